Background: an optimization exercise with open tools, aiming at small area. Do not read the settings as production practice.
Only simulation tests tie the RTL to the original design; equivalence was not proved.
Order is by start time. A run may have started before the one above it ended, and the first run may already hold edits.
Not every run is shown, and edits may drop behaviour that the tests do not exercise.
Power and IR drop assume default switching activity.

[flow/config.mk]
export PLATFORM = sky130hd
export DESIGN_NAME = phong_sphere_pixel_shader
export DESIGN_NICKNAME = phong_sphere_pixel_shader
export VERILOG_FILES = /design/flow/design.v
export SDC_FILE = /design/flow/constraint.sdc
export NUM_CORES = 4
export LEC_CHECK = 0
export CAP_MARGIN = 20
export CORE_MARGIN = 2
export CORE_UTILIZATION = 40
export SLEW_MARGIN = 20
[flow/run.sh]
#!/bin/bash
# synth_recipe.tcl (not shown) runs the flow's synth.tcl, then flattens the netlist and writes it again
# the make line also repeats each setting of config.mk as NAME=value (left out here)
make -C /OpenROAD-flow-scripts/flow DESIGN_CONFIG=/design/flow/config.mk WORK_HOME=/design/flow/orfs CLKGATE_MAP_FILE= SYNTH_SCRIPT=/design/flow/synth_recipe.tcl finish
[flow/design.v]
module pss_iter_unit (
	input  logic [34:0] x,
	input  logic [34:0] y,
	input  logic        sub,
	input  logic        cin,
	output logic [34:0] s
);
	assign s = x + (sub ? ~y : y) + 35'(sub ^ cin);
endmodule
module phong_sphere_pixel_shader #(
	parameter int COORD_BITS    = 11,
	parameter int SHININESS_MAX = 255
) (
	input  logic                         clk,
	input  logic                         arst_n,
	input  logic                         pixel_in_valid,
	output logic                         pixel_in_ready,
	input  logic signed [COORD_BITS-1:0] pixel_in_pixel_x,
	input  logic signed [COORD_BITS-1:0] pixel_in_pixel_y,
	input  logic signed [15:0]           pixel_in_light_pos_x,
	input  logic signed [15:0]           pixel_in_light_pos_y,
	input  logic signed [15:0]           pixel_in_light_pos_z,
	input  logic [15:0]                  pixel_in_light_red,
	input  logic [15:0]                  pixel_in_light_green,
	input  logic [15:0]                  pixel_in_light_blue,
	input  logic                         pixel_in_light_is_directional,
	input  logic                         pixel_in_last_light,
	output logic                         shade_out_valid,
	input  logic                         shade_out_ready,
	output logic [15:0]                  shade_out_red,
	output logic [15:0]                  shade_out_green,
	output logic [15:0]                  shade_out_blue,
	output logic                         shade_out_outside_sphere,
	input  logic                         cfg_valid,
	output logic                         cfg_ready,
	input  logic [2:0]                   cfg_index,
	input  logic [47:0]                  cfg_data
);
	localparam logic [5:0]
		S_IDLE = 6'd0,  S_D0 = 6'd1,   S_D1 = 6'd2,   S_D2 = 6'd3,   S_D3 = 6'd4,
		S_DC = 6'd5,    S_ZA = 6'd6,   S_ZB = 6'd7,   S_V0 = 6'd8,   S_V1 = 6'd9,
		S_V2 = 6'd10,   S_V3 = 6'd11,  S_SQ0 = 6'd12, S_SA = 6'd13,  S_SB = 6'd14,
		S_AL = 6'd15,   S_L0 = 6'd16,  S_L1 = 6'd17,  S_N0 = 6'd18,  S_N1 = 6'd19,
		S_N2 = 6'd20,   S_NZ = 6'd21,  S_DM = 6'd22,  S_DT0 = 6'd23, S_DT1 = 6'd24,
		S_DT2 = 6'd25,  S_DT3 = 6'd26, S_RZ = 6'd27,  S_R1 = 6'd28,  S_R2 = 6'd29,
		S_R3 = 6'd30,   S_R4 = 6'd31,  S_PC = 6'd32,  S_PM = 6'd33,  S_PS = 6'd34,
		S_CP = 6'd35,   S_CD = 6'd36,  S_CQ = 6'd37,  S_CS = 6'd38,  S_RPRE = 6'd39,
		S_RMAC = 6'd40, S_RPOST = 6'd41, S_WB = 6'd42, S_FIN = 6'd43;
	localparam logic [3:0]
		OP_S = 4'd0, OP_AMB = 4'd1, OP_DOT = 4'd2, OP_RZ = 4'd3, OP_PM = 4'd4,
		OP_PS = 4'd5, OP_CP = 4'd6, OP_CD = 4'd7, OP_CQ = 4'd8, OP_CS = 4'd9;
	localparam logic [1:0] X_ZERO = 2'd0, X_A = 2'd1, X_A2 = 2'd2, X_RING = 2'd3;
	localparam logic [3:0]
		Y_ZERO = 4'd0, Y_A = 4'd1, Y_R = 4'd2, Y_LEN = 4'd3, Y_LEN01 = 4'd4,
		Y_POS = 4'd5, Y_CRD = 4'd6, Y_Z = 4'd7, Y_QL1 = 4'd8, Y_QN1 = 4'd9,
		Y_RGB = 4'd10, Y_C32 = 4'd11, Y_C14 = 4'd12;
	logic [9:0]  rad;
	logic [7:0]  shin;
	logic [47:0] ka, kd, ks;
	logic [5:0]  ph;
	logic [5:0]  st;
	logic [3:0]  rop;
	logic [5:0]  k;
	logic [1:0]  ch;
	logic [2:0]  bi;
	logic        md;		 
	logic        sv, msub, dsgn, sc, outf, inpix, oval, outs;
	logic [33:0] P;
	logic [26:0] B;
	logic [32:0] A;
	logic [25:0] LEN;
	logic [21:0] Z;
	logic [16:0] QL, QN;
	logic [16:0] DOT;
	logic [15:0] sum [3];
	logic [1:0]  xsel;
	logic [3:0]  ysel;
	logic        xbit, sub, cin;
	logic [34:0] xv, yv, s;
	logic        ge;
	logic        dir, last;
	logic signed [15:0] pos_c;
	logic [15:0] rgb_c;
	logic        csel;
	logic signed [10:0] crd;
	logic        crd_neg;
	logic        tap;
	logic        mbit, mstep;
	logic [5:0]  pre_n, post_n, nb;
	logic        sync;
	logic [16:0] sat_in;
	assign dir  = pixel_in_light_is_directional;
	assign last = pixel_in_last_light;
	always_comb begin
		unique case (ch)
			2'd0:    begin pos_c = pixel_in_light_pos_x; rgb_c = pixel_in_light_red;   end
			2'd1:    begin pos_c = pixel_in_light_pos_y; rgb_c = pixel_in_light_green; end
			default: begin pos_c = pixel_in_light_pos_z; rgb_c = pixel_in_light_blue;  end
		endcase
	end
	assign crd     = csel ? pixel_in_pixel_y : pixel_in_pixel_x;
	assign crd_neg = (ch == 2'd0) ? pixel_in_pixel_x[10] : (ch == 2'd1) ? pixel_in_pixel_y[10] : 1'b0;
	assign tap     = B[26];
	assign cfg_ready      = (ph == 6'd47);
	assign pixel_in_ready = (st == S_FIN);
	assign shade_out_valid          = oval;
	assign shade_out_red            = sum[0];
	assign shade_out_green          = sum[1];
	assign shade_out_blue           = sum[2];
	assign shade_out_outside_sphere = outs;
	always_comb begin
		pre_n  = 6'd0;
		post_n = 6'd0;
		nb     = 6'd17;
		sync   = 1'b0;
		unique case (rop)
			OP_S:   nb = 6'd27;
			OP_AMB: begin pre_n = 6'd42; post_n = 6'd18; nb = 6'd16; sync = 1'b1; end
			OP_RZ:  post_n = 6'd14;
			OP_PM, OP_PS: post_n = 6'd15;
			OP_CP, OP_CQ: begin nb = 6'd16; sync = 1'b1; end
			OP_CD, OP_CS: begin pre_n = 6'd27; post_n = 6'd33; end
			default: ;
		endcase
	end
	always_comb begin
		unique case (rop)
			OP_S, OP_PS:  mbit = A[k];
			OP_AMB:       mbit = ka[0];
			OP_CP:        mbit = kd[0];
			OP_CQ:        mbit = ks[0];
			OP_RZ, OP_CD: mbit = (k < 6'd17) ? DOT[k] : 1'b0;
			default:      mbit = ((k + 6'd1) < 6'd17 ? QN[k + 6'd1] : 1'b0) ^ sc;
		endcase
	end
	assign mstep = (st == S_RMAC) && (k < nb) && !(sync && k == 6'd0 && ph != {ch, 4'd0});
	always_comb begin
		xsel = X_ZERO;
		ysel = Y_ZERO;
		xbit = 1'b0;
		sub  = 1'b0;
		cin  = 1'b0;
		csel = ch[0];
		unique case (st)
			S_D1: begin xsel = X_A2; ysel = (k < 6'd10 && rad[k]) ? Y_R : Y_ZERO; end
			S_D2: begin xsel = X_A; csel = 1'b0; ysel = pixel_in_pixel_x[k] ? Y_CRD : Y_ZERO; sub = (k != 6'd10); end
			S_D3: begin xsel = X_A; csel = 1'b1; ysel = pixel_in_pixel_y[k] ? Y_CRD : Y_ZERO; sub = (k != 6'd10); end
			S_ZA, S_SA: begin xsel = X_A2; xbit = tap; end
			S_ZB, S_SB: begin xsel = X_A2; xbit = tap; ysel = Y_LEN01; sub = 1'b1; end
			S_V0: begin ysel = (ch != 2'd2 && !dir) ? Y_CRD : Y_ZERO; sub = 1'b1; end
			S_V1: begin xsel = X_A2; ysel = (k < 6'd10 && rad[k]) ? Y_POS : Y_ZERO; sub = dir; end
			S_V2: begin xsel = X_A; ysel = (ch == 2'd2 && !dir) ? Y_Z : Y_ZERO; sub = 1'b1; end
			S_V3, S_DT1, S_R2: begin ysel = Y_A; sub = 1'b1; end
			S_L0: begin xsel = X_A; ysel = Y_LEN; sub = 1'b1; end
			S_L1: begin xsel = X_A2; ysel = Y_LEN; sub = 1'b1; end
			S_N0: begin ysel = (ch != 2'd2) ? Y_CRD : Y_ZERO; sub = crd_neg; end
			S_N1: begin xsel = X_A; ysel = Y_R; sub = 1'b1; end
			S_N2: begin xsel = X_A2; ysel = Y_R; sub = 1'b1; end
			S_NZ: begin xsel = X_A2; xbit = (k >= 6'd4) ? Z[k - 6'd4] : 1'b0; ysel = Y_R; sub = 1'b1; end
			S_DM, S_PM, S_PS: begin ysel = Y_QL1; cin = QL[0]; end
			S_RZ: begin ysel = Y_QN1; cin = QN[0]; end
			S_AL, S_CP, S_CQ: ysel = Y_RGB;
			S_DT0: begin xsel = X_RING; ysel = Y_C32; sub = 1'b1; end
			S_DT2: begin xsel = X_A; ysel = Y_C14; end
			S_R1: xsel = X_RING;
			S_R3: begin xsel = X_A; ysel = Y_QL1; cin = QL[0]; sub = !sv; end
			S_RPRE, S_RPOST: xsel = X_RING;
			S_RMAC: begin
				xsel = X_RING;
				ysel = (mstep && mbit) ? Y_A : Y_ZERO;
				sub  = (rop == OP_DOT) && msub && mstep && mbit;
			end
			S_WB: xsel = X_RING;
			default: ;
		endcase
	end
	always_comb begin
		unique case (xsel)
			X_A:    xv = {{2{A[32]}}, A};
			X_A2:   xv = {A[32], A, xbit};
			X_RING: xv = {P[33] & B[0], P[33] ^ B[0], P[32:0]};
			default: xv = '0;
		endcase
		unique case (ysel)
			Y_A:     yv = {{2{A[32]}}, A};
			Y_R:     yv = 35'(rad);
			Y_LEN:   yv = 35'(LEN);
			Y_LEN01: yv = 35'({LEN, 2'b01});
			Y_POS:   yv = 35'($signed(pos_c));
			Y_CRD:   yv = 35'($signed(crd));
			Y_Z:     yv = 35'(Z);
			Y_QL1:   yv = 35'(QL[16:1]);
			Y_QN1:   yv = 35'(QN[16:1]);
			Y_RGB:   yv = 35'(rgb_c);
			Y_C32:   yv = 35'h1_0000_0000;
			Y_C14:   yv = 35'h4000;
			default: yv = '0;
		endcase
	end
	pss_iter_unit u_add (
		.x   (xv),
		.y   (yv),
		.sub (sub),
		.cin (cin),
		.s   (s)
	);
	assign ge     = ~s[34];
	assign sat_in = P[16:0];
	always_ff @(posedge clk or negedge arst_n) begin
		if (!arst_n) begin
			rad  <= 10'd100;
			shin <= 8'd1;
			ka   <= '0;
			kd   <= '0;
			ks   <= '0;
			ph   <= '0;
		end else begin
			ph <= (ph == 6'd47) ? 6'd0 : ph + 6'd1;
			ka <= {ka[0], ka[47:1]};
			kd <= {kd[0], kd[47:1]};
			ks <= {ks[0], ks[47:1]};
			if (cfg_valid && cfg_ready) begin
				unique case (cfg_index)
					3'd0: rad  <= cfg_data[9:0];
					3'd1: ka   <= cfg_data;
					3'd2: kd   <= cfg_data;
					3'd3: ks   <= cfg_data;
					3'd4: shin <= cfg_data[7:0];
					default: ;
				endcase
			end
		end
	end
	always_ff @(posedge clk or negedge arst_n) begin
		if (!arst_n) begin
			st    <= S_IDLE;
			inpix <= 1'b0;
			oval  <= 1'b0;
		end else begin
			if (oval && shade_out_ready) oval <= 1'b0;
			unique case (st)
				S_IDLE: if (pixel_in_valid && !oval) st <= S_D0;
				S_D0:  st <= S_D1;
				S_D1:  st <= S_D2;
				S_D2:  st <= S_D3;
				S_D3:  st <= (k == 6'd0) ? S_DC : S_D1;
				S_DC:  st <= ((rad == '0) || A[32]) ? S_FIN : S_ZA;
				S_ZA:  st <= S_ZB;
				S_ZB:  st <= (k == 6'd0) ? S_V0 : S_ZA;
				S_V0:  st <= S_V1;
				S_V1:  st <= (k == 6'd0) ? S_V2 : S_V1;
				S_V2:  st <= S_V3;
				S_V3:  st <= md ? S_L0 : S_RPRE;
				S_SQ0: st <= (k == 6'd0) ? S_SA : S_SQ0;
				S_SA:  st <= S_SB;
				S_SB:  st <= (k == 6'd0) ? S_AL : S_SA;
				S_AL:  st <= S_RPRE;
				S_L0:  st <= S_L1;
				S_L1:  st <= (k == 6'd0) ? S_N0 : S_L1;
				S_N0:  st <= (ch == 2'd2) ? S_NZ : S_N1;
				S_N1:  st <= S_N2;
				S_N2:  st <= (k == 6'd0) ? S_DM : S_N2;
				S_NZ:  st <= (k == 6'd0) ? S_DM : S_NZ;
				S_DM:  st <= S_RPRE;
				S_DT0: st <= S_DT1;
				S_DT1: st <= S_DT2;
				S_DT2: st <= S_DT3;
				S_DT3: st <= S_RZ;
				S_RZ:  st <= S_RPRE;
				S_R1:  st <= S_R2;
				S_R2:  st <= S_R3;
				S_R3:  st <= S_R4;
				S_R4:  st <= S_PC;
				S_PC: begin
					if ((shin >> bi) == 8'd0) st <= S_CP;
					else if (shin[bi])         st <= S_PM;
					else                       st <= S_PS;
				end
				S_PM, S_PS, S_CP, S_CQ, S_CS: st <= S_RPRE;
				S_CD:  st <= (!dsgn && DOT != '0) ? S_RPRE : S_CQ;
				S_RPRE:  if (k == 6'd0) st <= S_RMAC;
				S_RMAC:  if (k == 6'd59) st <= S_RPOST;
				S_RPOST: if (k == 6'd0) st <= S_WB;
				S_WB: begin
					unique case (rop)
						OP_S:   st <= (ch == 2'd2) ? S_SQ0 : S_V0;
						OP_AMB: st <= (ch != 2'd2) ? S_AL : (LEN == '0) ? S_FIN : S_V0;
						OP_DOT: st <= (ch == 2'd2) ? S_DT0 : S_V0;
						OP_RZ:  st <= S_R1;
						OP_PM:  st <= S_PS;
						OP_PS:  st <= (bi == 3'd7) ? S_CP : S_PC;
						OP_CP:  st <= S_CD;
						OP_CD:  st <= S_CQ;
						OP_CQ:  st <= S_CS;
						default: st <= (ch == 2'd2) ? S_FIN : S_CP;
					endcase
				end
				S_FIN: begin
					st    <= S_IDLE;
					inpix <= !last;
					if (last) oval <= 1'b1;
				end
				default: st <= S_IDLE;
			endcase
		end
	end
	always_ff @(posedge clk) begin
		unique case (st)
			S_IDLE: begin
				if (pixel_in_valid && !oval && !inpix) begin
					for (int c = 0; c < 3; c++) sum[c] <= '0;
				end
			end
			S_D0: begin A <= s[32:0]; k <= 6'd10; end
			S_D1, S_D2: A <= s[32:0];
			S_D3: begin A <= s[32:0]; k <= k - 6'd1; end
			S_DC: begin
				outf <= (rad == '0) || A[32];
				B    <= {A[19:0], 7'd0};
				P    <= '0;
				LEN  <= '0;
				A    <= '0;
				k    <= 6'd21;
			end
			S_ZA, S_SA, S_SQ0: begin
				if (st == S_SQ0) begin
					A   <= '0;
					LEN <= '0;
					if (k == 6'd0) k <= 6'd25; else k <= k - 6'd1;
				end else begin
					A <= s[32:0];
				end
				P <= {1'b0, P[31:0], B[26]};
				B <= {B[25:0], P[32]};
			end
			S_ZB, S_SB: begin
				A   <= ge ? s[32:0] : xv[32:0];
				LEN <= {LEN[24:0], ge};
				P   <= {1'b0, P[31:0], B[26]};
				B   <= {B[25:0], P[32]};
				k   <= k - 6'd1;
				if (st == S_ZB && k == 6'd0) begin
					Z  <= {LEN[20:0], ge};
					ch <= 2'd0;
					md <= 1'b0;
					P  <= '0;
					B  <= '0;
				end
				if (st == S_SB && k == 6'd0) ch <= 2'd0;
			end
			S_V0: begin A <= s[32:0]; k <= 6'd11; end
			S_V1: begin A <= s[32:0]; k <= k - 6'd1; end
			S_V2: A <= s[32:0];
			S_V3: begin
				sv <= A[32];
				if (A[32]) A <= s[32:0];
				rop <= OP_S;
				k   <= 6'd0;
			end
			S_AL: begin
				P   <= {18'd0, sum[ch]};
				B   <= '0;
				A   <= s[32:0];
				rop <= OP_AMB;
				k   <= 6'd42;
			end
			S_L0, S_N1: begin
				if (ge) A <= s[32:0];
				if (st == S_L0) QL <= {QL[15:0], ge}; else QN <= {QN[15:0], ge};
				k <= 6'd15;
			end
			S_L1, S_N2, S_NZ: begin
				A <= ge ? s[32:0] : xv[32:0];
				if (st == S_L1) QL <= {QL[15:0], ge}; else QN <= {QN[15:0], ge};
				k <= k - 6'd1;
			end
			S_N0: begin A <= s[32:0]; k <= 6'd25; end
			S_DM: begin
				A    <= s[32:0];
				sc   <= QN[0];
				msub <= sv ^ crd_neg;
				if (ch == 2'd0) begin
					P <= 34'h1_0000_0000;
					B <= '0;
				end
				rop <= OP_DOT;
				k   <= 6'd0;
			end
			S_DT0, S_DT2: A <= s[32:0];
			S_DT1: begin
				dsgn <= A[32];
				if (A[32]) A <= s[32:0];
			end
			S_DT3: DOT <= A[31:15];
			S_RZ: begin
				A   <= s[32:0];
				P   <= 34'h2000;
				B   <= '0;
				rop <= OP_RZ;
				k   <= 6'd0;
			end
			S_R1, S_R3: A <= s[32:0];
			S_R2: if (dsgn) A <= s[32:0];
			S_R4: begin
				QL <= {A[32] ? 16'd0 : (A > 33'd32768) ? 16'h8000 : A[15:0], 1'b0};
				QN <= {16'h8000, 1'b0};
				bi <= 3'd0;
				ch <= 2'd0;
			end
			S_PC: ch <= 2'd0;
			S_PM, S_PS: begin
				A   <= s[32:0];
				P   <= 34'h4000;
				B   <= '0;
				sc  <= QN[0];
				rop <= (st == S_PM) ? OP_PM : OP_PS;
				k   <= 6'd0;
			end
			S_CP, S_CQ: begin
				A   <= s[32:0];
				P   <= '0;
				B   <= '0;
				rop <= (st == S_CP) ? OP_CP : OP_CQ;
				k   <= 6'd0;
			end
			S_CD, S_CS: begin
				P   <= {18'd0, sum[ch]};
				B   <= '0;
				sc  <= QN[0];
				rop <= (st == S_CD) ? OP_CD : OP_CS;
				k   <= 6'd27;
			end
			S_RPRE: begin
				if (k != 6'd0) begin
					P <= s[34:1];
					B <= {s[0], B[26:1]};
					k <= k - 6'd1;
				end
			end
			S_RMAC: begin
				if (!(sync && k == 6'd0 && ph != {ch, 4'd0})) begin
					P <= s[34:1];
					B <= {s[0], B[26:1]};
					if (mstep) sc <= ((k + 6'd1) < 6'd17 ? QN[k + 6'd1] : 1'b0) & sc;
					k <= (k == 6'd59) ? post_n : k + 6'd1;
				end
			end
			S_RPOST: begin
				if (k != 6'd0) begin
					P <= s[34:1];
					B <= {s[0], B[26:1]};
					k <= k - 6'd1;
				end
			end
			S_WB: begin
				unique case (rop)
					OP_S: begin
						if (ch == 2'd2) k <= 6'd7;
						ch <= ch + 2'd1;
					end
					OP_AMB: begin
						sum[ch] <= (sat_in[16]) ? 16'hFFFF : sat_in[15:0];
						ch <= (ch == 2'd2) ? 2'd0 : ch + 2'd1;
						md <= 1'b1;
					end
					OP_DOT: ch <= ch + 2'd1;
					OP_PM: QN <= {P[15:0], 1'b0};
					OP_PS: begin
						QL <= {P[15:0], 1'b0};
						bi <= bi + 3'd1;
					end
					OP_CP, OP_CQ: A <= s[32:0];
					OP_CD: sum[ch] <= (sat_in[16]) ? 16'hFFFF : sat_in[15:0];
					OP_CS: begin
						sum[ch] <= (sat_in[16]) ? 16'hFFFF : sat_in[15:0];
						ch <= ch + 2'd1;
					end
					default: ;
				endcase
			end
			S_FIN: begin
				if (last) begin
					outs <= outf;
					if (outf) for (int c = 0; c < 3; c++) sum[c] <= '0;
				end
			end
			default: ;
		endcase
	end
endmodule
[flow/constraint.sdc]
create_clock -name core_clock -period 14.0 [get_ports {clk}]
set_input_delay 2.8000 -clock core_clock [delete_from_list [all_inputs] [get_ports {clk}]]
set_output_delay 2.8000 -clock core_clock [all_outputs]
set_load 0.01 [all_outputs]
==> results.txt, run 1 <==
starting density of the core=40.6%; Hold Vio Cnt, Final=0; slew at the pin closest to its max-slew limit=1120 ps; post-route antenna net violation count=0; CTS tree=built; ranking of synthesized cells by area=edfxtp_1 31%, dfrtp_1 16%, mux2_2 7.1%; core region area=66,000 um^2; clock skew=59.7 ps; global-route wire length before repair=142,000 um; final setup TNS=0 ps; top-area cell type share of the netlist area=a little under a third; vias in the first global route=around 22,000; clock buffer depth=3; Setup Viol. Count Final=0; CTS HTree Levels=2; Startpoint Class=primary input; ant diodes=0; Die ar.=69,000 um^2; die span in y=around 260 um; Total Routed Length=95,000 um; Worst-Skew Late Latency=630 ps; largest net degree at the start of global routing=roughly 100; Final Net Count=about 2,800; critical path class=primary input to flip-flop; gpl congestion=between 1 and 1.5; GRT Overall Usage=between 20% and 30%; period utilization=67.7%; CTS Hold Buffers Added=0; cell area after synthesis=around 27,000 um^2; Worst Hold Class=flip-flop to flip-flop; CTS root buffer=clkbuf_16; share of cells above drive strength 1=between 10 and 15%; initial antenna violation count=2; post-CTS resize count=0; Worst-path clk slew=60 ps; IO buf count=about 230; dpl hpwl=roughly 70,000 um; Max-Cap Viols=0; Layout area overhead=18.5%; via count=21,850; Worst EP required=approximately 14,000 ps; DR iter-0 viols=~2,400; grt ovf=0; CP endpoint kind=flip-flop; DR pass1 iterations=9; achievable frequency=about 110 MHz; YS warnings=1; unrepaired setup endpoints after global routing=false; Post-synth EDFFs=~280; setup repair bufs after CTS=0; unique cell type count in the Yosys netlist=94; Mapped Nets=approximately 2,700; drc violations=0; relative slew slack=24.5%; peak fanout along the critical path=32; Arrival @ worst endpoint=9700 ps; Via density=6.20; register area share after synthesis=about 49%; num ports=~230; Async SR Flop Fraction=a little under two fifths; Final Max Slew Viols=0; number of fill cells in the layout=approximately 5,900; Post-Syn Area per Cell=approximately 11 um^2; total CTS buffers=around 50; TritonCTS Sinks=between 400 and 500; FP Rows=94; min Tclk post-route=between 9000 and 10,000 ps; Yosys top cell by area=edfxtp_1; Synth Instances=about 2,400; post-DR wirelength/cell=roughly 27 um; most used flip-flop cell after synthesis=edfxtp_1; Chip Width=around 260 um; outcome=finished clean; FF+latch count, synth=~470
-- flip-flops by register name (all words and copies together), names as in the netlist, 2 cells and up, named ones only --
register  flops
A            33
B            27
DOT          17
LEN          26
P            34
QL           17
QN           17
Z            22
bi            3
ch            2
k             6
ka           48
kd           48
ks           48
nb            2
ph            6
post_n        5
rad          10
rop           4
shin          8
st            6
sum          64
-- Yosys cell counts, drive strengths merged (11+ instances only) --
master and number:
a2111oi 11, a211o 13, a211oi 14, a21o 27, a21oi 132, a221oi 32
a222oi 36, a22o 74, a22oi 72, a31oi 12, and2 39, buf 55
clkbuf 109, dfrtp 172, edfxtp 279, ha 48, inv 83, mux2 170
mux2i 75, mux4 37, nand2 225, nand2b 23, nand3 27, nand4 14
nor2 214, nor2b 30, nor3 37, nor4 21, o211ai 17, o21a 11
o21ai 91, o221ai 14, o22ai 16, xnor2 29, xor2 55
-- critical path, cell delays in order --
cell and delay, ps:
clkdlybuf4s50_1 430, mux4_2 490, mux2i_1 190, nor3_1 100, a2111oi_4 670, nand3_2 390, nor3b_2 660, a221oi_1 190
xor2_1 200, fa_1 470, inv_1 100, fa_1 220, nor2b_1 70, o31a_1 280, o2111ai_1 280, nand2_1 150
a21oi_1 430, o211ai_1 200, a21oi_1 320, xnor2_1 270, a221oi_4 300, buf_4 460
-- placed cells by master, fill, tap and decap left out, types with 16 or more instances in the layout --
cell,count
edfxtp_1,279
clkdlybuf4s50_1,226
nand2_1,224
nor2_1,211
dfrtp_1,172
mux2_2,170
a21oi_1,131
o21ai_0,88
inv_1,80
mux2i_1,74
a22o_1,74
a22oi_1,71
buf_4,56
clkbuf_16,55
xor2_1,53
ha_1,48
and2_1,39
mux4_2,37
a222oi_1,36
nor3_1,33
nor2b_1,30
xnor2_1,29
a221oi_1,28
a21o_1,27
nand3_1,26
nand2b_1,22
nor4_1,20
clkbuf_1,17
o211ai_1,16
o22ai_1,16
-- layout make-up --
| type | instances | area [um^2] | share of cell area, % |
|---|---|---|---|
| sequential | 465 | 13000 | 40.9 |
| multi-input combinational | 1731 | 12900 | 40.6 |
| timing repair buffer | 286 | 2750 | 8.66 |
| clock buffer | 76 | 1500 | 4.71 |
| tap | 864 | 1080 | 3.41 |
| inverter | 84 | 318 | 1.00 |
| clock inverter | 19 | 230 | 0.725 |
-- worst paths after layout --
kind / start / end / slack (ps) / cells after the start
worst max-delay path: pixel_in_pixel_y[5] / A[25] / 4530 / 22
worst max register to register: k[0] / A[25] / 4720 / 29
max in group asynchronous: arst_n / kd[20] / 10180 / 2
min in group asynchronous: arst_n / ks[41] / 2310 / 1
worst min register to register: outf / outs / 460 / 0
worst min-delay path: outf / outs / 460 / 0
-- per-layer routing --
layer,wire (um),vias up,part of all wire [%],GRT usage [%]
met4,2990,4,3.1,8.33
li1,-,9615,-,-
met1,40400,10949,43,37.8
met2,42000,1124,44,40.7
met3,9580,158,10,6.43
met5,96,-,0.10,0.832
-- stage by stage --
step,cell area [um^2],std cells,util (%),worst slack (ps),hold slack [ps]
after floorplan,26800,2444,-,3940,428
after global placement,30000,3427,45.4,3940,450
after detailed placement,30000,3430,45.5,3940,453
after CTS,31700,3525,48.1,4580,469
after global routing,31700,3525,48.1,4150,480
final,31700,3525,48.1,4530,463
-- logic make-up (layout without fill, tap and decap cells) --
family,after synthesis,in the layout,share of synthesized area [%]
xor+xnor,84,84,2.85
flops,465,465,48.5
fa+ha+maj,50,50,2.39
simple gates,677,677,11.8
compound gates,638,638,17.4
mux,282,282,13.1
buf+inv,248,465,3.92
Power of run 1 is not shown: the default activity estimate is doubtful for this run.
==> run 2: changes to the inputs <==
==> flow/design.v (replaced) <==
module pss_iter_unit (
	input  logic [34:0] x,
	input  logic [34:0] y,
	input  logic        sub,
	input  logic        cin,
	output logic [34:0] s
);
	logic [35:0] c;
	logic [34:0] yy;
	assign yy   = sub ? ~y : y;
	assign c[0] = sub ^ cin;
	for (genvar i = 0; i < 35; i++) begin : g_fa
		assign s[i]   = x[i] ^ yy[i] ^ c[i];
		assign c[i+1] = (x[i] & yy[i]) | (c[i] & (x[i] ^ yy[i]));
	end
endmodule
module phong_sphere_pixel_shader #(
	parameter int COORD_BITS    = 11,
	parameter int SHININESS_MAX = 255
) (
	input  logic                         clk,
	input  logic                         arst_n,
	input  logic                         pixel_in_valid,
	output logic                         pixel_in_ready,
	input  logic signed [COORD_BITS-1:0] pixel_in_pixel_x,
	input  logic signed [COORD_BITS-1:0] pixel_in_pixel_y,
	input  logic signed [15:0]           pixel_in_light_pos_x,
	input  logic signed [15:0]           pixel_in_light_pos_y,
	input  logic signed [15:0]           pixel_in_light_pos_z,
	input  logic [15:0]                  pixel_in_light_red,
	input  logic [15:0]                  pixel_in_light_green,
	input  logic [15:0]                  pixel_in_light_blue,
	input  logic                         pixel_in_light_is_directional,
	input  logic                         pixel_in_last_light,
	output logic                         shade_out_valid,
	input  logic                         shade_out_ready,
	output logic [15:0]                  shade_out_red,
	output logic [15:0]                  shade_out_green,
	output logic [15:0]                  shade_out_blue,
	output logic                         shade_out_outside_sphere,
	input  logic                         cfg_valid,
	output logic                         cfg_ready,
	input  logic [2:0]                   cfg_index,
	input  logic [47:0]                  cfg_data
);
	localparam logic [5:0]
		S_IDLE = 6'd0,  S_D0 = 6'd1,   S_D1 = 6'd2,   S_D2 = 6'd3,   S_D3 = 6'd4,
		S_DC = 6'd5,    S_ZA = 6'd6,   S_ZB = 6'd7,   S_V0 = 6'd8,   S_V1 = 6'd9,
		S_V2 = 6'd10,   S_V3 = 6'd11,  S_SQ0 = 6'd12, S_SA = 6'd13,  S_SB = 6'd14,
		S_AL = 6'd15,   S_L0 = 6'd16,  S_L1 = 6'd17,  S_N0 = 6'd18,  S_N1 = 6'd19,
		S_N2 = 6'd20,   S_NZ = 6'd21,  S_DM = 6'd22,  S_DT0 = 6'd23, S_DT1 = 6'd24,
		S_DT2 = 6'd25,  S_DT3 = 6'd26, S_RZ = 6'd27,  S_R1 = 6'd28,  S_R2 = 6'd29,
		S_R3 = 6'd30,   S_R4 = 6'd31,  S_PC = 6'd32,  S_PM = 6'd33,  S_PS = 6'd34,
		S_CP = 6'd35,   S_CD = 6'd36,  S_CQ = 6'd37,  S_CS = 6'd38,  S_RPRE = 6'd39,
		S_RMAC = 6'd40, S_RPOST = 6'd41, S_WB = 6'd42, S_FIN = 6'd43,
		S_V4 = 6'd44,   S_ZS = 6'd45;
	localparam logic [3:0]
		OP_S = 4'd0, OP_AMB = 4'd1, OP_DOT = 4'd2, OP_RZ = 4'd3, OP_PM = 4'd4,
		OP_PS = 4'd5, OP_CP = 4'd6, OP_CD = 4'd7, OP_CQ = 4'd8, OP_CS = 4'd9;
	localparam logic [1:0] X_ZERO = 2'd0, X_A = 2'd1, X_A2 = 2'd2, X_RING = 2'd3;
	localparam logic [3:0]
		Y_ZERO = 4'd0, Y_A = 4'd1, Y_R = 4'd2, Y_LEN4 = 4'd3,
		Y_POS = 4'd5, Y_CRD = 4'd6, Y_Z = 4'd7, Y_QL1 = 4'd8, Y_BN = 4'd9,
		Y_RGB = 4'd10, Y_C32 = 4'd11, Y_C14 = 4'd12, Y_C15 = 4'd13;
	logic [9:0]  rad;
	logic [7:0]  shin;
	logic [143:0] kr;
	logic [7:0]  ph;
	logic [7:0]  sph;
	logic        kload;
	logic        kav, kdv, ksv;
	logic [5:0]  st;
	logic [3:0]  rop;
	logic [5:0]  k;
	logic [1:0]  ch;
	logic [2:0]  bi;
	logic        md;		 
	logic        sv, msub, dsgn, sc, outf, inpix, oval, outs, fresh;
	logic        dif;
	logic [33:0] P;
	logic [19:0] B;
	logic [32:0] A;
	logic [25:0] LEN;
	logic [21:0] Z;
	logic [16:0] QL;
	logic [15:0] sum [3];
	logic [1:0]  xsel;
	logic [3:0]  ysel;
	logic        xbit, sub, cin;
	logic [1:0]  lo2;
	logic [34:0] xv, yv, s;
	logic        ge;
	logic        dir, last;
	logic signed [15:0] pos_c;
	logic [15:0] rgb_c;
	logic        csel;
	logic signed [10:0] crd;
	logic        crd_neg;
	logic        tap;
	logic        mbit, mstep, qb;
	logic [31:0] lenv, qlv, zv;
	logic [15:0] radv, xv16, yv16;
	logic [5:0]  pre_n, post_n, nb;
	logic        sync;
	logic [16:0] sat_in;
	assign lenv = {15'd0, LEN[16:0]};
	assign qlv  = {16'd0, QL[16:1]};
	assign zv   = {6'd0, Z, 4'd0};
	assign radv = {6'd0, rad};
	assign xv16 = {5'd0, pixel_in_pixel_x};
	assign yv16 = {5'd0, pixel_in_pixel_y};
	assign dir  = pixel_in_light_is_directional;
	assign last = pixel_in_last_light;
	always_comb begin
		unique case (ch)
			2'd0:    begin pos_c = pixel_in_light_pos_x; rgb_c = pixel_in_light_red;   end
			2'd1:    begin pos_c = pixel_in_light_pos_y; rgb_c = pixel_in_light_green; end
			default: begin pos_c = pixel_in_light_pos_z; rgb_c = pixel_in_light_blue;  end
		endcase
	end
	assign crd     = csel ? pixel_in_pixel_y : pixel_in_pixel_x;
	assign crd_neg = (ch == 2'd0) ? pixel_in_pixel_x[10] : (ch == 2'd1) ? pixel_in_pixel_y[10] : 1'b0;
	assign tap     = B[19];
	always_comb begin
		unique case (cfg_index)
			3'd1:    cfg_ready = (ph == 8'd143);
			3'd2:    cfg_ready = (ph == 8'd47);
			3'd3:    cfg_ready = (ph == 8'd95);
			default: cfg_ready = 1'b1;
		endcase
	end
	assign kload = cfg_valid && cfg_ready && (cfg_index == 3'd1 || cfg_index == 3'd2 || cfg_index == 3'd3);
	assign pixel_in_ready = (st == S_FIN);
	assign shade_out_valid          = oval;
	assign shade_out_red            = sum[0];
	assign shade_out_green          = sum[1];
	assign shade_out_blue           = sum[2];
	assign shade_out_outside_sphere = outs;
	always_comb begin
		pre_n  = 6'd0;
		post_n = 6'd0;
		nb     = 6'd17;
		sync   = 1'b0;
		unique case (rop)
			OP_S:   nb = 6'd27;
			OP_DOT: nb = 6'd16;
			OP_AMB: begin pre_n = 6'd35; post_n = 6'd18; nb = 6'd16; sync = 1'b1; end
			OP_RZ:  post_n = 6'd14;
			OP_PM, OP_PS: post_n = 6'd15;
			OP_CP, OP_CQ: begin nb = 6'd16; sync = 1'b1; end
			OP_CD, OP_CS: begin pre_n = 6'd20; post_n = 6'd33; end
			default: ;
		endcase
	end
	always_comb begin
		unique case (rop)
			OP_S, OP_PS:  mbit = A[k[4:0]];
			OP_AMB:       mbit = kr[0] & kav;
			OP_CP:        mbit = kr[0] & kdv;
			OP_CQ:        mbit = kr[0] & ksv;
			OP_RZ, OP_CD: mbit = lenv[k[4:0]];
			default:      mbit = qb ^ sc;
		endcase
	end
	assign qb = (rop == OP_DOT) ? B[3] : qlv[k[4:0]];
	assign sph = {2'b00, ch, 4'd0} + ((rop == OP_CP) ? 8'd48 : (rop == OP_CQ) ? 8'd96 : 8'd0);
	assign mstep = (st == S_RMAC) && (k < nb) && !(sync && k == 6'd0 && ph != sph);
	always_comb begin
		xsel = X_ZERO;
		ysel = Y_ZERO;
		xbit = 1'b0;
		lo2  = 2'b00;
		sub  = 1'b0;
		cin  = 1'b0;
		csel = ch[0];
		unique case (st)
			S_D1: begin xsel = X_A2; ysel = radv[k[3:0]] ? Y_R : Y_ZERO; end
			S_D2: begin xsel = X_A; csel = 1'b0; ysel = xv16[k[3:0]] ? Y_CRD : Y_ZERO; sub = (k != 6'd10); end
			S_D3: begin xsel = X_A; csel = 1'b1; ysel = yv16[k[3:0]] ? Y_CRD : Y_ZERO; sub = (k != 6'd10); end
			S_ZA, S_SA: begin xsel = X_A2; xbit = tap; end
			S_ZB, S_SB: begin xsel = X_A2; xbit = tap; ysel = Y_LEN4; lo2 = {A[32], 1'b1}; sub = !A[32]; end
			S_V0: begin ysel = (ch != 2'd2 && !dir) ? Y_CRD : Y_ZERO; sub = 1'b1; end
			S_V1: begin xsel = X_A2; ysel = radv[k[3:0]] ? Y_POS : Y_ZERO; sub = dir; end
			S_V2: begin xsel = X_A; ysel = (ch == 2'd2 && !dir) ? Y_Z : Y_ZERO; sub = 1'b1; end
			S_V4: xsel = X_A2;
			S_V3, S_DT1, S_R2: begin ysel = Y_A; sub = 1'b1; end
			S_L1: begin xsel = X_A2; ysel = Y_LEN4; sub = !A[32]; end
			S_N0: begin ysel = (ch != 2'd2) ? Y_CRD : Y_ZERO; sub = crd_neg; end
			S_N1: begin xsel = X_A; ysel = Y_R; sub = 1'b1; end
			S_N2: begin xsel = X_A2; ysel = Y_R; sub = !A[32]; end
			S_NZ: begin xsel = X_A2; xbit = zv[k[4:0]]; ysel = Y_R; sub = !A[32]; end
			S_DM: begin ysel = Y_QL1; cin = QL[0]; end
			S_RZ: begin ysel = Y_BN; cin = B[2]; end
			S_R4: begin xsel = (A[32] || A > 33'd32768) ? X_ZERO : X_A; ysel = (!A[32] && A > 33'd32768) ? Y_C15 : Y_ZERO; end
			S_AL, S_CP, S_CQ: ysel = Y_RGB;
			S_DT0: begin xsel = X_RING; ysel = Y_C32; sub = 1'b1; end
			S_DT2: begin xsel = X_A; ysel = Y_C14; end
			S_R1: xsel = X_RING;
			S_R3: begin xsel = X_A; ysel = Y_QL1; cin = QL[0]; sub = !sv; end
			S_RPRE, S_RPOST: xsel = X_RING;
			S_RMAC: begin
				xsel = X_RING;
				ysel = (mstep && mbit) ? Y_A : Y_ZERO;
				sub  = (rop == OP_DOT) && msub && mstep && mbit;
			end
			S_WB: xsel = X_RING;
			default: ;
		endcase
	end
	always_comb begin
		unique case (xsel)
			X_A:    xv = {{2{A[32]}}, A};
			X_A2:   xv = {A[32], A, xbit};
			X_RING: xv = {P[33] & B[0], P[33] ^ B[0], P[32:0]};
			default: xv = '0;
		endcase
		unique case (ysel)
			Y_A:     yv = {{2{A[32]}}, A};
			Y_R:     yv = 35'(rad);
			Y_LEN4:  yv = 35'({LEN, lo2});
			Y_POS:   yv = 35'($signed(pos_c));
			Y_CRD:   yv = 35'($signed(crd));
			Y_Z:     yv = 35'(Z);
			Y_QL1:   yv = 35'(QL[16:1]);
			Y_BN:    yv = 35'(B[18:3]);
			Y_RGB:   yv = 35'(rgb_c);
			Y_C32:   yv = 35'h1_0000_0000;
			Y_C14:   yv = 35'h4000;
			Y_C15:   yv = 35'h8000;
			default: yv = '0;
		endcase
	end
	pss_iter_unit u_add (
		.x   (xv),
		.y   (yv),
		.sub (sub),
		.cin (cin),
		.s   (s)
	);
	assign ge     = ~s[34];
	assign dif    = !dsgn && LEN[16:0] != '0;
	assign sat_in = P[16:0];
	always_ff @(posedge clk or negedge arst_n) begin
		if (!arst_n) begin
			rad  <= 10'd100;
			shin <= 8'd1;
			kav  <= 1'b0;
			kdv  <= 1'b0;
			ksv  <= 1'b0;
			ph   <= '0;
		end else begin
			ph <= (ph == 8'd143) ? 8'd0 : ph + 8'd1;
			if (cfg_valid && cfg_ready) begin
				unique case (cfg_index)
					3'd0: rad  <= cfg_data[9:0];
					3'd1: kav  <= 1'b1;
					3'd2: kdv  <= 1'b1;
					3'd3: ksv  <= 1'b1;
					3'd4: shin <= cfg_data[7:0];
					default: ;
				endcase
			end
		end
	end
	always_ff @(posedge clk) begin
		kr[143:48] <= {kr[0], kr[143:49]};
		kr[47:0]   <= kload ? cfg_data : kr[48:1];
	end
	always_ff @(posedge clk or negedge arst_n) begin
		if (!arst_n) begin
			st    <= S_IDLE;
			inpix <= 1'b0;
			oval  <= 1'b0;
		end else begin
			if (oval && shade_out_ready) oval <= 1'b0;
			unique case (st)
				S_IDLE: if (pixel_in_valid && !oval) st <= S_D0;
				S_D0:  st <= S_D1;
				S_D1:  st <= S_D2;
				S_D2:  st <= S_D3;
				S_D3:  st <= (k == 6'd0) ? S_DC : S_D1;
				S_DC:  st <= ((rad == '0) || A[32]) ? (last ? S_ZS : S_FIN) : S_ZA;
				S_ZS:  st <= (ch == 2'd2) ? S_FIN : S_ZS;
				S_ZA:  st <= S_ZB;
				S_ZB:  st <= (k == 6'd0) ? S_V0 : S_ZA;
				S_V0:  st <= S_V1;
				S_V1:  st <= (k == 6'd0) ? S_V2 : S_V1;
				S_V2:  st <= S_V3;
				S_V3:  st <= md ? S_V4 : S_RPRE;
				S_V4:  st <= S_L1;
				S_SQ0: st <= (k == 6'd0) ? S_SA : S_SQ0;
				S_SA:  st <= S_SB;
				S_SB:  st <= (k == 6'd0) ? S_AL : S_SA;
				S_AL:  st <= S_RPRE;
				S_L1:  st <= (k == 6'd0) ? S_N0 : S_L1;
				S_N0:  st <= (ch == 2'd2) ? S_NZ : S_N1;
				S_N1:  st <= S_N2;
				S_N2:  st <= (k == 6'd0) ? S_DM : S_N2;
				S_NZ:  st <= (k == 6'd0) ? S_DM : S_NZ;
				S_DM:  st <= S_RPRE;
				S_DT0: st <= S_DT1;
				S_DT1: st <= S_DT2;
				S_DT2: st <= S_DT3;
				S_DT3: st <= S_RZ;
				S_RZ:  st <= S_RPRE;
				S_R1:  st <= S_R2;
				S_R2:  st <= S_R3;
				S_R3:  st <= S_R4;
				S_R4:  st <= S_PC;
				S_PC: begin
					if ((shin >> bi) == 8'd0) st <= S_CP;
					else if (shin[bi])         st <= S_PM;
					else                       st <= S_PS;
				end
				S_PM, S_PS, S_CD, S_CQ, S_CS: st <= S_RPRE;
				S_CP:  st <= dif ? S_RPRE : S_CQ;
								S_RPRE:  if (k == 6'd0) st <= S_RMAC;
				S_RMAC:  if (k == 6'd52) st <= S_RPOST;
				S_RPOST: if (k == 6'd0) st <= S_WB;
				S_WB: begin
					unique case (rop)
						OP_S:   st <= (ch == 2'd2) ? S_SQ0 : S_V0;
						OP_AMB: st <= (ch != 2'd2) ? S_AL : (LEN == '0) ? S_FIN : S_V0;
						OP_DOT: st <= (ch == 2'd2) ? S_DT0 : S_V0;
						OP_RZ:  st <= S_R1;
						OP_PM:  st <= S_PS;
						OP_PS:  st <= (bi == 3'd7) ? S_CP : S_PC;
						OP_CP:  st <= S_CD;
						OP_CD:  st <= (ch == 2'd2) ? S_CQ : S_CP;
						OP_CQ:  st <= S_CS;
						default: st <= (ch == 2'd2) ? S_FIN : S_CQ;
					endcase
				end
				S_FIN: begin
					st    <= S_IDLE;
					inpix <= !last;
					if (last) oval <= 1'b1;
				end
				default: st <= S_IDLE;
			endcase
		end
	end
	always_ff @(posedge clk) begin
		unique case (st)
			S_IDLE: begin
				if (!inpix) fresh <= 1'b1;
			end
			S_D0: begin A <= s[32:0]; k <= 6'd10; end
			S_D1, S_D2: A <= s[32:0];
			S_D3: begin A <= s[32:0]; k <= k - 6'd1; end
			S_DC: begin
				outf <= (rad == '0) || A[32];
				ch   <= 2'd0;
				B    <= A[19:0];
				P    <= '0;
				LEN  <= '0;
				A    <= s[32:0];
				k    <= 6'd21;
			end
			S_ZA, S_SA, S_SQ0: begin
				if (st == S_SQ0) begin
					A   <= s[32:0];
					LEN <= '0;
					if (k == 6'd0) k <= 6'd25; else k <= k - 6'd1;
				end else begin
					A <= s[32:0];
				end
				P <= {1'b0, P[31:0], B[19]};
				B <= {B[18:0], P[32]};
			end
			S_ZB, S_SB: begin
				A   <= s[32:0];
				LEN <= {LEN[24:0], ge};
				P   <= {1'b0, P[31:0], B[19]};
				B   <= {B[18:0], P[32]};
				k   <= k - 6'd1;
				if (st == S_ZB && k == 6'd0) begin
					Z  <= {LEN[20:0], ge};
					ch <= 2'd0;
					md <= 1'b0;
					P  <= '0;
					B  <= '0;
				end
				if (st == S_SB && k == 6'd0) ch <= 2'd0;
			end
			S_V0: begin A <= s[32:0]; k <= 6'd11; end
			S_V1: begin A <= s[32:0]; k <= k - 6'd1; end
			S_V2: A <= s[32:0];
			S_V4: begin A <= s[32:0]; k <= 6'd16; end
			S_V3: begin
				sv <= A[32];
				if (A[32]) A <= s[32:0];
				rop <= OP_S;
				k   <= 6'd0;
			end
			S_AL: begin
				P   <= {18'd0, fresh ? 16'd0 : sum[0]};
				B   <= '0;
				A   <= s[32:0];
				rop <= OP_AMB;
				k   <= 6'd35;
			end
			S_N1: begin
				A <= s[32:0];
				B <= {B[18:2], ge, B[1:0]};
				k <= 6'd15;
			end
			S_L1, S_N2, S_NZ: begin
				A <= s[32:0];
				if (st == S_L1) QL <= {QL[15:0], ge}; else B <= {B[18:2], ge, B[1:0]};
				k <= k - 6'd1;
			end
			S_N0: begin A <= s[32:0]; k <= 6'd25; end
			S_DM: begin
				A    <= s[32:0];
				sc   <= B[2];
				msub <= sv ^ crd_neg;
				rop <= OP_DOT;
				k   <= 6'd0;
			end
			S_DT0, S_DT2: A <= s[32:0];
			S_DT1: begin
				dsgn <= A[32];
				if (A[32]) A <= s[32:0];
			end
			S_DT3: LEN[16:0] <= A[31:15];
			S_RZ: begin
				A   <= s[32:0];
				P   <= 34'h2000;
				B   <= '0;
				rop <= OP_RZ;
				k   <= 6'd0;
			end
			S_R1, S_R3: A <= s[32:0];
			S_R2: if (dsgn) A <= s[32:0];
			S_R4: begin
				A  <= s[32:0];
				QL <= {16'h8000, 1'b0};
				bi <= 3'd0;
				ch <= 2'd0;
			end
			S_PC: ch <= 2'd0;
			S_PM, S_PS: begin
				P   <= 34'h4000;
				B   <= '0;
				sc  <= QL[0];
				rop <= (st == S_PM) ? OP_PM : OP_PS;
				k   <= 6'd0;
			end
			S_CP, S_CQ: begin
				A   <= s[32:0];
				P   <= '0;
				B   <= '0;
				rop <= (st == S_CP) ? OP_CP : OP_CQ;
				k   <= 6'd0;
			end
			S_CD, S_CS: begin
				P   <= {18'd0, sum[0]};
				B   <= '0;
				sc  <= QL[0];
				rop <= (st == S_CD) ? OP_CD : OP_CS;
				k   <= 6'd20;
			end
			S_RPRE: begin
				if (k != 6'd0) begin
					P <= s[34:1];
					B <= {s[0], B[19:1]};
					k <= k - 6'd1;
				end
			end
			S_RMAC: begin
				if (!(sync && k == 6'd0 && ph != sph)) begin
					P <= s[34:1];
					B <= {s[0], B[19:1]};
					if (mstep) sc <= qb & sc;
					k <= (k == 6'd52) ? post_n : k + 6'd1;
				end
			end
			S_RPOST: begin
				if (k != 6'd0) begin
					P <= s[34:1];
					B <= {s[0], B[19:1]};
					k <= k - 6'd1;
				end
			end
			S_WB: begin
				unique case (rop)
					OP_S: begin
						if (ch == 2'd2) k <= 6'd0;
						ch <= ch + 2'd1;
					end
					OP_AMB: begin
						sum[2] <= (sat_in[16]) ? 16'hFFFF : sat_in[15:0];
						sum[1] <= sum[2];
						sum[0] <= sum[1];
						if (ch == 2'd2) fresh <= 1'b0;
						ch <= (ch == 2'd2) ? 2'd0 : ch + 2'd1;
						md <= 1'b1;
						if (ch == 2'd2) begin
							P <= 34'h1_0000_0000;
							B <= '0;
						end
					end
					OP_DOT: ch <= ch + 2'd1;
					OP_PM: QL <= {P[15:0], 1'b0};
					OP_PS, OP_CP, OP_CQ: begin
						A  <= s[32:0];
						bi <= bi + 3'd1;
					end
					OP_CD, OP_CS: begin
						sum[2] <= (sat_in[16]) ? 16'hFFFF : sat_in[15:0];
						sum[1] <= sum[2];
						sum[0] <= sum[1];
						ch <= (ch == 2'd2) ? 2'd0 : ch + 2'd1;
					end
					default: ;
				endcase
			end
			S_ZS: begin
				sum[2] <= (sat_in[16]) ? 16'hFFFF : sat_in[15:0];
				sum[1] <= sum[2];
				sum[0] <= sum[1];
				ch     <= ch + 2'd1;
			end
			S_FIN: begin
				if (last) outs <= outf;
			end
			default: ;
		endcase
	end
endmodule
--- a/flow/config.mk
+++ b/flow/config.mk
@@ -7,5 +7,5 @@
 export LEC_CHECK = 0
 export CAP_MARGIN = 20
 export CORE_MARGIN = 2
-export CORE_UTILIZATION = 40
+export CORE_UTILIZATION = 35
 export SLEW_MARGIN = 20
==> results.txt, run 2 <==
total CTS buffers=47 (-7.8%); Max-Cap Viols=0 (unchanged); DR pass1 iterations=9 (unchanged); achievable frequency=57.3 MHz (-46%); biggest cell delay along the critical path=520 ps (-150 ps); Sequential cell area=10,700 um^2 (-18%); unique cell type count in the Yosys netlist=86 (-8.5%); dpl hpwl=78,700 um (+14%); Top Registers=kr (144), sum (48), P (34); Post-synth EDFFs=223 (-20%); gpl congestion=1.10 (+8.3%); Worst Hold Class=flip-flop to flip-flop; relative slew slack=21.0% (-3.5 points); CTS tree=built; final setup TNS=-43,540 ps (-43,540 ps); clock skew=53.8 ps (-5.91 ps); grt ovf=0 (unchanged); cell area after synthesis=21,600 um^2 (-19%); period utilization=125% (+57 points); number of fill cells in the layout=5,610 (-5.5%); leading cell type in the layout, fill and taps excluded=buf_4; Die ar.=63,600 um^2 (-7.9%); CP endpoint kind=flip-flop; Layout Check Failures=negative setup slack; CTS Hold Buffers Added=0 (unchanged); via count=19,717 (-9.8%); multi-input logic area=10,300 um^2 (-20%); count leader, synth=edfxtp_1; min Tclk post-route=17,450 ps (+7980 ps); share of cells above drive strength 1=27.6% (+13 points); most used flip-flop cell after synthesis=edfxtp_1; Mapped Nets=2,193 (-18%); TritonCTS Sinks=412 (-11%); initial antenna violation count=5 (+3); slew at the pin closest to its max-slew limit=1170 ps (+49.2 ps); core region area=60,600 um^2 (-8.2%); post-DR wirelength/cell=30.2 um (+12%); Startpoint Class=primary input; post-route antenna net violation count=0 (unchanged); die span in y=252 um (-4.0%); GRT Overall Usage=31.4% (+4.5 points); Arrival @ worst endpoint=17,790 ps (+8090 ps); Yosys top cell by area=edfxtp_1; num ports=228 (unchanged); register area share after synthesis=49.5% (+0.99 points); vias in the first global route=19,673 (-8.5%); area of placed instances=27,700 um^2 (-7.8%); register with the most flip-flops=kr; Worst-Skew Late Latency=620 ps (about the same); max reg flops=144 (+130%); Via density=5.91 (-4.6%); CTS root buffer=clkbuf_16; global-route wire length before repair=143,000 um (+0.85%); IO buf count=227 (unchanged); Max stage delay cell, worst path=or4b_4; post-layout instance area=29,400 um^2 (-7.3%); Worst-path clk slew=70 ps (about the same); Max VDD drop=0.108 mV; Synth Instances=1,961 (-20%); pwr/cell area=between 90 and 100 nW/um^2; Chip Width=252 um (-4.0%); top cells by count, synth=223 x edfxtp_1, 152 x dfxtp_1, 140 x nand2_1; FF+latch count, synth=412 (-11%); outcome=failed layout checks; critical path class=primary input to flip-flop; Layout area overhead=36.5%; peak fanout along the critical path=5 (-84%); DR iter-0 viols=2,413 (+0.33%); FP Rows=90 (-4.3%); Async SR Flop Fraction=8.98% (-29 points); drc violations=0 (unchanged); Final Max Slew Viols=0 (unchanged); ranking of synthesized cells by area=edfxtp_1 31%, dfxtp_1 14%, dfrtp_1 3.8%; clock buffer depth=3 (unchanged); YS warnings=2 (+1); Worst EP required=14,340 ps (+120 ps); Setup Viol. Count Final=22 (+22); CTS HTree Levels=2 (unchanged); most used cell, CP=fa_2; Post-Syn Area per Cell=11.0 um^2 (+0.35%); top-area cell type share of the netlist area=31.1% (-0.23 points); static leakage=~11 nW; unrepaired setup endpoints after global routing=true; commonest cells after routing, fill and taps aside=420 x buf_4, 223 x edfxtp_1, 203 x clkdlybuf4s50_1, 152 x dfxtp_1, 140 x nand2_1; Hold Vio Cnt, Final=0 (unchanged); worst setup margin=-3450 ps (-7980 ps); starting density of the core=35.6% (-5.0 points); Total Routed Length=101,000 um (+6.0%); Final Net Count=2,746 (-3.5%); largest net degree at the start of global routing=52 (-50%)
run 2: area by class of cell:
cell class	count	area share, %
antenna	3	0.0255
multi-input combinational	1327	35.1
timing repair buffer	656	19.1
tap	782	3.33
clock buffer	61	4.61
sequential	412	36.3
clock inverter	24	0.736
inverter	70	0.893
run 2: layer usage:
| layer | track usage (%) | up-vias | routed length (um) |
|---|---|---|---|
| li1 | - | 8612 | - |
| met1 | 41.3 | 9774 | 41300 |
| met2 | 48.7 | 1083 | 44900 |
| met3 | 5.94 | 244 | 8310 |
| met4 | 17.1 | 4 | 6150 |
| met5 | 0 | - | 27 |
run 2: worst max-delay path: cells and delay by family:
family | cells | cell delay (ps)
AND/OR/NAND/NOR | 1 | 520
XOR/XNOR | 4 | 710
buffers and inverters | 2 | 310
AO/OA/AOI/OAI | 5 | 1190
multiplexers | 1 | 480
adder cells (fa/ha/maj) | 34 | 11760
run 2: kinds of logic after synthesis:
| family | Yosys count | synth area share (%) |
|---|---|---|
| adders and majority gates | 57 | 4.51 |
| xor gates and xnor gates | 55 | 2.27 |
| AOI/OAI and AO/OA | 574 | 19.6 |
| DFF | 412 | 49.5 |
| muxes | 125 | 7.79 |
| buffers and inverters | 222 | 4.09 |
| and+or+nand+nor | 516 | 12.2 |
run 2: power by group:
part / total, mW / internal [mW] / switching, mW
clock: 1.24 / 0.710 / 0.535
combinational: 0.157 / 0.0966 / 0.0608
sequential: 1.36 / 1.33 / 0.0236
total: 2.76 / 2.14 / 0.619
run 2: stage by stage:
| stage | util [%] | hold WS [ps] | total power, mW | cells | worst slack (ps) |
|---|---|---|---|---|---|
| floorplan | - | 310 | 1.43 | 1961 | -3500 |
| global placement | 45.7 | 311 | 1.53 | 3244 | -4270 |
| detailed placement | 45.7 | 312 | 1.54 | 3244 | -4340 |
| CTS | 48.4 | 326 | 2.78 | 3331 | -3380 |
| global route | 48.6 | 329 | 2.84 | 3332 | -3720 |
| finish | 48.6 | 322 | 2.76 | 3335 | -3450 |
run 2: path summary, 6_finish.rpt:
path | slack (ps) | from | cells past startpoint | end
worst max-delay path | -3450 | pixel_in_pixel_y[5] | 47 | LEN[0]
worst min register to register | 320 | kr[64] | 0 | kr[63]
max in group asynchronous | 11050 | arst_n | 1 | shin[2]
worst max register to register | -2350 | k[0] | 53 | LEN[0]
min in group asynchronous | 2310 | arst_n | 1 | oval
worst min-delay path | 320 | kr[64] | 0 | kr[63]
run 2: timing repair:
item | 4_1_cts | 5_1_grt
setup buffers | 2 | 0
gates cloned | 0 | 0
endpoints found under the setup margin | 24 | 24
resized for setup | 50 | 11
pin swaps | 11 | 4
==> run 3: changes to the inputs <==
--- a/flow/design.v
+++ b/flow/design.v
@@ -5,14 +5,26 @@
 	input  logic        cin,
 	output logic [34:0] s
 );
+	localparam int NG = 9;		 
+	logic [35:0] yy, p, g;
 	logic [35:0] c;
-	logic [34:0] yy;
-	assign yy   = sub ? ~y : y;
-	assign c[0] = sub ^ cin;
-	for (genvar i = 0; i < 35; i++) begin : g_fa
-		assign s[i]   = x[i] ^ yy[i] ^ c[i];
-		assign c[i+1] = (x[i] & yy[i]) | (c[i] & (x[i] ^ yy[i]));
+	logic [NG:0] gc;
+	logic [NG-1:0] gg, gp;
+	assign yy = {1'b0, sub ? ~y : y};
+	assign p  = {1'b0, x} ^ yy;
+	assign g  = {1'b0, x} & yy;
+	assign gc[0] = sub ^ cin;
+	for (genvar j = 0; j < NG; j++) begin : g_grp
+		assign gg[j] = g[4*j+3] | (p[4*j+3] & g[4*j+2]) | (p[4*j+3] & p[4*j+2] & g[4*j+1]) |
+			(p[4*j+3] & p[4*j+2] & p[4*j+1] & g[4*j]);
+		assign gp[j] = p[4*j+3] & p[4*j+2] & p[4*j+1] & p[4*j];
+		assign gc[j+1] = gg[j] | (gp[j] & gc[j]);
+		assign c[4*j]   = gc[j];
+		assign c[4*j+1] = g[4*j]   | (p[4*j]   & c[4*j]);
+		assign c[4*j+2] = g[4*j+1] | (p[4*j+1] & c[4*j+1]);
+		assign c[4*j+3] = g[4*j+2] | (p[4*j+2] & c[4*j+2]);
 	end
+	assign s = p[34:0] ^ c[34:0];
 endmodule
 module phong_sphere_pixel_shader #(
 	parameter int COORD_BITS    = 11,
==> results.txt, run 3 <==
initial antenna violation count=1 (-4); clock power share=46.2% (+1.1 points); Total Routed Length=85,300 um (-15%); top cells by count, synth=223 x edfxtp_1, 152 x a21oi_1, 152 x dfxtp_1; Async SR Flop Fraction=8.98% (unchanged); top-area cell type share of the netlist area=30.2% (-0.83 points); Worst R2R Start=k[0]; worst hold stages=0 (unchanged); grt ovf=0 (unchanged); CTS Hold Buffers Added=0 (unchanged); Synth Instances=2,067 (+5.4%); Internal=2.17 mW (+1.2%); DR pass1 iterations=12 (+3); ranking of synthesized cells by area=edfxtp_1 30%, dfxtp_1 14%, dfrtp_1 3.7%; via count=18,644 (-5.4%); Critical path origin=pixel_in_pixel_y[1]; Chip Width=256 um (+1.3%); final setup TNS=0 ps (+43,540 ps); Worst-path clk slew=60 ps (about the same); achievable frequency=102 MHz (+78%); gpl congestion=1.00 (-8.9%); Max-Cap Viols=0 (unchanged); unique cell type count in the Yosys netlist=96 (+12%); Max VDD drop=0.0825 mV (-24%); sw frac=22.0% (-0.39 points); Startpoint Class=primary input; dpl hpwl=62,800 um (-20%); Final Max Slew Viols=0 (unchanged); vias in the first global route=18,707 (-4.9%); worst r2r path cells=27 (-49%); commonest cells after routing, fill and taps aside=226 x clkdlybuf4s50_1, 223 x edfxtp_1, 152 x dfxtp_1, 151 x a21oi_1, 140 x nor2_1; outcome=finished clean; TritonCTS Sinks=412 (unchanged); pwr/cell area=103 nW/um^2 (+9.7%); register area share after synthesis=48.2% (-1.3 points); Hold Vio Cnt, Final=0 (unchanged); Via density=5.96 (+0.82%); Reg power frac=49.2% (about the same); clock skew=27.1 ps (-26.7 ps); Layout area overhead=21.8%; setup repair bufs after CTS=0 (-2); starting density of the core=35.2% (-0.34 points); NetSw=612 uW (-1.1%); Comb pwr share=4.6% (-1.1 points); share of cells above drive strength 1=13.1% (-15 points); core region area=62,900 um^2 (+3.7%); Die ar.=65,300 um^2 (+2.7%); Worst EP required=14,370 ps (+30 ps); post-route antenna net violation count=0 (unchanged); Top Registers=kr (144), sum (48), P (34); DR iter-0 viols=2,267 (-6.1%); ant diodes=0 (-3); YS warnings=2 (unchanged); worst setup margin=4180 ps (+7630 ps); peak fanout along the critical path=33 (+28); relative slew slack=23.4% (+2.4 points); Design Power=2.78 mW (+0.66%); global-route wire length before repair=125,000 um (-12%); cell area after synthesis=22,200 um^2 (+2.7%); Yosys top cell by area=edfxtp_1; min Tclk post-route=9820 ps (-7630 ps); CP endpoint kind=flip-flop; die span in y=256 um (+1.3%); GRT Overall Usage=25.3% (-6.0 points); Setup Viol. Count Final=0 (-100%); IO buf count=227 (unchanged); post-DR wirelength/cell=27.3 um (-9.7%); Worst Hold Class=flip-flop to flip-flop; Placed Instances=3,039 (-6.3%); FP Rows=92 (+2.2%); most used flip-flop cell after synthesis=edfxtp_1; max reg flops=144 (unchanged); Mapped Nets=2,324 (+6.0%); Arrival @ worst endpoint=10,190 ps (-7600 ps); clock buffer depth=3 (unchanged); Post-Syn Area per Cell=10.7 um^2 (-2.5%); count leader, synth=edfxtp_1; num ports=228 (unchanged); Post-synth EDFFs=223 (unchanged); CTS root buffer=clkbuf_16; Final Instance Count excl. Fillers=3,128 (-6.2%); static leakage=10.1 nW (-12%); leading cell type in the layout, fill and taps excluded=clkdlybuf4s50_1; drc violations=0 (unchanged); Final Net Count=2,501 (-8.9%); unrepaired setup endpoints after global routing=false; slew at the pin closest to its max-slew limit=1140 ps (-32.7 ps); pre-CTS setup slack=3690 ps (+8030 ps); register with the most flip-flops=kr; post-CTS resize count=0 (-100%); Worst-Skew Late Latency=620 ps (about the same); period utilization=70.2% (-54 points); worst flop-to-flop path endpoint=LEN[0]; largest net degree at the start of global routing=59 (+13%); fin util=42.9% (-5.6 points); CTS HTree Levels=2 (unchanged); CTS tree=built; critical path class=primary input to flip-flop; FF+latch count, synth=412 (unchanged); CP endpoint=LEN[0]; total CTS buffers=49 (+4.3%); setup slack, reg-to-reg=4720 ps (+7070 ps)
run 3: changes by cell type after synthesis, sizes merged, moves of 13 or more:
cell | previous run | this run
o21ai | 92 | 114
a221o | 41 | 28
nor2 | 103 | 143
nor2b | 92 | 23
ha | 21 | 54
a21oi | 118 | 152
a21o | 10 | 27
inv | 66 | 107
run 3: power by group through the flow:
stage / Sequential (mW) / Clock (mW) / Combinational [mW]
4_1_cts: 1.37 / 1.31 / 0.127
3_3_place_gp: 1.39 / 0 / 0.123
3_5_place_dp: 1.39 / 0 / 0.126
2_1_floorplan: 1.38 / 0 / 0.0582
6_report: 1.37 / 1.28 / 0.127
5_1_grt: 1.37 / 1.35 / 0.137
run 3: worst max-delay path, cell delays in order:
cell	delay [ps]
clkdlybuf4s50_1	430
mux4_1	560
o2111a_1	290
or4_4	590
and4bb_1	280
o211a_2	630
a211oi_1	190
xor2_1	220
ha_1	350
and4_1	230
nand3_1	110
or3_1	340
a221o_1	280
o221a_2	290
a21o_1	210
o31ai_1	260
a211oi_1	160
o211a_1	300
fa_1	460
fa_1	450
xor2_1	240
xor2_2	210
inv_2	70
a22o_1	230
run 3: final cells by class:
type	instances	area, um^2
clock inverters	27	259
fillers	6036	35900
flip-flops and latches	412	10700
repair buffers	278	2650
clock buffers	62	1360
well taps	846	1060
multi-input cells	1393	10600
inverters	110	413
run 3: layer usage:
metal  track usage (%)  share of wire (%)  vias to the layer above
li1                  -                  -                     8195
met1              32.1                 40                     9337
met2              41.9                 47                      904
met3              4.12                7.2                      206
met4              12.8                5.5                        2
met5                 0              0.015                        -
run 3: worst min-delay path by stage:
| stage | start | endpoint |
|---|---|---|
| 6_report | kr[57] | kr[56] |
| 5_1_grt | kr[126] | kr[125] |
| 4_1_cts | kr[139] | kr[138] |
| 3_5_place_dp | kr[125] | kr[124] |
| 3_3_place_gp | kr[79] | kr[78] |
| 2_1_floorplan | kr[101] | kr[100] |
run 3: per-stage QoR:
stage                     area, um^2  hold WS, ps
after floorplan                22200          310
after global placement         25400          313
after detailed placement       25400          312
after CTS                      27000          325
after global routing           27000          330
final                          27000          322
run 3: cells by family after synthesis:
kind of cell             synth area share [%]
XOR/XNOR                                 2.65
adder cells (fa/ha/maj)                  5.54
flip-flops                               48.2
buffers and inverters                    4.63
multiplexers                             7.71
AO/OA/AOI/OAI                            20.2
AND/OR/NAND/NOR                          11.1
==> run 4: changes to the inputs <==
==> flow/flow/run.sh (new file) <==
#!/bin/bash
# The standard layout (standard.sh, unchanged synthesis, floorplan, power grid,
# placement and routing), with two knobs the standard flow exposes through the
# environment: the port buffers use the smallest buffer cell, and the clock tree is
# built without dummy loads. Every tool's output goes to flow_standard.log here.
set -euo pipefail
export BUFFER_PORTS_ARGS="-buffer_cell sky130_fd_sc_hd__buf_1"
export CTS_ARGS="-sink_clustering_enable -repair_clock_nets -dont_use_dummy_load"
bash standard.sh > flow_standard.log 2>&1
==> flow/standard.sh (new file) <==
#!/bin/bash
# synth_recipe.tcl (not shown) runs the flow's synth.tcl, then flattens the netlist and writes it again
# the make line also repeats each setting of config.mk as NAME=value (left out here)
make -C /OpenROAD-flow-scripts/flow DESIGN_CONFIG=/design/flow/config.mk WORK_HOME=/design/flow/orfs CLKGATE_MAP_FILE= SYNTH_SCRIPT=/design/flow/synth_recipe.tcl "${@:-finish}"
removed: flow/run.sh
==> results.txt, run 4 <==
Via density=6.05 (+1.5%); pre-CTS setup slack=4030 ps (+342 ps); CP endpoint kind=flip-flop; Synth Instances=2,067 (unchanged); Post-synth EDFFs=223 (unchanged); Final Net Count=2,500 (-0.040%); worst setup margin=4520 ps (+339 ps); Post-Syn Area per Cell=10.7 um^2 (unchanged); IO buf count=227 (unchanged); grt ovf=0 (unchanged); Startpoint Class=primary input; relative slew slack=27.5% (+4.1 points); Worst Hold Class=flip-flop to flip-flop; unrepaired setup endpoints after global routing=false; CTS HTree Levels=2 (unchanged); num ports=228 (unchanged); pwr/cell area=100 nW/um^2 (-2.6%); final setup TNS=0 ps (unchanged); drc violations=0 (unchanged); leading cell type in the layout, fill and taps excluded=buf_1; vias in the first global route=18,516 (-1.0%); FP Rows=92 (unchanged); CTS root buffer=clkbuf_16; ranking of synthesized cells by area=edfxtp_1 30%, dfxtp_1 14%, dfrtp_1 3.7%; unique cell type count in the Yosys netlist=96 (unchanged); DR iter-0 viols=2,136 (-5.8%); clock skew=39.8 ps (+12.7 ps); commonest cells after routing, fill and taps aside=226 x buf_1, 223 x edfxtp_1, 152 x dfxtp_1, 151 x a21oi_1, 140 x nor2_1; FF+latch count, synth=412 (unchanged); final hold slack=314 ps (-7.68 ps); Yosys top cell by area=edfxtp_1; slew at the pin closest to its max-slew limit=1080 ps (-62.3 ps); top cells by count, synth=223 x edfxtp_1, 152 x a21oi_1, 152 x dfxtp_1; post-DR wirelength/cell=27.4 um (+0.53%); Max VDD drop=0.0695 mV (-16%); Mapped Nets=2,324 (unchanged); Worst-Skew Late Latency=590 ps (-30 ps); Total Routed Length=84,600 um (-0.79%); gpl congestion=0.995 (-0.51%); setup slack, reg-to-reg=4770 ps (+50 ps); register area share after synthesis=48.2% (unchanged); YS warnings=2 (unchanged); CTS Hold Buffers Added=0 (unchanged); initial antenna violation count=1 (unchanged); Layout area overhead=13.6%; starting density of the core=35.2% (unchanged); setup repair bufs after CTS=0 (unchanged); Die ar.=65,300 um^2 (unchanged); CTS tree=built; Worst-path clk slew=60 ps (about the same); DR pass1 iterations=9 (-3); Internal=1.99 mW (-8.2%); ant diodes=0 (unchanged); share of cells above drive strength 1=11.9% (-1.1 points); clock buffer depth=3 (unchanged); Chip Width=256 um (unchanged); die span in y=256 um (unchanged); Max-Cap Viols=0 (unchanged); Final Max Slew Viols=0 (unchanged); post-route antenna net violation count=0 (unchanged); sw frac=21.2% (-0.85 points); GRT Overall Usage=25.2% (-0.12 points); number of fill cells in the layout=6,210 (+2.9%); min Tclk post-route=9480 ps (-339 ps); Comb pwr share=3.8% (-0.8 points); max reg flops=144 (unchanged); global-route wire length before repair=125,000 um (-0.35%); static leakage=9.28 nW (-8.0%); via count=18,683 (+0.21%); peak fanout along the critical path=33 (unchanged); dpl hpwl=62,300 um (-0.69%); Arrival @ worst endpoint=9800 ps (-390 ps); post-CTS resize count=0 (unchanged); TritonCTS Sinks=412 (unchanged); NetSw=534 uW (-13%); Reg power frac=54.2% (+5.0 points); total CTS buffers=48 (-2.0%); Setup Viol. Count Final=0 (unchanged); Hold Vio Cnt, Final=0 (unchanged); cell area after synthesis=22,200 um^2 (unchanged); period utilization=67.7% (-2.4 points); critical path class=primary input to flip-flop; top-area cell type share of the netlist area=30.2% (unchanged); count leader, synth=edfxtp_1; largest net degree at the start of global routing=59 (unchanged); outcome=finished clean; register with the most flip-flops=kr; most used flip-flop cell after synthesis=edfxtp_1; clock power share=42.0% (-4.2 points); achievable frequency=105 MHz (+3.6%); Top Registers=kr (144), sum (48), P (34); Worst EP required=14,320 ps (-50 ps); core region area=62,900 um^2 (unchanged); Async SR Flop Fraction=8.98% (unchanged)
==> run 4: cell counts after synthesis <==
Identical to the previous run, type by type.
==> run 4: final timing paths <==
check	startpoint	end	cells past startpoint
worst max register to register	k[1]	LEN[0]	27
min in group asynchronous	arst_n	ph[2]	1
worst min-delay path	kr[134]	kr[133]	0
worst max-delay path	pixel_in_pixel_y[1]	LEN[0]	24
max in group asynchronous	arst_n	st[0]	1
worst min register to register	kr[134]	kr[133]	0
==> run 4: critical path, cell delays in order <==
cell,delay [ps]
buf_1,90
mux4_1,530
o2111a_1,280
or4_4,590
and4bb_1,280
o211a_2,650
a211oi_1,200
xor2_1,220
ha_1,330
and4_1,230
nand3_1,110
or3_1,340
a221o_1,270
o221a_2,290
a21o_1,210
o31ai_1,250
a211oi_1,160
o211a_1,290
fa_1,450
fa_1,450
xor2_1,250
xor2_2,210
inv_2,80
a22o_1,230
==> run 4: cell type report <==
cell class                 instances  area [um^2]  area share [%]
clock buffer                      48         1200            4.77
multi-input combinational       1393        10600            42.1
sequential                       412        10700            42.4
inverter                         110          413            1.64
timing repair buffer             278         1240            4.91
tap                              846         1060            4.21
==> run 4: routing by layer <==
| layer | share of wire, % | GRT usage (%) | vias up |
|---|---|---|---|
| li1 | - | - | 8166 |
| met1 | 40 | 32.3 | 9336 |
| met2 | 47 | 41.5 | 982 |
| met3 | 6.8 | 3.28 | 199 |
| met4 | 5.8 | 13.6 | 0 |
| met5 | 0 | 0 | - |
==> run 4: metrics by stage <==
stage	total power [mW]	instances	utilization [%]	area, um^2
6_report	2.52	3087	40.0	25200
5_1_grt	2.61	3087	40.0	25200
4_1_cts	2.55	3087	40.0	25100
3_5_place_dp	1.48	3039	38.1	23900
3_3_place_gp	1.48	3039	38.1	23900
2_1_floorplan	1.43	2067	-	22200
==> run 4: kinds of logic (layout without fill, tap and decap cells) <==
group | count (synthesis) | in the layout | synth area share (%)
AOI/OAI and AO/OA | 625 | 625 | 20.2
muxes | 124 | 124 | 7.71
xor gates and xnor gates | 64 | 64 | 2.65
and+or+nand+nor | 498 | 498 | 11.1
adders and majority gates | 82 | 82 | 5.54
buffers and inverters | 262 | 436 | 4.63
DFF | 412 | 412 | 48.2
==> run 4: power groups by stage <==
stage / sequential (mW) / clock [mW] / combinational, mW
floorplan: 1.38 / 0 / 0.0582
global placement: 1.39 / 0 / 0.0914
detailed placement: 1.39 / 0 / 0.0943
CTS: 1.37 / 1.09 / 0.0952
global route: 1.37 / 1.13 / 0.105
finish: 1.37 / 1.06 / 0.0957
==> run 5: changes to the inputs <==
--- a/flow/flow/run.sh
+++ b/flow/flow/run.sh
@@ -5,5 +5,5 @@
 # built without dummy loads. Every tool's output goes to flow_standard.log here.
 set -euo pipefail
 export BUFFER_PORTS_ARGS="-buffer_cell sky130_fd_sc_hd__buf_1"
-export CTS_ARGS="-sink_clustering_enable -repair_clock_nets -dont_use_dummy_load"
+export CTS_ARGS="-sink_clustering_enable -repair_clock_nets -dont_use_dummy_load -buf_list sky130_fd_sc_hd__clkbuf_4 -sink_clustering_size 20"
 bash standard.sh > flow_standard.log 2>&1
==> results.txt, run 5 <==
Adder-Cell Fraction of Synth Area=5.54% (unchanged); FP Rows=92 (unchanged); post-CTS resize count=0 (unchanged); via count=19,021 (+1.8%); Max stage delay cell, worst path=o211a_2; global-route wire length before repair=125,000 um (+0.51%); final setup TNS=0 ps (unchanged); Placed Instances=3,039 (unchanged); DR pass1 iterations=11 (+2); DR iter-0 viols=2,171 (+1.6%); outcome=finished clean; clock buffer depth=3 (unchanged); die span in y=256 um (unchanged); Final Max Slew Viols=0 (unchanged); Synth Instances=2,067 (unchanged); min Tclk post-route=9220 ps (-264 ps); Worst-path clk slew=70 ps (about the same); Final Instance Count excl. Fillers=3,151 (+2.1%); worst r2r path cells=27 (unchanged); Chip Width=256 um (unchanged); IO buf count=227 (unchanged); cell area after synthesis=22,200 um^2 (unchanged); GRT Overall Usage=25.4% (+0.21 points); setup slack, reg-to-reg=4810 ps (+40 ps); commonest cells after routing, fill and taps aside=226 x buf_1, 223 x edfxtp_1, 152 x dfxtp_1, 151 x a21oi_1, 140 x nor2_1; CTS Hold Buffers Added=0 (unchanged); CTS HTree Levels=3 (+1); relative slew slack=25.7% (-1.8 points); worst flop-to-flop path endpoint=LEN[0]; HP Start=kr[83]; worst hold stages=0 (unchanged); slew at the pin closest to its max-slew limit=1100 ps (+27.2 ps); Critical path origin=pixel_in_pixel_y[1]; starting density of the core=35.2% (unchanged); Layout area overhead=12.0%; post-DR wirelength/cell=26.9 um (-1.8%); CTS tree=built; drc violations=0 (unchanged); unrepaired setup endpoints after global routing=false; total CTS buffers=111 (+130%); Total Routed Length=84,800 um (+0.19%); Async SR Flop Fraction=8.98% (unchanged); Die ar.=65,300 um^2 (unchanged); core region area=62,900 um^2 (unchanged); setup repair bufs after CTS=0 (unchanged); top cells by count, synth=223 x edfxtp_1, 152 x a21oi_1, 152 x dfxtp_1; hold endpoint=kr[82]; Worst EP required=14,600 ps (+280 ps); Post-synth EDFFs=223 (unchanged); FF+latch count, synth=412 (unchanged); post-synthesis mux area share=7.71% (unchanged); static leakage=9.20 nW (-0.87%); peak fanout along the critical path=33 (unchanged); share of cells above drive strength 1=14.3% (+2.4 points); largest net degree at the start of global routing=59 (unchanged); clock skew=100 ps (+60.6 ps); gpl congestion=0.995 (unchanged); Arrival @ worst endpoint=9820 ps (+20 ps); Setup Viol. Count Final=0 (unchanged); Final Net Count=2,563 (+2.5%); initial antenna violation count=1 (unchanged); pwr/cell area=91.6 nW/um^2 (-8.6%); num ports=228 (unchanged); max reg flops=144 (unchanged); Worst Hold Class=flip-flop to flip-flop; Hold Vio Cnt, Final=0 (unchanged); Post-Syn Area per Cell=10.7 um^2 (unchanged); CP endpoint kind=flip-flop; CTS root buffer=clkbuf_4; Startpoint Class=primary input; biggest cell delay along the critical path=650 ps (about the same); count leader, synth=edfxtp_1; ranking of synthesized cells by area=edfxtp_1 30%, dfxtp_1 14%, dfrtp_1 3.7%; Yosys top cell by area=edfxtp_1; register with the most flip-flops=kr; post-route antenna net violation count=0 (unchanged); YS warnings=2 (unchanged); vias in the first global route=19,054 (+2.9%); top-area cell type share of the netlist area=30.2% (unchanged); period utilization=65.9% (-1.9 points); Max VDD drop=0.0487 mV (-30%); XOR/XNOR share of the synthesized area=2.65% (unchanged); achievable frequency=108 MHz (+2.9%); critical path class=primary input to flip-flop; Worst R2R Start=k[1]; most used flip-flop cell after synthesis=edfxtp_1; crit path cell chain=buf_1, mux4_1, o2111a_1, or4_4, and4bb_1, o211a_2, a211oi_1, xor2_1, ha_1, and3_1, nand3_1, or3_1, a221o_1, o221a_2, a21o_1, o31ai_1, a211oi_1, o211a_1, fa_1, fa_1, xor2_1, xor2_2, inv_2, a22o_1; unique cell type count in the Yosys netlist=96 (unchanged); dpl hpwl=62,300 um (unchanged); register area share after synthesis=48.2% (unchanged); Top Registers=kr (144), sum (48), P (34); TritonCTS Sinks=412 (unchanged); largest family of logic cells by synthesized area=compound AO/OA/AOI/OAI gates; Worst-Skew Late Latency=900 ps (+310 ps); Via density=6.04 (-0.26%); Mapped Nets=2,324 (unchanged); grt ovf=0 (unchanged); Compound-Gate Fraction of Synth Area=20.2% (unchanged); Max-Cap Viols=0 (unchanged); simple-gate share of the synthesized area=11.1% (unchanged); leading cell type in the layout, fill and taps excluded=buf_1
run 5: cell counts after synthesis:
Identical to the previous run, type by type.
run 5: layout make-up:
class / count / area (um^2)
Antenna cell: 1 / 2.50
Clock buffer: 111 / 833
Fill cell: 6273 / 38000
Inverter: 110 / 413
Multi-Input combinational cell: 1393 / 10600
Sequential cell: 412 / 10700
Tap cell: 846 / 1060
Timing Repair Buffer: 278 / 1240
run 5: worst max path at each step:
stage	to	slack, ps	cells after the start
2_1_floorplan	LEN[0]	4870	24
3_3_place_gp	LEN[0]	4150	24
3_5_place_dp	LEN[0]	4030	24
4_1_cts	LEN[0]	4800	27
5_1_grt	LEN[0]	4270	27
6_report	LEN[0]	4780	24
run 5: layer usage:
metal,vias up,wire [um],track usage (%)
met5,-,0,0
met3,230,6050,4.19
met4,0,5120,14.8
met2,1036,40100,41.5
met1,9447,33500,31.8
li1,8308,-,-
run 5: cell families after synthesis:
kind of cell	after synthesis
AOI/OAI and AO/OA	625
DFF	412
xor gates and xnor gates	64
buffers and inverters	262
adders and majority gates	82
and+or+nand+nor	498
muxes	124
run 5: through the flow:
stage / util, % / power, mW / worst slack, ps / instance area (um^2) / hold slack, ps
final: 39.5 / 2.27 / 4780 / 24800 / 237
after global routing: 39.5 / 2.38 / 4270 / 24800 / 263
after CTS: 39.4 / 2.30 / 4800 / 24800 / 258
after detailed placement: 38.1 / 1.48 / 4030 / 23900 / 312
after global placement: 38.1 / 1.48 / 4150 / 23900 / 311
after floorplan: - / 1.43 / 4870 / 22200 / 310
run 5: critical path: cells and delay by family:
family,cells,cell delay [ps]
AO/OA/AOI/OAI,10,2820
AND/OR/NAND/NOR,5,1540
adder cells (fa/ha/maj),3,1310
XOR/XNOR,3,640
multiplexers,1,530
buffers and inverters,2,170
run 5: report_power, final:
part | switching (mW) | total, mW | internal, mW
Clock | 0.455 | 0.810 | 0.355
Sequential | 0.0319 | 1.37 | 1.34
Combinational | 0.0409 | 0.0952 | 0.0544
==> run 6: changes to the inputs <==
--- a/flow/flow/run.sh
+++ b/flow/flow/run.sh
@@ -5,5 +5,5 @@
 # built without dummy loads. Every tool's output goes to flow_standard.log here.
 set -euo pipefail
 export BUFFER_PORTS_ARGS="-buffer_cell sky130_fd_sc_hd__buf_1"
-export CTS_ARGS="-sink_clustering_enable -repair_clock_nets -dont_use_dummy_load -buf_list sky130_fd_sc_hd__clkbuf_4 -sink_clustering_size 20"
+export CTS_ARGS="-sink_clustering_enable -repair_clock_nets -dont_use_dummy_load -buf_list sky130_fd_sc_hd__clkbuf_8 -sink_clustering_size 30"
 bash standard.sh > flow_standard.log 2>&1
==> results.txt, run 6 <==
Worst-path clk slew=60 ps (about the same); ranking of synthesized cells by area=edfxtp_1 30%, dfxtp_1 14%, dfrtp_1 3.7%; Arrival @ worst endpoint=9800 ps (-20 ps); met3 WL=6020 um (-0.46%); Worst-Skew Late Latency=690 ps (-210 ps); static leakage=9.23 nW (+0.39%); slew at the pin closest to its max-slew limit=1100 ps (-1.28 ps); Setup Viol. Count Final=0 (unchanged); unique cell type count in the Yosys netlist=96 (unchanged); Layout area overhead=12.9%; drc violations=0 (unchanged); most used flip-flop cell after synthesis=edfxtp_1; setup repair bufs after CTS=0 (unchanged); Total Routed Length=84,800 um (about the same); Synth Instances=2,067 (unchanged); leading cell type in the layout, fill and taps excluded=buf_1; unrepaired setup endpoints after global routing=false; final setup TNS=0 ps (unchanged); CTS tree=built; worst hold stages=0 (unchanged); max reg flops=144 (unchanged); Adder-Cell Fraction of Synth Area=5.54% (unchanged); Mapped Nets=2,324 (unchanged); IO buf count=227 (unchanged); Met2 Wirelength=39,900 um (-0.31%); cell area after synthesis=22,200 um^2 (unchanged); TritonCTS Sinks=412 (unchanged); relative slew slack=25.8% (+0.086 points); Hold Vio Cnt, Final=0 (unchanged); CP endpoint kind=flip-flop; grt ovf=0 (unchanged); DR pass1 iterations=14 (+3); CTS Hold Buffers Added=0 (unchanged); core region area=62,900 um^2 (unchanged); Top Registers=kr (144), sum (48), P (34); num ports=228 (unchanged); CTS HTree Levels=3 (unchanged); count leader, synth=edfxtp_1; met1 WL=33,600 um (+0.17%); die span in y=256 um (unchanged); achievable frequency=106 MHz (-1.9%); peak fanout along the critical path=33 (unchanged); Final Net Count=2,528 (-1.4%); post-synthesis mux area share=7.71% (unchanged); DR iter-0 viols=2,124 (-2.2%); GRT Overall Usage=25.4% (about the same); Final Max Slew Viols=0 (unchanged); XOR/XNOR share of the synthesized area=2.65% (unchanged); outcome=finished clean; Worst EP required=14,400 ps (-200 ps); via count=18,736 (-1.5%); Max-Cap Viols=0 (unchanged); Max VDD drop=0.0607 mV (+25%); post-CTS resize count=0 (unchanged); Via density=6.01 (-0.39%); top cells by count, synth=223 x edfxtp_1, 152 x a21oi_1, 152 x dfxtp_1; Async SR Flop Fraction=8.98% (unchanged); Startpoint Class=primary input; clock skew=76.9 ps (-23.4 ps); register with the most flip-flops=kr; simple-gate share of the synthesized area=11.1% (unchanged); Worst Hold Class=flip-flop to flip-flop; Yosys top cell by area=edfxtp_1; critical path class=primary input to flip-flop; Sequential cell area=10,700 um^2 (unchanged); multi-input logic area=10,600 um^2 (unchanged); vias in the first global route=18,791 (-1.4%); total CTS buffers=76 (-32%); global-route wire length before repair=125,000 um (-0.19%); FF+latch count, synth=412 (unchanged); commonest cells after routing, fill and taps aside=226 x buf_1, 223 x edfxtp_1, 152 x dfxtp_1, 151 x a21oi_1, 140 x nor2_1; Post-Syn Area per Cell=10.7 um^2 (unchanged); pwr/cell area=96.1 nW/um^2 (+4.9%); Max Used Layer=met4; Chip Width=256 um (unchanged); YS warnings=2 (unchanged); worst r2r path cells=27 (unchanged); dpl hpwl=62,300 um (unchanged); share of cells above drive strength 1=13.0% (-1.3 points); CTS root buffer=clkbuf_8; clock buffer depth=3 (unchanged); largest family of logic cells by synthesized area=compound AO/OA/AOI/OAI gates; largest net degree at the start of global routing=59 (unchanged); post-DR wirelength/cell=27.2 um (+1.2%); initial antenna violation count=2 (+1); starting density of the core=35.2% (unchanged); number of fill cells in the layout=6,234 (-0.62%); period utilization=67.2% (+1.3 points); fin util=39.8% (+0.34 points); register area share after synthesis=48.2% (unchanged); min Tclk post-route=9400 ps (+183 ps); post-route antenna net violation count=0 (unchanged); top-area cell type share of the netlist area=30.2% (unchanged); gpl congestion=0.995 (unchanged); FP Rows=92 (unchanged); Compound-Gate Fraction of Synth Area=20.2% (unchanged); Post-synth EDFFs=223 (unchanged); Die ar.=65,300 um^2 (unchanged)
==> run 6: cell counts after synthesis <==
Identical to the previous run, type by type.
==> run 6: final cells by class <==
cell class                      instances  area share, %
Inverter                              110           1.65
Timing Repair Buffer                  278           4.94
Antenna cell                            1         0.0100
Tap cell                              846           4.23
Multi-Input combinational cell       1393           42.3
Clock buffer                           76           4.18
Sequential cell                       412           42.7
==> run 6: per-layer routing <==
layer | track usage (%) | vias up
li1 | - | 8208
met1 | 32.2 | 9291
met2 | 41.3 | 995
met3 | 4.17 | 242
met4 | 14.5 | 0
met5 | 0 | -
==> run 6: final timing paths <==
check,from,to,slack [ps]
min,kr[57],kr[56],280
min in group asynchronous,arst_n,ph[2],2250
min reg2reg,kr[57],kr[56],280
max reg2reg,rop[2],LEN[0],4830
max,pixel_in_pixel_y[1],LEN[0],4600
max in group asynchronous,arst_n,st[5],11090
==> run 6: per-stage QoR <==
stage          setup slack [ps]  cells  power [mW]  hold slack [ps]  instance area (um^2)
4_1_cts                    4670   3115        2.43              278                 25000
3_5_place_dp               4030   3039        1.48              312                 23900
2_1_floorplan              4870   2067        1.43              310                 22200
3_3_place_gp               4150   3039        1.48              311                 23900
5_1_grt                    4260   3116        2.49              287                 25000
6_report                   4600   3116        2.40              284                 25000
==> run 6: power by group <==
part           leakage (nW)  internal, mW  switching (mW)  total [mW]
clock                 0.546         0.476           0.464       0.939
combinational          4.89        0.0544          0.0415      0.0958
sequential             3.80          1.34          0.0318        1.37
total                  9.23          1.87           0.537        2.40
==> run 6: kinds of logic after synthesis <==
logic type	count (synthesis)
muxes	124
xor gates and xnor gates	64
adders and majority gates	82
AOI/OAI and AO/OA	625
buffers and inverters	262
and+or+nand+nor	498
DFF	412
==> run 6: critical path: stages <==
cell and delay, ps:
buf_1 90, mux4_1 530, o2111a_1 280, or4_4 590, and4bb_1 280, o211a_2 650
a211oi_1 210, xor2_1 180, ha_1 400, and3_1 220, nand3_1 110, or3_1 340
a221o_1 270, o221a_2 280, a21o_1 210, o31ai_1 240, a211oi_1 160, o211a_1 290
fa_1 450, fa_1 450, xor2_1 250, xor2_2 200, inv_2 70, a22o_1 230
==> run 7: changes to the inputs <==
--- a/flow/flow/run.sh
+++ b/flow/flow/run.sh
@@ -5,5 +5,5 @@
 # built without dummy loads. Every tool's output goes to flow_standard.log here.
 set -euo pipefail
 export BUFFER_PORTS_ARGS="-buffer_cell sky130_fd_sc_hd__buf_1"
-export CTS_ARGS="-sink_clustering_enable -repair_clock_nets -dont_use_dummy_load -buf_list sky130_fd_sc_hd__clkbuf_8 -sink_clustering_size 30"
+export CTS_ARGS="-sink_clustering_enable -repair_clock_nets -dont_use_dummy_load -buf_list sky130_fd_sc_hd__clkbuf_2 -sink_clustering_size 16"
 bash standard.sh > flow_standard.log 2>&1
==> results.txt, run 7 <==
Die ar.=65,300 um^2 (unchanged); outcome=finished clean; post-DR wirelength/cell=26.9 um (-1.1%); cell area after synthesis=22,200 um^2 (unchanged); core region area=62,900 um^2 (unchanged); commonest cells after routing, fill and taps aside=226 x buf_1, 223 x edfxtp_1, 152 x dfxtp_1, 151 x a21oi_1, 140 x nor2_1; Final Max Slew Viols=0 (unchanged); period utilization=66.1% (-1.1 points); Post-synth EDFFs=223 (unchanged); ranking of synthesized cells by area=edfxtp_1 30%, dfxtp_1 14%, dfrtp_1 3.7%; Via density=6.00 (-0.18%); YS warnings=2 (unchanged); Top Registers=kr (144), sum (48), P (34); largest net degree at the start of global routing=59 (unchanged); TritonCTS Sinks=412 (unchanged); initial antenna violation count=1 (-1); Crit path buffers/inverters=1 (-1); vias in the first global route=18,978 (+1.0%); relative slew slack=29.6% (+3.9 points); Total Routed Length=84,800 um (about the same); starting density of the core=35.2% (unchanged); unique cell type count in the Yosys netlist=96 (unchanged); most used flip-flop cell after synthesis=edfxtp_1; Mapped Nets=2,324 (unchanged); num ports=228 (unchanged); FP Rows=92 (unchanged); DR pass1 iterations=10 (-4); global-route wire length before repair=125,000 um (about the same); Final Net Count=2,560 (+1.3%); share of cells above drive strength 1=14.2% (+1.2 points); worst r2r path cells=27 (unchanged); clock buffer depth=3 (unchanged); min Tclk post-route=9250 ps (-153 ps); Setup Viol. Count Final=0 (unchanged); setup repair bufs after CTS=0 (unchanged); CTS Hold Buffers Added=0 (unchanged); Post-Syn Area per Cell=10.7 um^2 (unchanged); register area share after synthesis=48.2% (unchanged); drc violations=0 (unchanged); FF+latch count, synth=412 (unchanged); clock skew=175 ps (+98.2 ps); CTS tree=built; grt ovf=0 (unchanged); Worst-Skew Late Latency=1200 ps (+510 ps); die span in y=256 um (unchanged); CTS root buffer=clkbuf_2; post-CTS resize count=0 (unchanged); Design Power=2.11 mW (-12%); post-route antenna net violation count=0 (unchanged); Yosys top cell by area=edfxtp_1; top cells by count, synth=223 x edfxtp_1, 152 x a21oi_1, 152 x dfxtp_1; Worst-path clk slew=100 ps (+40 ps); Max VDD drop=0.0434 mV (-29%); Worst Hold Class=flip-flop to flip-flop; unrepaired setup endpoints after global routing=false; most used cell, CP=fa_1; via count=18,900 (+0.88%); count leader, synth=edfxtp_1; Startpoint Class=flip-flop; slew at the pin closest to its max-slew limit=1050 ps (-57.6 ps); static leakage=9.13 nW (-1.1%); total CTS buffers=108 (+42%); achievable frequency=108 MHz (+1.7%); gpl congestion=0.995 (unchanged); Async SR Flop Fraction=8.98% (unchanged); Chip Width=256 um (unchanged); Max stage delay cell, worst path=nor4bb_1; Layout area overhead=10.7%; cell family with most CP delay=compound AO/OA/AOI/OAI gates; worst hold stages=0 (unchanged); final setup TNS=0 ps (unchanged); Max-Cap Viols=0 (unchanged); top-area cell type share of the netlist area=30.2% (unchanged); IO buf count=227 (unchanged); Hold Vio Cnt, Final=0 (unchanged); pwr/cell area=86.2 nW/um^2 (-10%); GRT Overall Usage=25.4% (about the same); leading cell type in the layout, fill and taps excluded=buf_1; CP endpoint kind=flip-flop; Worst EP required=14,890 ps (+490 ps); CP Depth=27 (+13%); Synth Instances=2,067 (unchanged); dpl hpwl=62,300 um (unchanged); register with the most flip-flops=kr; peak fanout along the critical path=33 (unchanged); Arrival @ worst endpoint=10,140 ps (+340 ps); DR iter-0 viols=2,199 (+3.5%); number of fill cells in the layout=6,305 (+1.1%); CTS HTree Levels=3 (unchanged); biggest cell delay along the critical path=800 ps (+150 ps); critical path class=flip-flop to flip-flop; max reg flops=144 (unchanged)
==> run 7: kinds of logic after synthesis <==
group | after synthesis | share of synthesized area (%)
muxes | 124 | 7.71
AOI/OAI and AO/OA | 625 | 20.2
and+or+nand+nor | 498 | 11.1
xor gates and xnor gates | 64 | 2.65
buffers and inverters | 262 | 4.63
adders and majority gates | 82 | 5.54
DFF | 412 | 48.2
==> run 7: area by class of cell <==
cell class                 count  area (um^2)  share of cell area (%)
clock buffer                 108          541                    2.20
tap                          846         1060                    4.32
timing repair buffer         278         1240                    5.04
multi-input combinational   1393        10600                    43.2
inverter                     110          413                    1.68
sequential                   412        10700                    43.5
antenna                        2         5.00                  0.0204
==> run 7: worst paths after layout <==
check | startpoint | to | slack [ps]
min in group asynchronous | arst_n | st[0] | 1730
max in group asynchronous | arst_n | inpix | 11520
worst min-delay path | kr[56] | kr[55] | 210
worst max register to register | rop[2] | LEN[0] | 4750
worst max-delay path | rop[2] | LEN[0] | 4750
worst min register to register | kr[56] | kr[55] | 210
==> run 7: routing by layer <==
metal / wire (um) / vias up / GRT usage [%] / share of wire, %
met3: 6130 / 226 / 4.05 / 7.2
met4: 5040 / 0 / 14.2 / 5.9
met2: 40200 / 965 / 41.7 / 47
li1: - / 8297 / - / -
met5: 0 / - / 0 / 0
met1: 33400 / 9412 / 32.0 / 39
==> run 7: where the power goes <==
group	switching, mW	internal, mW
Sequential	0.0316	1.33
Clock	0.453	0.199
Combinational	0.0411	0.0544
==> run 7: per-stage QoR <==
step           hold slack, ps  util, %  area, um^2  setup WS, ps  cells
6_report                  210     39.0       24500          4750   3149
5_1_grt                   271     39.0       24500          4240   3148
4_1_cts                   229     39.0       24500          4760   3147
3_5_place_dp              312     38.1       23900          4030   3039
3_3_place_gp              311     38.1       23900          4150   3039
2_1_floorplan             310        -       22200          4870   2067
==> run 8: changes to the inputs <==
==> flow/flow/run.sh (replaced) <==
#!/bin/bash
# The standard layout (standard.sh: unchanged synthesis, floorplan, power grid,
# placement and routing) with knobs the standard flow reads from the environment:
#  - the port buffers use the smallest buffer cell (buf_1);
#  - the clock tree is built from clkbuf_2 cells, clustered 16 sinks a buffer, without
#    dummy loads.
# All tool output of the make run goes to flow_standard.log in this folder; ORFS also
# keeps each step's own log under orfs/logs.
set -euo pipefail
export BUFFER_PORTS_ARGS="-buffer_cell sky130_fd_sc_hd__buf_1"
export CTS_ARGS="-sink_clustering_enable -repair_clock_nets -dont_use_dummy_load -buf_list sky130_fd_sc_hd__clkbuf_2 -sink_clustering_size 16"
bash standard.sh > flow_standard.log 2>&1
--- a/flow/config.mk
+++ b/flow/config.mk
@@ -5,6 +5,7 @@
 export SDC_FILE = /design/flow/constraint.sdc
 export NUM_CORES = 4
 export LEC_CHECK = 0
+export ABC_AREA = 1
 export CAP_MARGIN = 20
 export CORE_MARGIN = 2
 export CORE_UTILIZATION = 35
==> results.txt, run 8 <==
period utilization=63.6% (-2.5 points); grt ovf=0 (unchanged); peak fanout along the critical path=36 (+9.1%); number of fill cells in the layout=6,279 (-0.41%); top cells by count, synth=424 x nand2_1, 337 x inv_1, 223 x edfxtp_1; vias in the first global route=19,266 (+1.5%); Worst EP required=14,840 ps (-50 ps); core region area=61,600 um^2 (-2.0%); Max-Cap Viols=0 (unchanged); DR pass1 iterations=7 (-3); die span in y=253 um (-0.83%); leading cell type in the layout, fill and taps excluded=nand2_1; final hold slack=192 ps (-17.6 ps); FF+latch count, synth=412 (unchanged); multi-input logic area=9430 um^2 (-11%); slew at the pin closest to its max-slew limit=1090 ps (+42.8 ps); Total Routed Length=86,100 um (+1.5%); Hold Vio Cnt, Final=0 (unchanged); Final Net Count=2,961 (+16%); Final Instance Count excl. Fillers=3,543 (+13%); cell area after synthesis=21,800 um^2 (-1.7%); post-CTS resize count=0 (unchanged); relative slew slack=27.2% (-2.4 points); YS warnings=2 (unchanged); Worst-Skew Late Latency=1150 ps (-50 ps); count leader, synth=nand2_1; ranking of synthesized cells by area=edfxtp_1 31%, dfxtp_1 14%, nand2_1 7.3%; Critical path origin=st[3]; IO buf count=227 (unchanged); Arrival @ worst endpoint=9740 ps (-400 ps); CTS root buffer=clkbuf_2; Placed Instances=3,433 (+13%); TritonCTS Sinks=412 (unchanged); Yosys top cell by area=edfxtp_1; Via density=5.58 (-7.1%); critical path class=flip-flop to flip-flop; CTS tree=built; Worst-path clk slew=120 ps (+20 ps); area of placed instances=23,500 um^2 (-1.7%); register area share after synthesis=49.0% (+0.82 points); final setup TNS=0 ps (unchanged); Max VDD drop=0.0499 mV (+15%); register with the most flip-flops=kr; clock skew=160 ps (-15.1 ps); drc violations=0 (unchanged); Crit path buffers/inverters=10 (+9); top-area cell type share of the netlist area=30.7% (+0.52 points); total CTS buffers=106 (-1.9%); post-layout instance area=24,100 um^2 (-1.8%); Worst R2R Start=st[3]; biggest cell delay along the critical path=750 ps (-50 ps); num ports=228 (unchanged); Final Max Slew Viols=0 (unchanged); dpl hpwl=65,200 um (+4.5%); Startpoint Class=flip-flop; GRT Overall Usage=26.6% (+1.2 points); via count=19,763 (+4.6%); clock buffer depth=3 (unchanged); Chip Width=253 um (-0.83%); setup repair bufs after CTS=0 (unchanged); Synth Instances=2,438 (+18%); unrepaired setup endpoints after global routing=false; CP endpoint kind=flip-flop; Setup Viol. Count Final=0 (unchanged); Max stage delay cell, worst path=nor2_4; CTS HTree Levels=3 (unchanged); starting density of the core=35.4% (+0.11 points); Sequential cell area=10,700 um^2 (about the same); commonest cells after routing, fill and taps aside=424 x nand2_1, 336 x inv_1, 226 x buf_1, 223 x edfxtp_1, 204 x nor2_1; max reg flops=144 (unchanged); worst setup margin=5100 ps (+347 ps); Mapped Nets=2,695 (+16%); CTS Hold Buffers Added=0 (unchanged); unique cell type count in the Yosys netlist=67 (-30%); most used flip-flop cell after synthesis=edfxtp_1; most used cell, CP=nand2_1; Worst Hold Class=flip-flop to flip-flop; Layout area overhead=10.5%; share of cells above drive strength 1=9.10% (-5.1 points); Async SR Flop Fraction=8.98% (unchanged); HP Start=kr[95]; static leakage=10.2 nW (+12%); gpl congestion=1.05 (+6.1%); global-route wire length before repair=126,000 um (+0.87%); Die ar.=64,200 um^2 (-1.7%); achievable frequency=112 MHz (+3.9%); largest net degree at the start of global routing=59 (unchanged); FP Rows=91 (-1.1%); initial antenna violation count=4 (+3); post-route antenna net violation count=0 (unchanged); Top Registers=kr (144), sum (48), P (34); pre-CTS setup slack=4500 ps (+472 ps); pwr/cell area=87.5 nW/um^2 (+1.5%); min Tclk post-route=8900 ps (-347 ps); Post-synth EDFFs=223 (unchanged); outcome=finished clean; DR iter-0 viols=1,955 (-11%); Post-Syn Area per Cell=8.93 um^2 (-17%); post-DR wirelength/cell=24.3 um (-9.8%); cell family with most CP delay=simple AND/OR/NAND/NOR gates
run 8: cell count changes in the layout (fill, tap and decap cells not counted), moves of 61 or more:
cell	change
o22ai_1	+61
nand2_1	+296
nand3_1	+83
inv_1	+230
a21oi_1	-66
a22o_1	-78
nor2_1	+64
run 8: per-stage QoR:
| stage | util, % | total power, mW |
|---|---|---|
| floorplan | - | 1.43 |
| global placement | 38.2 | 1.48 |
| detailed placement | 38.2 | 1.48 |
| CTS | 39.1 | 2.13 |
| global route | 39.1 | 2.20 |
| finish | 39.1 | 2.11 |
run 8: logic make-up after synthesis:
kind of cell	count (synthesis)	share of synthesized area, %
muxes	43	2.19
AOI/OAI and AO/OA	509	14.9
DFF	412	49.0
adders and majority gates	81	5.58
xor gates and xnor gates	52	2.09
buffers and inverters	450	8.11
and+or+nand+nor	891	18.2
run 8: power breakdown:
group | leakage (nW) | switching, mW | total (mW) | internal [mW]
combinational | 6.00 | 0.0452 | 0.0904 | 0.0452
clock | 0.440 | 0.452 | 0.648 | 0.196
sequential | 3.79 | 0.0339 | 1.37 | 1.33
run 8: final cells by class:
cell class / instances / share of cell area [%]
antenna: 4 / 0.0416
clock buffer: 106 / 2.20
inverter: 354 / 5.54
multi-input combinational: 1576 / 39.2
sequential: 412 / 44.3
tap: 837 / 4.35
timing repair buffer: 254 / 4.39
run 8: worst paths after layout:
path | to | slack (ps) | cells after the start
worst max-delay path | B[2] | 5100 | 45
worst min-delay path | kr[94] | 190 | 0
worst min register to register | kr[94] | 190 | 0
min in group asynchronous | st[3] | 1770 | 1
max in group asynchronous | shin[7] | 11530 | 1
worst max register to register | B[2] | 5100 | 45
run 8: metal layers:
| metal | track usage [%] | wire, um | vias to the layer above |
|---|---|---|---|
| li1 | - | - | 8949 |
| met1 | 35.2 | 36100 | 9545 |
| met2 | 41.3 | 38300 | 1047 |
| met3 | 5.94 | 7360 | 220 |
| met4 | 12.9 | 4320 | 2 |
| met5 | 0 | 13 | - |
==> run 9: changes to the inputs <==
==> flow/flow/run.sh (replaced) <==
#!/bin/bash
# The standard layout (standard.sh: unchanged synthesis, floorplan, power grid,
# placement and routing) with knobs the standard flow reads from the environment:
#  - the port buffers use the smallest buffer cell (buf_1);
#  - the clock tree is built from clkbuf_2 and clkbuf_4 cells, clustered 20 sinks a buffer, without
#    dummy loads.
# All tool output of the make run goes to flow_standard.log in this folder; ORFS also
# keeps each step's own log under orfs/logs.
set -euo pipefail
export BUFFER_PORTS_ARGS="-buffer_cell sky130_fd_sc_hd__buf_1"
export CTS_ARGS="-sink_clustering_enable -repair_clock_nets -dont_use_dummy_load -buf_list {sky130_fd_sc_hd__clkbuf_2 sky130_fd_sc_hd__clkbuf_4} -sink_clustering_size 20"
bash standard.sh > flow_standard.log 2>&1
==> results.txt, run 9 <==
dpl hpwl=65,200 um (unchanged); IO buf count=227 (unchanged); GRT Overall Usage=26.6% (about the same); Total Routed Length=85,800 um (-0.26%); NetSw=523 uW (-1.6%); Met2 Wirelength=37,900 um (-0.88%); initial antenna violation count=3 (-1); FP Rows=91 (unchanged); commonest cells after routing, fill and taps aside=424 x nand2_1, 336 x inv_1, 226 x buf_1, 223 x edfxtp_1, 204 x nor2_1; gpl congestion=1.05 (unchanged); Post-Syn Area per Cell=8.93 um^2 (unchanged); XOR/XNOR share of the synthesized area=2.09% (unchanged); Arrival @ worst endpoint=9430 ps (-310 ps); relative slew slack=24.1% (-3.1 points); Compound-Gate Fraction of Synth Area=14.9% (unchanged); grt ovf=0 (unchanged); Critical path origin=k[3]; biggest cell delay along the critical path=830 ps (+80 ps); drc violations=0 (unchanged); largest net degree at the start of global routing=59 (unchanged); unique cell type count in the Yosys netlist=67 (unchanged); CTS tree=built; Max stage delay cell, worst path=nor2_1; clock buffer depth=3 (unchanged); static leakage=10.3 nW (+0.55%); clock skew=103 ps (-57.4 ps); Reg power frac=60.9% (-4.0 points); Final Instance Count excl. Fillers=3,544 (+0.028%); cell family with most CP delay=simple AND/OR/NAND/NOR gates; Worst R2R Start=k[3]; via count=19,783 (+0.10%); count leader, synth=nand2_1; Yosys top cell by area=edfxtp_1; Comb pwr share=4.0% (-0.3 points); post-DR wirelength/cell=24.2 um (-0.28%); register with the most flip-flops=kr; final setup TNS=0 ps (unchanged); setup slack, reg-to-reg=5140 ps (+50 ps); Hold Vio Cnt, Final=0 (unchanged); CP endpoint kind=flip-flop; Worst Hold Class=flip-flop to flip-flop; cell area after synthesis=21,800 um^2 (unchanged); core region area=61,600 um^2 (unchanged); most used flip-flop cell after synthesis=edfxtp_1; Max VDD drop=0.0597 mV (+20%); min Tclk post-route=8860 ps (-46.3 ps); Internal=1.73 mW (+9.7%); Synth Instances=2,438 (unchanged); hold endpoint=kr[94]; pwr/cell area=92.5 nW/um^2 (+5.6%); HP Start=kr[95]; setup repair bufs after CTS=0 (unchanged); total CTS buffers=108 (+1.9%); register area share after synthesis=49.0% (unchanged); CTS root buffer=clkbuf_4; FF+latch count, synth=412 (unchanged); top-area cell type share of the netlist area=30.7% (unchanged); CTS Hold Buffers Added=0 (unchanged); largest family of logic cells by synthesized area=simple AND/OR/NAND/NOR gates; top cells by count, synth=424 x nand2_1, 337 x inv_1, 223 x edfxtp_1; Final Net Count=2,963 (+0.068%); critical path class=flip-flop to flip-flop; outcome=finished clean; Worst-Skew Late Latency=900 ps (-250 ps); vias in the first global route=19,310 (+0.23%); Die ar.=64,200 um^2 (unchanged); peak fanout along the critical path=27 (-25%); achievable frequency=113 MHz (+0.52%); leading cell type in the layout, fill and taps excluded=nand2_1; met1 WL=36,100 um (about the same); CTS HTree Levels=3 (unchanged); Mapped Nets=2,695 (unchanged); DR iter-0 viols=2,061 (+5.4%); sw frac=23.2% (-2.0 points); Crit path buffers/inverters=5 (-5); Final Max Slew Viols=0 (unchanged); ranking of synthesized cells by area=edfxtp_1 31%, dfxtp_1 14%, nand2_1 7.3%; Layout area overhead=11.8%; Chip Width=253 um (unchanged); final hold slack=240 ps (+47.3 ps); Placed Instances=3,433 (unchanged); Worst EP required=14,570 ps (-270 ps); Startpoint Class=flip-flop; post-route antenna net violation count=0 (unchanged); Top Registers=kr (144), sum (48), P (34); period utilization=63.3% (-0.33 points); worst flop-to-flop path endpoint=B[2]; Post-synth EDFFs=223 (unchanged); worst r2r path cells=43 (-4.4%); share of cells above drive strength 1=9.17% (+0.067 points); starting density of the core=35.4% (unchanged); met3 WL=7290 um (-0.95%); YS warnings=2 (unchanged); number of fill cells in the layout=6,236 (-0.68%); Max-Cap Viols=0 (unchanged); CP Depth=43 (-4.4%); post-synthesis mux area share=2.19% (unchanged); Worst-path clk slew=60 ps (-60 ps); num ports=228 (unchanged); clock power share=35.1% (+4.3 points); TritonCTS Sinks=412 (unchanged); Max Used Layer=met5; die span in y=253 um (unchanged); Adder-Cell Fraction of Synth Area=5.58% (unchanged); post-CTS resize count=0 (unchanged); most used cell, CP=nand2_1; max reg flops=144 (unchanged); Via density=5.58 (about the same); worst hold stages=0 (unchanged); DR pass1 iterations=9 (+2); slew at the pin closest to its max-slew limit=1140 ps (+46.6 ps); unrepaired setup endpoints after global routing=false; Async SR Flop Fraction=8.98% (unchanged); global-route wire length before repair=126,000 um (-0.14%); Setup Viol. Count Final=0 (unchanged); simple-gate share of the synthesized area=18.2% (unchanged)
## run 9: cell types whose count changed in the layout (fill, tap and decap cells not counted)
cell,before,now
clkbuf_4,0,108
clkbuf_2,107,1
diode_2,4,3
## run 9: worst max-delay path by stage
| stage | to | slack (ps) |
|---|---|---|
| final | B[2] | 5140 |
| after detailed placement | P[30] | 4500 |
| after global placement | P[30] | 4610 |
| after global routing | P[30] | 4620 |
| after CTS | P[30] | 5270 |
| after floorplan | P[30] | 6010 |
## run 9: cell families (layout without fill, tap and decap cells)
| logic type | Yosys count | after routing |
|---|---|---|
| DFF | 412 | 412 |
| muxes | 43 | 43 |
| buffers and inverters | 450 | 716 |
| other | 0 | 3 |
| and+or+nand+nor | 891 | 891 |
| adders and majority gates | 81 | 81 |
| xor gates and xnor gates | 52 | 52 |
| AOI/OAI and AO/OA | 509 | 509 |
## run 9: power by group through the flow
stage | Combinational (mW) | Clock [mW] | Sequential [mW]
floorplan | 0.0528 | 0 | 1.38
global placement | 0.0871 | 0 | 1.39
detailed placement | 0.0901 | 0 | 1.39
CTS | 0.0909 | 0.822 | 1.37
global route | 0.102 | 0.874 | 1.38
finish | 0.0901 | 0.791 | 1.37
## run 9: per-stage QoR
| stage | cell area (um^2) | utilization [%] | worst slack [ps] | power (mW) |
|---|---|---|---|---|
| 2_1_floorplan | 21800 | - | 6010 | 1.43 |
| 3_3_place_gp | 23500 | 38.2 | 4610 | 1.48 |
| 3_5_place_dp | 23500 | 38.2 | 4500 | 1.48 |
| 4_1_cts | 24300 | 39.5 | 5270 | 2.28 |
| 5_1_grt | 24400 | 39.5 | 4620 | 2.35 |
| 6_report | 24400 | 39.5 | 5140 | 2.25 |
## run 9: per-layer routing
metal	global-route usage, %	vias to the layer above
li1	-	8962
met1	34.6	9579
met2	41.0	1015
met3	6.55	225
met4	13.8	2
met5	0	-
## run 9: cell type report
type                       count  area [um^2]  share of cell area [%]
sequential                   412        10700                    43.8
multi-input combinational   1576         9430                    38.7
inverter                     354         1330                    5.48
timing repair buffer         254         1060                    4.34
tap                          837         1050                    4.30
clock buffer                 108          811                    3.33
antenna                        3         7.51                  0.0308
==> run 10: changes to the inputs <==
==> flow/flow/run.sh (replaced) <==
#!/bin/bash
# The standard layout (standard.sh: unchanged synthesis, floorplan, power grid,
# placement and routing) with knobs the standard flow reads from the environment:
#  - the port buffers use the smallest buffer cell (buf_1);
#  - the clock tree is built from clkbuf_2 cells, clustered 12 sinks a buffer, without
#    dummy loads.
# All tool output of the make run goes to flow_standard.log in this folder; ORFS also
# keeps each step's own log under orfs/logs.
set -euo pipefail
export BUFFER_PORTS_ARGS="-buffer_cell sky130_fd_sc_hd__buf_1"
export CTS_ARGS="-sink_clustering_enable -repair_clock_nets -dont_use_dummy_load -buf_list sky130_fd_sc_hd__clkbuf_2 -sink_clustering_size 12"
bash standard.sh > flow_standard.log 2>&1
==> results.txt, run 10 <==
outcome=finished clean; IO buf count=227 (unchanged); Die ar.=64,200 um^2 (unchanged); min Tclk post-route=8900 ps (+46.3 ps); Final Max Slew Viols=0 (unchanged); unique cell type count in the Yosys netlist=67 (unchanged); unrepaired setup endpoints after global routing=false; setup repair bufs after CTS=0 (unchanged); HP Start=kr[95]; GRT Overall Usage=26.6% (about the same); Post-Syn Area per Cell=8.93 um^2 (unchanged); achievable frequency=112 MHz (-0.52%); Chip Width=253 um (unchanged); Worst R2R Start=st[3]; clock skew=160 ps (+57.4 ps); most used flip-flop cell after synthesis=edfxtp_1; YS warnings=2 (unchanged); Total Routed Length=86,100 um (+0.26%); drc violations=0 (unchanged); biggest cell delay along the critical path=750 ps (-80 ps); Critical path origin=st[3]; CTS HTree Levels=3 (unchanged); DR pass1 iterations=7 (-2); top-area cell type share of the netlist area=30.7% (unchanged); cell family with most CP delay=simple AND/OR/NAND/NOR gates; commonest cells after routing, fill and taps aside=424 x nand2_1, 336 x inv_1, 226 x buf_1, 223 x edfxtp_1, 204 x nor2_1; Synth Instances=2,438 (unchanged); Worst EP required=14,840 ps (+270 ps); Max VDD drop=0.0499 mV (-16%); hold endpoint=kr[94]; period utilization=63.6% (+0.33 points); FF+latch count, synth=412 (unchanged); dpl hpwl=65,200 um (unchanged); Crit path buffers/inverters=10 (+5); Max stage delay cell, worst path=nor2_4; initial antenna violation count=4 (+1); post-CTS resize count=0 (unchanged); share of cells above drive strength 1=9.10% (-0.067 points); global-route wire length before repair=126,000 um (+0.14%); Top Registers=kr (144), sum (48), P (34); critical path class=flip-flop to flip-flop; FP Rows=91 (unchanged); Worst-path clk slew=120 ps (+60 ps); worst flop-to-flop path endpoint=B[2]; DR iter-0 viols=1,955 (-5.1%); TritonCTS Sinks=412 (unchanged); grt ovf=0 (unchanged); Yosys top cell by area=edfxtp_1; Startpoint Class=flip-flop; count leader, synth=nand2_1; post-route antenna net violation count=0 (unchanged); Arrival @ worst endpoint=9740 ps (+310 ps); Hold Vio Cnt, Final=0 (unchanged); Setup Viol. Count Final=0 (unchanged); slew at the pin closest to its max-slew limit=1090 ps (-46.6 ps); Design Power=2.11 mW (-6.4%); worst r2r path cells=45 (+4.7%); Via density=5.58 (about the same); die span in y=253 um (unchanged); post-DR wirelength/cell=24.3 um (+0.28%); num ports=228 (unchanged); Async SR Flop Fraction=8.98% (unchanged); via count=19,763 (-0.10%); pwr/cell area=87.5 nW/um^2 (-5.3%); worst hold stages=0 (unchanged); register with the most flip-flops=kr; CTS Hold Buffers Added=0 (unchanged); CP endpoint kind=flip-flop; most used cell, CP=nand2_1; max reg flops=144 (unchanged); CTS root buffer=clkbuf_2; static leakage=10.2 nW (-0.55%); relative slew slack=27.2% (+3.1 points); CTS tree=built; final setup TNS=0 ps (unchanged); Worst Hold Class=flip-flop to flip-flop; top cells by count, synth=424 x nand2_1, 337 x inv_1, 223 x edfxtp_1; Worst-Skew Late Latency=1150 ps (+250 ps); Max-Cap Viols=0 (unchanged); Post-synth EDFFs=223 (unchanged); cell area after synthesis=21,800 um^2 (unchanged); clock buffer depth=3 (unchanged); ranking of synthesized cells by area=edfxtp_1 31%, dfxtp_1 14%, nand2_1 7.3%; peak fanout along the critical path=36 (+33%); setup slack, reg-to-reg=5100 ps (-50 ps); vias in the first global route=19,266 (-0.23%); Final Net Count=2,961 (-0.067%); Mapped Nets=2,695 (unchanged); gpl congestion=1.05 (unchanged); starting density of the core=35.4% (unchanged); core region area=61,600 um^2 (unchanged); largest net degree at the start of global routing=59 (unchanged); register area share after synthesis=49.0% (unchanged); leading cell type in the layout, fill and taps excluded=nand2_1; Layout area overhead=10.5%; total CTS buffers=106 (-1.9%)
## run 10: area by class of cell
class / instances / area, um^2
well taps: 837 / 1050
fillers: 6279 / 37500
diodes: 4 / 10.0
multi-input cells: 1576 / 9430
flip-flops and latches: 412 / 10700
inverters: 354 / 1330
repair buffers: 254 / 1060
clock buffers: 106 / 531
## run 10: logic make-up (layout without fill, tap and decap cells)
| kind of cell | after synthesis | count (layout) | share of synthesized area (%) |
|---|---|---|---|
| AO/OA/AOI/OAI | 509 | 509 | 14.9 |
| adder cells (fa/ha/maj) | 81 | 81 | 5.58 |
| buffers and inverters | 450 | 714 | 8.11 |
| AND/OR/NAND/NOR | 891 | 891 | 18.2 |
| multiplexers | 43 | 43 | 2.19 |
| XOR/XNOR | 52 | 52 | 2.09 |
| flip-flops | 412 | 412 | 49.0 |
| other | 0 | 4 | 0 |
## run 10: per-stage QoR
step | setup slack (ps) | hold slack [ps] | cell area, um^2 | cells | utilization (%)
4_1_cts | 5260 | 199 | 24100 | 3539 | 39.1
6_report | 5100 | 192 | 24100 | 3543 | 39.1
5_1_grt | 4640 | 229 | 24100 | 3542 | 39.1
3_5_place_dp | 4500 | 312 | 23500 | 3433 | 38.2
3_3_place_gp | 4610 | 310 | 23500 | 3433 | 38.2
2_1_floorplan | 6010 | 310 | 21800 | 2438 | -
## run 10: worst max-delay path by stage
stage          endpoint  slack (ps)  cells after the start
6_report           B[2]        5100                     45
2_1_floorplan     P[30]        6010                     41
3_3_place_gp      P[30]        4610                     40
5_1_grt           P[30]        4640                     43
4_1_cts           P[30]        5260                     39
3_5_place_dp      P[30]        4500                     40
## run 10: metal layers
layer,part of all wire (%),vias to the layer above,track usage (%)
li1,-,8949,-
met1,42,9545,35.2
met2,44,1047,41.3
met3,8.5,220,5.94
met4,5.0,2,12.9
met5,0.015,-,0
## run 10: where the power goes
| part | total [mW] | switching [mW] | internal (mW) | leakage, nW |
|---|---|---|---|---|
| logic | 0.0904 | 0.0452 | 0.0452 | 6.00 |
| clock network | 0.648 | 0.452 | 0.196 | 0.440 |
| registers | 1.37 | 0.0339 | 1.33 | 3.79 |
## run 10: worst register-to-register path: cells and delay by family (launching register included)
family                   cells  cell delay, ps
AND/OR/NAND/NOR             26            3750
buffers and inverters       10            2180
adder cells (fa/ha/maj)      3            1330
AO/OA/AOI/OAI                5             840
flip-flops                   1             430
XOR/XNOR                     1              70

-- port drivers added, routing unchanged --
Ports are ideal in the flow. The routed layouts listed here were re-timed in OpenROAD. Step 1, drivers: a clkbuf_16 drives clk and a buf_2 each remaining input, both assumed. Step 2, shift: input delay + t, output delay - t, t = (earliest + latest rising clock arrival at the registers) / 2. This alone moves slack from input paths to output paths. Three values: no drivers, after step 1, after step 2; two values: the first two.
| run | t (ns) | slack for setup (ns) | clock arrival spread, ns |
|---|---|---|---|
| run 1 | 0.664 | 4.527 / 4.564 / 3.900 | 0.060 / 0.060 |
| run 2 | 0.649 | -3.452 / -3.418 / -4.067 | 0.054 / 0.054 |
| run 3 | 0.668 | 4.177 / 4.217 / 3.549 | 0.028 / 0.028 |
| run 4 | 0.631 | 4.517 / 4.555 / 3.924 | 0.039 / 0.039 |
| run 5 | 0.903 | 4.780 / 4.805 / 3.908 | 0.113 / 0.113 |
| run 6 | 0.705 | 4.597 / 4.627 / 3.922 | 0.077 / 0.078 |
| run 7 | 1.162 | 4.750 / 4.750 / 3.921 | 0.175 / 0.176 |
| run 8 | 1.123 | 5.097 / 5.097 / 4.449 | 0.160 / 0.161 |
| run 9 | 0.901 | 5.143 / 5.143 / 4.424 | 0.104 / 0.104 |
| run 10 | 1.123 | 5.097 / 5.097 / 4.449 | 0.160 / 0.161 |
The setup slack of run 5, which loses most, moves by +0.025 ns with the drivers and by -0.872 ns with both steps.
